Context: an optimization exercise on an open-source flow, tuned for small area and few clock cycles per item. The choices shown serve that exercise and are no tape-out recipe.
Function was checked by simulation only, so behaviour that the tests miss may differ from the original.
Runs are listed by start time; runs that overlapped did not see each other's results, and the first one shown may already differ from the original design.
Some runs may be left out. An edit can pass the tests and still lose a function that they never use. No driver is modelled on the clock port, so clocking that relies on it looks cheaper here than on a real chip.

==> config.mk <==
export PLATFORM = sky130hd
export DESIGN_NAME = video_to_ram
export DESIGN_NICKNAME = video_to_ram
export VERILOG_FILES = /design/flow/design.v
export SDC_FILE = /design/flow/constraint.sdc
export NUM_CORES = 4
export LEC_CHECK = 0
export CAP_MARGIN = 20
export CORE_MARGIN = 2
export CORE_UTILIZATION = 40
export SLEW_MARGIN = 20
==> constraint.sdc <==
create_clock -name core_clock -period 10.0 [get_ports {i_clk_100_bus}]
set_input_delay 2.0000 -clock core_clock [delete_from_list [all_inputs] [get_ports {i_clk_100_bus}]]
set_output_delay 2.0000 -clock core_clock [all_outputs]
set_load 0.01 [all_outputs]
==> design.v <==
package video_ram_pkg;
	localparam int unsigned DEF_PIXELS_PER_LINE = 64;
	localparam int unsigned DEF_BURST_LEN       = 16;
	localparam int unsigned DEF_BYTES_PER_LINE  = 4096;
	localparam logic [31:0] DEF_BASE_ADDR       = 32'h0010_0000;
	localparam int unsigned DEF_MAX_CREDITS     = 2;
	typedef logic [9:0] line_num_t;
	typedef struct packed {
		logic [7:0] red;
		logic [7:0] green;
		logic [7:0] blue;
		logic [7:0] luma;
	} pixel_t;
	typedef struct packed {
		logic      valid;
		logic      eol;
		line_num_t line_num;
		pixel_t    pix;
	} pix_in_t;
	typedef struct packed {
		logic        valid;
		logic        first;
		logic [31:0] addr;
		logic [31:0] data;
	} mem_beat_t;
	typedef struct packed {
		logic      valid;
		logic      first;
		logic [7:0] luma;
		line_num_t line_num;
	} luma_out_t;
	typedef enum logic [2:0] {
		WR_INIT       = 3'd0,
		WR_START_LINE = 3'd1,
		WR_REQUEST    = 3'd2,
		WR_WRITE      = 3'd3,
		WR_COMPLETE   = 3'd4
	} wr_state_e;
endpackage
`timescale 1ns/1ps
module line_capture #(
	parameter int unsigned PIXELS_PER_LINE = video_ram_pkg::DEF_PIXELS_PER_LINE
) (
	input  logic                               i_clk_100_bus,
	input  logic                               i_rst,
	input  video_ram_pkg::pix_in_t             i_pix,
	input  logic                               i_line_take,
	output logic                               o_wr_en,
	output logic                               o_wr_bank,
	output logic [$clog2(PIXELS_PER_LINE)-1:0] o_wr_addr,
	output logic                               o_line_ready,
	output logic                               o_rd_bank,
	output video_ram_pkg::line_num_t           o_rd_line_num
);
	localparam int unsigned ADDR_W = $clog2(PIXELS_PER_LINE);
	logic [ADDR_W-1:0] wr_addr_q;
	logic              wr_bank_q;
	logic [1:0]        line_cnt_q;
	logic              rd_bank_q;
	logic              next_rd_q;
	video_ram_pkg::line_num_t         bank_line_q [2];
	video_ram_pkg::line_num_t         rd_line_num_q;
	logic              line_done;
	assign line_done = i_pix.valid && i_pix.eol;
	always_ff @(posedge i_clk_100_bus or posedge i_rst)
	begin
		if (i_rst)
		begin
			wr_addr_q <= '0;
			wr_bank_q <= 1'b0;
		end
		else if (line_done)
		begin
			wr_addr_q <= '0;
			wr_bank_q <= ~wr_bank_q;
		end
		else if (i_pix.valid)
		begin
			wr_addr_q <= wr_addr_q + 1'b1;
		end
	end
	always_ff @(posedge i_clk_100_bus)
	begin
		if (line_done)
			bank_line_q[wr_bank_q] <= i_pix.line_num;
	end
	always_ff @(posedge i_clk_100_bus or posedge i_rst)
	begin
		if (i_rst)
		begin
			line_cnt_q <= 2'd0;
			rd_bank_q  <= 1'b0;
			next_rd_q  <= 1'b0;
		end
		else
		begin
			if (line_done && !i_line_take)
				line_cnt_q <= line_cnt_q + 1'b1;
			else if (!line_done && i_line_take)
				line_cnt_q <= line_cnt_q - 1'b1;
			if (i_line_take)
			begin
				rd_bank_q <= next_rd_q;
				next_rd_q <= ~next_rd_q;
			end
		end
	end
	always_ff @(posedge i_clk_100_bus)
	begin
		if (i_line_take)
			rd_line_num_q <= bank_line_q[next_rd_q];
	end
	assign o_wr_en       = i_pix.valid;
	assign o_wr_bank     = wr_bank_q;
	assign o_wr_addr     = wr_addr_q;
	assign o_line_ready  = (line_cnt_q != 2'd0);
	assign o_rd_bank     = rd_bank_q;
	assign o_rd_line_num = rd_line_num_q;
endmodule
`timescale 1ns/1ps
module line_store #(
	parameter int unsigned PIXELS_PER_LINE = video_ram_pkg::DEF_PIXELS_PER_LINE
) (
	input  logic                               i_clk_100_bus,
	input  logic                               i_wr_en,
	input  logic                               i_wr_bank,
	input  logic [$clog2(PIXELS_PER_LINE)-1:0] i_wr_addr,
	input  video_ram_pkg::pixel_t              i_wr_pix,
	input  logic                               i_rd_bank,
	input  logic [$clog2(PIXELS_PER_LINE)-1:0] i_rd_addr,
	output video_ram_pkg::pixel_t              o_rd_pix
);
	logic [31:0] mem [2*PIXELS_PER_LINE];
	video_ram_pkg::pixel_t rd_pix_q;
	always_ff @(posedge i_clk_100_bus)
	begin
		if (i_wr_en)
			mem[{i_wr_bank, i_wr_addr}] <= i_wr_pix;
	end
	always_ff @(posedge i_clk_100_bus)
	begin
		rd_pix_q <= mem[{i_rd_bank, i_rd_addr}];
	end
	assign o_rd_pix = rd_pix_q;
endmodule
`timescale 1ns/1ps
module burst_writer #(
	parameter int unsigned PIXELS_PER_LINE = video_ram_pkg::DEF_PIXELS_PER_LINE,
	parameter int unsigned BURST_LEN       = video_ram_pkg::DEF_BURST_LEN,
	parameter int unsigned BYTES_PER_LINE  = video_ram_pkg::DEF_BYTES_PER_LINE,
	parameter logic [31:0] BASE_ADDR       = video_ram_pkg::DEF_BASE_ADDR,
	parameter int unsigned MAX_CREDITS     = video_ram_pkg::DEF_MAX_CREDITS
) (
	input  logic                               i_clk_100_bus,
	input  logic                               i_rst,
	input  logic                               i_mem_ready,
	input  logic                               i_line_ready,
	input  video_ram_pkg::line_num_t           i_line_num,
	input  logic                               i_credit_return,
	input  video_ram_pkg::pixel_t              i_rd_pix,
	output logic                               o_line_take,
	output logic [$clog2(PIXELS_PER_LINE)-1:0] o_rd_addr,
	output video_ram_pkg::mem_beat_t           o_beat,
	output video_ram_pkg::luma_out_t           o_luma
);
	localparam int unsigned ADDR_W          = $clog2(PIXELS_PER_LINE);
	localparam int unsigned BEAT_W          = $clog2(BURST_LEN);
	localparam int unsigned BURSTS_PER_LINE = PIXELS_PER_LINE / BURST_LEN;
	localparam int unsigned BURST_CNT_W     = $clog2(BURSTS_PER_LINE + 1);
	localparam int unsigned CREDIT_W        = $clog2(MAX_CREDITS + 1);
	localparam logic [31:0] BYTES_PER_BURST = 32'(4 * BURST_LEN);
	video_ram_pkg::wr_state_e              state_q;
	video_ram_pkg::wr_state_e              state_d;
	logic [BURST_CNT_W-1:0] burst_cnt_q;
	logic [CREDIT_W-1:0]    credit_q;
	logic [ADDR_W-1:0]      rd_addr_q;
	logic [31:0]            addr_q;
	logic [31:0]            line_base;
	logic                   credit_take;
	logic                   last_beat;
	logic                   beat_valid_q;
	logic                   beat_first_q;
	logic                   luma_first_q;
	logic [31:0]            beat_addr_q;
	assign credit_take = (state_q == video_ram_pkg::WR_REQUEST) && (credit_q != '0);
	assign last_beat   = (rd_addr_q[BEAT_W-1:0] == BEAT_W'(BURST_LEN - 1));
	assign o_line_take = (state_q == video_ram_pkg::WR_START_LINE) && i_line_ready;
	always_comb
	begin
		state_d = state_q;
		case (state_q)
			video_ram_pkg::WR_INIT:       if (i_mem_ready) state_d = video_ram_pkg::WR_START_LINE;
			video_ram_pkg::WR_START_LINE: if (i_line_ready) state_d = video_ram_pkg::WR_REQUEST;
			video_ram_pkg::WR_REQUEST:    if (credit_take) state_d = video_ram_pkg::WR_WRITE;
			video_ram_pkg::WR_WRITE:      if (last_beat) state_d = video_ram_pkg::WR_COMPLETE;
			video_ram_pkg::WR_COMPLETE:
			begin
				if (burst_cnt_q == BURST_CNT_W'(BURSTS_PER_LINE))
					state_d = video_ram_pkg::WR_START_LINE;
				else
					state_d = video_ram_pkg::WR_REQUEST;
			end
			default:       state_d = video_ram_pkg::WR_INIT;
		endcase
	end
	assign line_base = BASE_ADDR + 32'(BYTES_PER_LINE) * 32'(i_line_num);
	always_ff @(posedge i_clk_100_bus or posedge i_rst)
	begin
		if (i_rst)
		begin
			state_q      <= video_ram_pkg::WR_INIT;
			burst_cnt_q  <= '0;
			credit_q     <= CREDIT_W'(MAX_CREDITS);
			rd_addr_q    <= '0;
			beat_valid_q <= 1'b0;
			beat_first_q <= 1'b0;
			luma_first_q <= 1'b0;
		end
		else
		begin
			state_q <= state_d;
			if (state_q == video_ram_pkg::WR_START_LINE)
				burst_cnt_q <= '0;
			else if (credit_take)
				burst_cnt_q <= burst_cnt_q + 1'b1;
			if (credit_take && !i_credit_return)
				credit_q <= credit_q - 1'b1;
			else if (!credit_take && i_credit_return)
				credit_q <= credit_q + 1'b1;
			if (state_q == video_ram_pkg::WR_START_LINE)
				rd_addr_q <= '0;
			else if (state_q == video_ram_pkg::WR_WRITE)
				rd_addr_q <= rd_addr_q + 1'b1;
			beat_valid_q <= (state_q == video_ram_pkg::WR_WRITE);
			beat_first_q <= (state_q == video_ram_pkg::WR_WRITE) && (rd_addr_q[BEAT_W-1:0] == '0);
			luma_first_q <= (state_q == video_ram_pkg::WR_WRITE) && (rd_addr_q == '0);
		end
	end
	always_ff @(posedge i_clk_100_bus)
	begin
		if (state_q == video_ram_pkg::WR_REQUEST && burst_cnt_q == '0)
			addr_q <= line_base;
		else if (state_q == video_ram_pkg::WR_COMPLETE)
			addr_q <= addr_q + BYTES_PER_BURST;
		beat_addr_q <= addr_q;
	end
	assign o_rd_addr = rd_addr_q;
	always_comb
	begin
		o_beat.valid   = beat_valid_q;
		o_beat.first   = beat_first_q;
		o_beat.addr    = beat_addr_q;
		o_beat.data    = {8'h00, i_rd_pix.red[7:2], 2'b00, i_rd_pix.green[7:2], 2'b00,
			i_rd_pix.blue[7:2], 2'b00};
		o_luma.valid    = beat_valid_q;
		o_luma.first    = luma_first_q;
		o_luma.luma     = i_rd_pix.luma;
		o_luma.line_num = i_line_num;
	end
endmodule
`timescale 1ns/1ps
module video_to_ram #(
	parameter int unsigned PIXELS_PER_LINE = video_ram_pkg::DEF_PIXELS_PER_LINE,
	parameter int unsigned BURST_LEN       = video_ram_pkg::DEF_BURST_LEN,
	parameter int unsigned BYTES_PER_LINE  = video_ram_pkg::DEF_BYTES_PER_LINE,
	parameter logic [31:0] BASE_ADDR       = video_ram_pkg::DEF_BASE_ADDR,
	parameter int unsigned MAX_CREDITS     = video_ram_pkg::DEF_MAX_CREDITS
) (
	input  logic        i_clk_100_bus,
	input  logic        i_rst,
	input  logic        i_pix_valid,
	input  logic        i_pix_eol,
	input  logic [9:0]  i_pix_line_num,
	input  logic [7:0]  i_pix_red,
	input  logic [7:0]  i_pix_green,
	input  logic [7:0]  i_pix_blue,
	input  logic [7:0]  i_pix_luma,
	input  logic        i_mem_ready,
	input  logic        i_credit_return,
	output logic        o_beat_valid,
	output logic        o_beat_first,
	output logic [31:0] o_beat_addr,
	output logic [31:0] o_beat_data,
	output logic        o_luma_valid,
	output logic        o_luma_first,
	output logic [7:0]  o_luma_luma,
	output logic [9:0]  o_luma_line_num
);
	localparam int unsigned ADDR_W = $clog2(PIXELS_PER_LINE);
	video_ram_pkg::pix_in_t   i_pix;
	video_ram_pkg::mem_beat_t o_beat;
	video_ram_pkg::luma_out_t o_luma;
	assign i_pix = {i_pix_valid, i_pix_eol, i_pix_line_num,
		i_pix_red, i_pix_green, i_pix_blue, i_pix_luma};
	assign o_beat_valid    = o_beat.valid;
	assign o_beat_first    = o_beat.first;
	assign o_beat_addr     = o_beat.addr;
	assign o_beat_data     = o_beat.data;
	assign o_luma_valid    = o_luma.valid;
	assign o_luma_first    = o_luma.first;
	assign o_luma_luma     = o_luma.luma;
	assign o_luma_line_num = o_luma.line_num;
	logic              wr_en;
	logic              wr_bank;
	logic [ADDR_W-1:0] wr_addr;
	logic              line_ready;
	logic              line_take;
	logic              rd_bank;
	video_ram_pkg::line_num_t         rd_line_num;
	logic [ADDR_W-1:0] rd_addr;
	video_ram_pkg::pixel_t            rd_pix;
	line_capture #(
		.PIXELS_PER_LINE (PIXELS_PER_LINE)
	) u_capture (
		.i_clk_100_bus (i_clk_100_bus),
		.i_rst         (i_rst),
		.i_pix         (i_pix),
		.i_line_take   (line_take),
		.o_wr_en       (wr_en),
		.o_wr_bank     (wr_bank),
		.o_wr_addr     (wr_addr),
		.o_line_ready  (line_ready),
		.o_rd_bank     (rd_bank),
		.o_rd_line_num (rd_line_num)
	);
	line_store #(
		.PIXELS_PER_LINE (PIXELS_PER_LINE)
	) u_store (
		.i_clk_100_bus (i_clk_100_bus),
		.i_wr_en       (wr_en),
		.i_wr_bank     (wr_bank),
		.i_wr_addr     (wr_addr),
		.i_wr_pix      (i_pix.pix),
		.i_rd_bank     (rd_bank),
		.i_rd_addr     (rd_addr),
		.o_rd_pix      (rd_pix)
	);
	burst_writer #(
		.PIXELS_PER_LINE (PIXELS_PER_LINE),
		.BURST_LEN       (BURST_LEN),
		.BYTES_PER_LINE  (BYTES_PER_LINE),
		.BASE_ADDR       (BASE_ADDR),
		.MAX_CREDITS     (MAX_CREDITS)
	) u_writer (
		.i_clk_100_bus   (i_clk_100_bus),
		.i_rst           (i_rst),
		.i_mem_ready     (i_mem_ready),
		.i_line_ready    (line_ready),
		.i_line_num      (rd_line_num),
		.i_credit_return (i_credit_return),
		.i_rd_pix        (rd_pix),
		.o_line_take     (line_take),
		.o_rd_addr       (rd_addr),
		.o_beat          (o_beat),
		.o_luma          (o_luma)
	);
endmodule
==> run.sh <==
#!/bin/bash
# synth_recipe.tcl (not shown) runs the flow's synth.tcl, then flattens the netlist and writes it again
# the make line also repeats each setting of config.mk as NAME=value (left out here)
make -C /OpenROAD-flow-scripts/flow DESIGN_CONFIG=/design/flow/config.mk WORK_HOME=/design/flow/orfs CLKGATE_MAP_FILE= SYNTH_SCRIPT=/design/flow/synth_recipe.tcl finish
==> flow_summary.toml, run 1 <==
[cts]
clock_sinks = 3464
hold_buffers = 0
cts_setup_buffers = 0
clock_latency_ps = 950
root_buffer = "clkbuf_16"
clock_path_buffers = 4
postCtsResizedCells = 0
cts_tree = "done"
path_clk_slew_ps = 60
cts_max_level = 5
cts_buffers = 348

[detailed_routing]
detail-route-antenna-nets = 0
drtIter0Drc = 8132
viasPerCell = 5.81
drtPass1Iterations = 7
drc = 0
wl_per_cell_um = 31.7
wl_um = 357000
vias = 65400

[critical_path]
critical_path_arrival_ps = 5540
cp_max_fo = 96
regToRegEndpoint = "u_store.rd_pix_q[26]"
start_kind = "register"
path_class = "register to register"
required_ps = 10680
critPathCaptureType = "register"
timing.critical_path.from = "u_writer.rd_addr_q[0]"
rr_worst_depth = 7
ff2ff_setup_slack_ps = 5140
reg2reg_from = "u_writer.rd_addr_q[0]"

[global_routing]
overflow = 0
grt_first_pass_wirelength_um = 500000
grt_pass1_vias = 65100
grt_max_degree = 106
track_usage_pct = 20.8
antenna_found_initial = 23

[finish]
layout_commonest_cell = "edfxtp_1"
final_core_util_pct = 45.9
multi_input_area_um2 = 28000
drive_gt1_share_pct = 24.1
final_cell_mix = "3384 x edfxtp_1, 662 x mux4_2, 351 x clkbuf_16"
layout.nets = 6646
finalNonFillerCells = 11300
syn2layout_area_growth_pct = 14.2
fillers = 27300
seq_area_um2 = 103000

[floorplanning]
initial_core_util_pct = 40.2
die_x_um = 580
die_h_um = 580
die_area_um2 = 337000
rows = 211
core_um2 = 331000
io_pins = 134

[timing]
fmax_mhz = 206
slew_violations = 0
setup_slack_ps = 5140
worstMarginPinSlew_ps = 1300
setup_viol = 0
hold_viol = 0
slew_headroom_pct = 13.1
finClkSkew_ps = 54.8
rsz0062_at_grt = "false"
setup_tns_ps = 0
period_needed_ps = 4860
min_period_over_period_pct = 48.6

[yosys]
synth.cell_area_um2 = 133000
ys_warn_count = 3
synthArstFlopShare_pct = 0.808
syn_inst = 6252
postSynthAreaPerCell_um2 = 21.3
synth-edff-count = 3384
seq_area_frac_synth_pct = 77.8
synth_seq_cells = 3464
synth_cell_types = 72
synth_flop_cell = "edfxtp_1"

[placed_design]
placed_cells_incl_taps = 10600
dp_slack_ps = 4430
io_buffers = 107
dp_hpwl_um = 207000
gp_congestion = 0.828

[worst_hold_path]
hold_path_startpoint = "u_writer.addr_q[31]"
hold_path_end = "u_writer.beat_addr_q[31]"
hp-class = "register to register"
min_path_cells = 0

[outcome]
status = "no timing/DRC/antenna violations"

[job]
drv_cap = 0
[Yosys cell counts, types with 62 or more instances]
master / instances / area, µm²
a211oi_1: 73 / 548
nand2_1: 222 / 833
mux4_2: 662 / 14900
buf_4: 66 / 495
mux2_2: 67 / 754
buf_6: 63 / 709
a22oi_1: 127 / 953
a21oi_1: 124 / 621
nand3_1: 63 / 315
o21ai_0: 62 / 310
buf_2: 87 / 435
clkbuf_1: 126 / 473
nor2_1: 174 / 653
mux2i_1: 349 / 3490
edfxtp_1: 3384 / 102000
[kinds of logic (layout without fill, tap and decap cells)]
family                     after synthesis  after routing  synth area share, %
xor gates and xnor gates                35             35                0.231
muxes                                 1078           1078                 14.4
buffers and inverters                  398           1002                 1.82
adders and majority gates                9              9               0.0848
AOI/OAI and AO/OA                      653            653                 3.49
and+or+nand+nor                        614            614                 2.17
DFF                                   3464           3464                 77.8
other                                    1             36              0.00282
[sequential cells by signal (all words and copies together), names as in the netlist]
name                     flops
u_capture.rd_line_num_q     10
u_writer.rd_addr_q           6
u_store.rd_pix_q            26
u_writer.beat_first_q        1
u_capture.wr_bank_q          1
u_writer.beat_addr_q        26
u_capture.wr_addr_q          6
u_store.mem               3328
u_writer.addr_q             26
u_capture.rd_bank_q          1
u_writer.luma_first_q        1
u_capture.bank_line_q       20
u_writer.credit_q            2
u_writer.beat_valid_q        1
u_capture.next_rd_q          1
u_capture.line_cnt_q         2
u_writer.burst_cnt_q         3
u_writer.state_q             3
[routing by layer]
metal	wire length, µm	GRT usage, %	vias to the layer above
li1	-	-	26800
met1	144000	28.5	35300
met2	174000	33.9	2823
met3	27700	3.32	473
met4	12500	7.35	12
met5	72	0	-
[final cells by class]
type | count | share of cell area [%]
diodes | 16 | 0.0264
clock buffers | 466 | 6.17
clock inverters | 170 | 1.17
inverters | 23 | 0.0619
multi-input cells | 2409 | 18.5
flip-flops and latches | 3464 | 68.2
well taps | 4366 | 3.60
repair buffers | 343 | 2.33
[how the worst max path moves through the flow]
| stage | cells after the start | to | slack (ps) |
|---|---|---|---|
| 5_1_grt | 7 | u_store.rd_pix_q[26] | 5080 |
| 2_1_floorplan | 5 | u_store.mem[95][0] | 4840 |
| 3_5_place_dp | 6 | u_store.mem[127][20] | 4430 |
| 6_report | 7 | u_store.rd_pix_q[26] | 5140 |
| 3_3_place_gp | 6 | u_store.mem[127][4] | 4510 |
| 4_1_cts | 7 | u_store.rd_pix_q[26] | 5020 |
[metrics by stage]
stage / hold slack (ps) / area (µm²)
6_report: 414 / 152000
4_1_cts: 413 / 151000
5_1_grt: 430 / 152000
2_1_floorplan: 369 / 133000
3_5_place_dp: 397 / 140000
3_3_place_gp: 387 / 140000
[worst max-delay path, cell delays in order, from the launching register on]
cell and delay (ps):
dfrtp_4 760, buf_4 550, buf_12 590, mux4_2 600, mux2i_1 380, o221ai_1 220, a221oi_2 980, a22oi_1 480
Testbench counts, summed over its fixed seeds: cycles 23,872, lines 320.
Power of run 1 is not shown: the default activity estimate is doubtful for this run.
==> run 2, diff against run 1 <==
==> design.v (replaced) <==
package video_ram_pkg;
	localparam int unsigned DEF_PIXELS_PER_LINE = 64;
	localparam int unsigned DEF_BURST_LEN       = 16;
	localparam int unsigned DEF_BYTES_PER_LINE  = 4096;
	localparam logic [31:0] DEF_BASE_ADDR       = 32'h0010_0000;
	localparam int unsigned DEF_MAX_CREDITS     = 2;
	typedef logic [9:0] line_num_t;
	typedef struct packed {
		logic [7:0] red;
		logic [7:0] green;
		logic [7:0] blue;
		logic [7:0] luma;
	} pixel_t;
	typedef struct packed {
		logic      valid;
		logic      eol;
		line_num_t line_num;
		pixel_t    pix;
	} pix_in_t;
	typedef struct packed {
		logic        valid;
		logic        first;
		logic [31:0] addr;
		logic [31:0] data;
	} mem_beat_t;
	typedef struct packed {
		logic      valid;
		logic      first;
		logic [7:0] luma;
		line_num_t line_num;
	} luma_out_t;
	typedef enum logic [2:0] {
		WR_INIT       = 3'd0,
		WR_START_LINE = 3'd1,
		WR_REQUEST    = 3'd2,
		WR_WRITE      = 3'd3,
		WR_COMPLETE   = 3'd4
	} wr_state_e;
endpackage
`timescale 1ns/1ps
module video_to_ram (
	input  logic        i_clk_100_bus,
	input  logic        i_rst,
	input  logic        i_pix_valid,
	input  logic        i_pix_eol,
	input  logic [9:0]  i_pix_line_num,
	input  logic [7:0]  i_pix_red,
	input  logic [7:0]  i_pix_green,
	input  logic [7:0]  i_pix_blue,
	input  logic [7:0]  i_pix_luma,
	input  logic        i_mem_ready,
	input  logic        i_credit_return,
	output logic        o_beat_valid,
	output logic        o_beat_first,
	output logic [31:0] o_beat_addr,
	output logic [31:0] o_beat_data,
	output logic        o_luma_valid,
	output logic        o_luma_first,
	output logic [7:0]  o_luma_luma,
	output logic [9:0]  o_luma_line_num
);
	localparam int unsigned SLOTS    = 128;
	localparam int unsigned PW       = 26;
	localparam int unsigned TAP_STEP = 8;
	localparam int unsigned DLY      = TAP_STEP - 1;
	localparam logic [6:0]  TAP0     = 7'd0;
	localparam logic [6:0]  RD_POS   = TAP0 + 7'd63;
	logic [PW-1:0] pix_in;
	assign pix_in = {i_pix_red[7:2], i_pix_green[7:2], i_pix_blue[7:2], i_pix_luma};
	logic [SLOTS-1:0][PW-1:0] ring;
	logic [DLY:1][PW-1:0]     dly;
	logic [DLY:1]             dly_pend;
	logic [6:0]               wpos_q;
	logic [6:0]               rpos_q;
	logic                     in_line_q;
	logic [1:0]               line_cnt_q;
	logic                     wbank_q;
	logic                     rbank_q;
	logic [9:0]               line_num_q [2];
	logic                     beat_q;
	logic [5:0]               beat_idx_q;
	logic [1:0]               credit_q;
	logic                     mem_seen_q;
	logic          line_done;
	logic          in_line_d;
	logic          aligned;
	logic          wr;
	logic [2:0]    wsel;
	logic [PW-1:0] wdata;
	assign line_done = i_pix_valid && i_pix_eol;
	assign in_line_d = line_done ? 1'b0 : (in_line_q || i_pix_valid);
	always_comb
	begin
		wsel = '0;
		for (int i = 1; i <= DLY; i++)
			if (dly_pend[i])
				wsel = 3'(i);
	end
	assign aligned = (wpos_q[2:0] == TAP0[2:0]);
	assign wr      = aligned && (i_pix_valid || (dly_pend != '0));
	assign wdata   = (wsel == '0) ? pix_in : dly[wsel];
	logic [DLY:1] dly_keep;
	always_comb
	begin
		for (int i = 1; i <= DLY; i++)
			dly_keep[i] = dly_pend[i] && !(wr && wsel == 3'(i));
	end
	always_ff @(posedge i_clk_100_bus or posedge i_rst)
	begin
		if (i_rst)
			dly_pend <= '0;
		else
			dly_pend <= {dly_keep[DLY-1:1], i_pix_valid && !(wr && wsel == '0)};
	end
	always_ff @(posedge i_clk_100_bus)
	begin
		dly <= {dly[DLY-1:1], pix_in};
	end
	logic [SLOTS-1:0][PW-1:0] ring_d;
	always_comb
	begin
		ring_d = {ring[SLOTS-2:0], ring[SLOTS-1]};
		for (int i = 0; i < SLOTS; i += TAP_STEP)
			if (wr && wpos_q == 7'(i + int'(TAP0[2:0])))
				ring_d[i + int'(TAP0[2:0])] = wdata;
	end
	always_ff @(posedge i_clk_100_bus)
	begin
		ring <= ring_d;
	end
	always_ff @(posedge i_clk_100_bus)
	begin
		if (line_done)
			line_num_q[wbank_q] <= i_pix_line_num;
	end
	logic       burst_head;
	logic       burst_tail;
	logic       line_tail;
	logic [1:0] credit_d;
	logic [1:0] line_cnt_d;
	logic       mem_seen_d;
	logic       empty_d;
	logic [6:0] rpos_d;
	logic       beat_d;
	assign burst_head = beat_q && (beat_idx_q[3:0] == 4'd0);
	assign burst_tail = beat_q && (beat_idx_q[3:0] == 4'd15);
	assign line_tail  = beat_q && (beat_idx_q == 6'd63);
	assign credit_d   = credit_q - 2'(burst_head) + 2'(i_credit_return);
	assign line_cnt_d = line_cnt_q + 2'(line_done) - 2'(line_tail);
	assign mem_seen_d = mem_seen_q || i_mem_ready;
	assign empty_d    = (line_cnt_d == 2'd0) && !in_line_d;
	assign rpos_d     = empty_d ? (TAP0 - 7'd1) : (rpos_q + 7'(!beat_q));
	assign beat_d     = (beat_q && !burst_tail) ||
		((line_cnt_d != 2'd0) && mem_seen_d && (credit_d != 2'd0) && (rpos_d == RD_POS));
	always_ff @(posedge i_clk_100_bus or posedge i_rst)
	begin
		if (i_rst)
		begin
			wpos_q     <= TAP0;
			rpos_q     <= TAP0 - 7'd1;
			in_line_q  <= 1'b0;
			line_cnt_q <= 2'd0;
			wbank_q    <= 1'b0;
			rbank_q    <= 1'b0;
			beat_q     <= 1'b0;
			beat_idx_q <= '0;
			credit_q   <= 2'd2;
			mem_seen_q <= 1'b0;
		end
		else
		begin
			wpos_q     <= empty_d ? TAP0 : (wpos_q + 7'(!wr));
			rpos_q     <= rpos_d;
			in_line_q  <= in_line_d;
			line_cnt_q <= line_cnt_d;
			wbank_q    <= wbank_q ^ line_done;
			rbank_q    <= rbank_q ^ line_tail;
			beat_q     <= beat_d;
			beat_idx_q <= beat_idx_q + 6'(beat_q);
			credit_q   <= credit_d;
			mem_seen_q <= mem_seen_d;
		end
	end
	logic [PW-1:0] rd_pix;
	logic [9:0]    line_num;
	assign rd_pix   = ring[RD_POS];
	assign line_num = line_num_q[rbank_q];
	assign o_beat_valid    = beat_q;
	assign o_beat_first    = burst_head;
	assign o_beat_addr     = {9'd0, 3'({1'b0, line_num[9:8]} + 3'd1), line_num[7:0], 4'd0,
		beat_idx_q[5:4], 6'd0};
	assign o_beat_data     = {8'h00, rd_pix[25:20], 2'b00, rd_pix[19:14], 2'b00,
		rd_pix[13:8], 2'b00};
	assign o_luma_valid    = beat_q;
	assign o_luma_first    = beat_q && (beat_idx_q == 6'd0);
	assign o_luma_luma     = rd_pix[7:0];
	assign o_luma_line_num = line_num;
endmodule
==> run 2 against run 1 <==
Net effect:
- worst hold slack worse by 130 ps
- core utilization is 1.3 points higher
- still clean on timing, DRC and antenna
- critical path type unchanged
- die area fell by 32%
- final area down 30%
- register-to-register slack got worse by 2800 ps
- synthesized cell count is 7.1% higher
==> flow_summary.toml, run 2 <==
[detailed_routing]
drtIter0Drc = 5141
vias = 51200
viasPerCell = 5.04
drtPass1Iterations = 8
wl_um = 234000
drc = 0
wl_per_cell_um = 23.1
detail-route-antenna-nets = 0

[timing]
finClkSkew_ps = 55.2
worstMarginPinSlew_ps = 1300
period_needed_ps = 7680
slew_headroom_pct = 13.3
min_period_over_period_pct = 76.8
fmax_mhz = 130
setup_viol = 0
hold_viol = 0
rsz0062_at_grt = "false"
setup_tns_ps = 0
slew_violations = 0

[cts]
cts_max_level = 5
postCtsResizedCells = 0
path_clk_slew_ps = 60
cts_setup_buffers = 0
root_buffer = "clkbuf_16"
cts_buffers = 337
clock_sinks = 3566
clock_latency_ps = 930
hold_buffers = 0
clock_path_buffers = 4
cts_tree = "done"

[critical_path]
rr_worst_depth = 21
required_ps = 10740
cp_max_fo = 52
critPathCaptureType = "register"
path_class = "register to register"
critical_path_arrival_ps = 8420
start_kind = "register"

[yosys]
synth_seq_cells = 3566
synth_flop_cell = "dfxtp_1"
syn_inst = 6697
seq_area_frac_synth_pct = 79.2
synth_top_area_share_pct = 77.6
synthSimpleGateAreaFrac_pct = 5.70
synthArstFlopShare_pct = 1.01
synth_common_cells = "3510 x dfxtp_1, 384 x nor2_1, 340 x nand2_1, 336 x o21ai_0, 298 x a21oi_1"
synth_comb_area_leader = "compound AO/OA/AOI/OAI gates"
synth-compound-area-share_pct = 9.22
postSynthAreaPerCell_um2 = 13.5
synth.most_common_cell = "dfxtp_1"
yosys.area.top_type = "dfxtp_1"
synthXorXnorAreaFrac_pct = 0.261
synth-edff-count = 20
muxShareOfSynthArea_pct = 2.75
synth.area.top_cells = "dfxtp_1 78%, o21ai_0 1.9%, a21oi_1 1.6%"
synth.cell_area_um2 = 90600
synth_fa_ha_area_share_pct = 0.417
ys_warn_count = 1
synth_cell_types = 103

[worst_hold_path]
min_path_cells = 0
hp-class = "register to register"

[finish]
layout_commonest_cell = "dfxtp_1"
fin_area_um2 = 106000
layout.nets = 6975
drive_gt1_share_pct = 12.8
reg_top3 = "ring (3328), dly (182), line_num_q (20)"
finalNonFillerCells = 10100
largest_register = "ring"
final_cell_mix = "3510 x dfxtp_1, 362 x nor2_1, 347 x clkbuf_16"
syn2layout_area_growth_pct = 17.1
fillers = 19500
final_core_util_pct = 47.2
largest_reg_flops = 3328

[global_routing]
grt_pass1_vias = 50700
grt_max_degree = 156
track_usage_pct = 20.0
antenna_found_initial = 13
grt_first_pass_wirelength_um = 344000
overflow = 0

[floorplanning]
die_h_um = 480
io_pins = 134
die_area_um2 = 230000
rows = 174
initial_core_util_pct = 40.3
core_um2 = 225000
die_x_um = 480

[placed_design]
placed_cells_incl_taps = 9551
dp_hpwl_um = 145000
place_area_um2 = 94800
gp_congestion = 1.01
io_buffers = 94

[job]
drv_cap = 0

[outcome]
status = "no timing/DRC/antenna violations"
-- run 2: changes by cell type after synthesis, sizes merged, moves of 213 or more --
| cell | before | now |
|---|---|---|
| dfxtp | 52 | 3510 |
| edfxtp | 3384 | 20 |
| mux2i | 349 | 64 |
| mux4 | 662 | 43 |
| nor2 | 174 | 387 |
| o21ai | 62 | 359 |
-- run 2: area by class of cell --
class | count | area (µm²) | share of cell area (%)
clock buffer | 488 | 9980 | 9.40
antenna | 8 | 20.0 | 0.0189
multi-input combinational | 2723 | 17100 | 16.1
timing repair buffer | 240 | 2130 | 2.01
sequential | 3566 | 71800 | 67.7
inverter | 30 | 116 | 0.110
tap | 2992 | 3740 | 3.53
clock inverter | 99 | 1250 | 1.18
-- run 2: worst max-delay path, cell delays in order, from the launching register on --
cell and delay [ps]:
dfrtp_1 460, nor2_1 290, o21ai_4 120, nand2_2 80, clkinv_1 200, ha_1 440
xnor2_1 420, ha_1 320, fa_1 420, ha_1 480, o21a_1 270, nand3_1 190
o211ai_4 790, buf_12 340, o22ai_1 250, mux2i_1 470, mux2i_1 150, o211ai_1 380
o21ai_0 540, a2111oi_4 370, buf_4 330, o31ai_1 140
-- run 2: through the flow --
| stage | setup slack, ps | hold WS [ps] |
|---|---|---|
| 6_report | 2320 | 284 |
| 5_1_grt | 1900 | 290 |
| 4_1_cts | 2460 | 285 |
| 3_5_place_dp | 2430 | 312 |
| 3_3_place_gp | 2530 | 310 |
| 2_1_floorplan | 3740 | 310 |
-- run 2: path summary, 6_finish.rpt --
| kind | startpoint | to | slack (ps) |
|---|---|---|---|
| max in group asynchronous | i_rst | wpos_q[4] | 8080 |
| max | dly_pend[4] | ring[1885] | 2320 |
| min | ring[459] | ring[485] | 280 |
| max reg2reg | dly_pend[4] | ring[1885] | 2320 |
| min reg2reg | ring[459] | ring[485] | 280 |
| min in group asynchronous | i_rst | mem_seen_q | 1530 |
-- run 2: cell families after synthesis --
| family | count (synthesis) |
|---|---|
| DFF | 3566 |
| adders and majority gates | 29 |
| AOI/OAI and AO/OA | 1294 |
| other | 1 |
| xor gates and xnor gates | 27 |
| and+or+nand+nor | 1155 |
| buffers and inverters | 440 |
| muxes | 185 |
-- run 2: layer usage --
layer / part of all wire [%] / vias up / GRT usage (%)
met3: 7.9 / 623 / 5.05
li1: - / 23300 / -
met2: 42 / 2128 / 28.8
met4: 4.8 / 8 / 9.80
met5: 0.027 / - / 0
met1: 46 / 25100 / 28.0
Testbench counts for the RTL of run 2, summed over its fixed seeds: cycles 20,992, lines 320.
Power of run 2 is not shown: the default activity estimate is doubtful for this run.
==> run 3, diff against run 2 <==
--- a/design.v
+++ b/design.v
@@ -66,3 +66,3 @@
 	localparam logic [6:0]  TAP0     = 7'd0;
-	localparam logic [6:0]  RD_POS   = TAP0 + 7'd63;
+	localparam logic [6:0]  RD_POS   = TAP0 + 7'd62;
 	logic [PW-1:0] pix_in;
@@ -85,6 +85,10 @@
 	logic          in_line_d;
-	logic          aligned;
-	logic          wr;
+	logic          empty_d;
+	logic [6:0]    wpos_d;
+	logic          take;
 	logic [2:0]    wsel;
+	logic [DLY:1]  dly_keep;
 	logic [PW-1:0] wdata;
+	logic [PW-1:0] wdata_q;
+	logic          wr_q;
 	assign line_done = i_pix_valid && i_pix_eol;
@@ -98,6 +102,17 @@
 	end
-	assign aligned = (wpos_q[2:0] == TAP0[2:0]);
-	assign wr      = aligned && (i_pix_valid || (dly_pend != '0));
-	assign wdata   = (wsel == '0) ? pix_in : dly[wsel];
-	logic [DLY:1] dly_keep;
+	assign wpos_d = empty_d ? (TAP0 - 7'd1) : (wpos_q + 7'(!wr_q));
+	always_comb
+	begin
+		case (wsel)
+			3'd1:    wdata = dly[1];
+			3'd2:    wdata = dly[2];
+			3'd3:    wdata = dly[3];
+			3'd4:    wdata = dly[4];
+			3'd5:    wdata = dly[5];
+			3'd6:    wdata = dly[6];
+			3'd7:    wdata = dly[7];
+			default: wdata = pix_in;
+		endcase
+	end
+	assign take   = (wpos_d[2:0] == TAP0[2:0]) && (i_pix_valid || (dly_pend != '0));
 	always_comb
@@ -105,3 +120,3 @@
 		for (int i = 1; i <= DLY; i++)
-			dly_keep[i] = dly_pend[i] && !(wr && wsel == 3'(i));
+			dly_keep[i] = dly_pend[i] && !(take && wsel == 3'(i));
 	end
@@ -110,5 +125,11 @@
 		if (i_rst)
+		begin
 			dly_pend <= '0;
+			wr_q     <= 1'b0;
+		end
 		else
-			dly_pend <= {dly_keep[DLY-1:1], i_pix_valid && !(wr && wsel == '0)};
+		begin
+			dly_pend <= {dly_keep[DLY-1:1], i_pix_valid && !(take && wsel == '0)};
+			wr_q     <= take;
+		end
 	end
@@ -117,2 +138,3 @@
 		dly <= {dly[DLY-1:1], pix_in};
+		wdata_q <= wdata;
 	end
@@ -123,4 +145,4 @@
 		for (int i = 0; i < SLOTS; i += TAP_STEP)
-			if (wr && wpos_q == 7'(i + int'(TAP0[2:0])))
-				ring_d[i + int'(TAP0[2:0])] = wdata;
+			if (wr_q && wpos_q == 7'(i + int'(TAP0[2:0])))
+				ring_d[i + int'(TAP0[2:0])] = wdata_q;
 	end
@@ -141,3 +163,2 @@
 	logic       mem_seen_d;
-	logic       empty_d;
 	logic [6:0] rpos_d;
@@ -151,3 +172,3 @@
 	assign empty_d    = (line_cnt_d == 2'd0) && !in_line_d;
-	assign rpos_d     = empty_d ? (TAP0 - 7'd1) : (rpos_q + 7'(!beat_q));
+	assign rpos_d     = empty_d ? (TAP0 - 7'd2) : (rpos_q + 7'(!beat_q));
 	assign beat_d     = (beat_q && !burst_tail) ||
@@ -158,4 +179,4 @@
 		begin
-			wpos_q     <= TAP0;
-			rpos_q     <= TAP0 - 7'd1;
+			wpos_q     <= TAP0 - 7'd1;
+			rpos_q     <= TAP0 - 7'd2;
 			in_line_q  <= 1'b0;
@@ -171,3 +192,3 @@
 		begin
-			wpos_q     <= empty_d ? TAP0 : (wpos_q + 7'(!wr));
+			wpos_q     <= wpos_d;
 			rpos_q     <= rpos_d;
--- a/config.mk
+++ b/config.mk
@@ -10,2 +10,4 @@
 export CORE_UTILIZATION = 40
+export CTS_CLUSTER_DIAMETER = 70
+export CTS_CLUSTER_SIZE = 24
 export SLEW_MARGIN = 20
==> run 3 against run 2 <==
Net effect:
- still clean on timing, DRC and antenna
- clock skew decreased by 4.4 ps
- count of clock-buffer cells in the layout decreased by 302
- final area decreased by 16%
- sequential cell count increased by 27
- worst hold slack improved by 8.2 ps
- register-to-register slack improved by 4000 ps
- die area decreased by 11%
- cell count decreased by 27%
- via count decreased by 42%
- maximum frequency increased by 66%
- wire length decreased by 53%
- synthesized cell count decreased by 32%
- critical endpoint is now o_beat_addr[21]
==> flow_summary.toml, run 3 <==
[floorplanning]
core_um2 = 200000
rows = 164
die_x_um = 453
die_h_um = 453
io_pins = 134
die_area_um2 = 205000
initial_core_util_pct = 40.3

[yosys]
synth-edff-count = 20
synth.most_common_cell = "dfxtp_1"
synth_top_area_share_pct = 87.9
seq_area_frac_synth_pct = 89.8
synthArstFlopShare_pct = 1.03
yosys.area.top_type = "dfxtp_1"
synth_flop_cell = "dfxtp_1"
ys_warn_count = 1
synth.cell_area_um2 = 80500
synth_cell_types = 56
postSynthAreaPerCell_um2 = 17.8
synth.area.top_cells = "dfxtp_1 88%, mux2_2 6.2%, edfxtp_1 0.75%"
syn_inst = 4522
synth_seq_cells = 3593
synth_common_cells = "3536 x dfxtp_1, 440 x mux2_2, 74 x buf_4, 51 x clkbuf_1, 37 x nor2_1"

[critical_path]
cp_max_fo = 11
worstPathCellList = "mux2_2, ha_1, clkdlybuf4s50_1"
required_ps = 8000
path_buf_inv = 1
critical_path_arrival_ps = 2630
path_class = "register to output pin"
start_kind = "register"
cp_top_family = "flip-flops"
reg2reg_from = "dly_pend[7]"
cp_slowest_cell = "dfrtp_1"
critPathCaptureType = "output pin"
regToRegEndpoint = "wdata_q[3]"
max_stage_delay_ps = 640
ff2ff_setup_slack_ps = 6280
rr_worst_depth = 5

[detailed_routing]
viasPerCell = 3.99
vias = 29500
drtPass1Iterations = 5
detail-route-antenna-nets = 0
wl_um = 111000
drc = 0
wl_per_cell_um = 15.0
drtIter0Drc = 1454

[cts]
clock_path_buffers = 3
cts_buffers = 176
root_buffer = "clkbuf_16"
clock_latency_ps = 820
cts_max_level = 4
postCtsResizedCells = 0
path_clk_slew_ps = 80
cts_tree = "done"
cts_setup_buffers = 0
hold_buffers = 0
clock_sinks = 3593

[timing]
fmax_mhz = 216
slew_violations = 0
slew_headroom_pct = 24.9
setup_slack_ps = 5370
worstMarginPinSlew_ps = 1120
setup_viol = 0
min_period_over_period_pct = 46.3
finClkSkew_ps = 50.7
rsz0062_at_grt = "false"
period_needed_ps = 4630
hold_viol = 0
setup_tns_ps = 0

[finish]
syn2layout_area_growth_pct = 10.8
layout.nets = 4744
largest_reg_flops = 3328
fin_area_um2 = 89300
reg_top3 = "ring (3328), dly (182), wdata_q (26)"
drive_gt1_share_pct = 15.3
final_cell_mix = "3536 x dfxtp_1, 440 x mux2_2, 176 x clkbuf_16"
layout_commonest_cell = "dfxtp_1"
largest_register = "ring"
finalNonFillerCells = 7382

[placed_design]
gp_congestion = 0.716
place_area_um2 = 84100
dp_slack_ps = 5360
dp_hpwl_um = 57600
placed_cells_incl_taps = 7161
io_buffers = 94

[global_routing]
antenna_found_initial = 3
overflow = 0
track_usage_pct = 10.9
grt_max_degree = 46
grt_pass1_vias = 30000
grt_first_pass_wirelength_um = 174000

[worst_hold_path]
hp-class = "register to register"
min_path_cells = 0
hold_path_end = "ring[1366]"
hold_path_startpoint = "ring[1340]"

[job]
drv_cap = 0

[outcome]
status = "no timing/DRC/antenna violations"
## run 3: cell count changes after synthesis, moves of 164 or more
cell	change
nand3_1	-198
nand2_1	-304
clkbuf_1	-164
o21ai_0	-335
mux2_2	+362
a21oi_1	-298
nor2_1	-347
## run 3: through the flow
stage / hold slack [ps] / util (%)
2_1_floorplan: 310 / -
3_3_place_gp: 310 / 42.1
3_5_place_dp: 312 / 42.1
4_1_cts: 284 / 44.7
5_1_grt: 297 / 44.7
6_report: 292 / 44.7
## run 3: cell type report
class	instances	area (µm²)
antenna	2	5.00
clock inverter	33	632
clock buffer	186	4490
tap	2656	3320
fill	17200	111000
sequential	3593	72300
timing repair buffer	116	1110
multi-input combinational	781	7310
inverter	15	56.3
## run 3: logic make-up (layout without fill, tap and decap cells)
kind of cell / Yosys count / count (layout) / synth area share, %
compound gates: 106 / 106 / 1.07
xor+xnor: 18 / 18 / 0.214
fa+ha+maj: 13 / 13 / 0.202
buf+inv: 180 / 350 / 1.31
flops: 3593 / 3593 / 89.8
mux: 446 / 446 / 6.23
other cells: 1 / 35 / 0.00466
simple gates: 165 / 165 / 1.15
## run 3: worst max-delay path by stage
stage | from | to | slack [ps] | cells past startpoint
final | rbank_q | o_beat_addr[21] | 5370 | 3
after global placement | i_pix_valid | dly_pend[4] | 5370 | 11
after global routing | rbank_q | o_beat_addr[21] | 5220 | 3
after floorplan | i_pix_valid | beat_q | 6370 | 8
after detailed placement | i_pix_valid | dly_pend[2] | 5360 | 11
after CTS | rbank_q | o_beat_addr[21] | 5240 | 3
## run 3: routing by layer
metal | global-route usage [%] | vias to the layer above | wire [µm] | part of all wire (%)
li1 | - | 14700 | - | -
met1 | 15.4 | 14300 | 56200 | 51
met2 | 16.5 | 358 | 47800 | 43
met3 | 2.24 | 211 | 3580 | 3.2
met4 | 3.97 | 0 | 3330 | 3.0
met5 | 0 | - | 0 | 0
## run 3: worst register-to-register path: stages, from the launching register on
cell	delay, ps
dfrtp_2	730
nor4_2	980
buf_4	520
nand3_1	660
buf_4	480
o22a_1	270
Testbench counts for the RTL of run 3, summed over its fixed seeds: cycles 20,992, lines 320.
Power of run 3 is not shown: the default activity estimate is doubtful for this run.
==> run 4, diff against run 3 <==
--- a/config.mk
+++ b/config.mk
@@ -10,4 +10,4 @@
 export CORE_UTILIZATION = 40
-export CTS_CLUSTER_DIAMETER = 70
-export CTS_CLUSTER_SIZE = 24
+export CTS_CLUSTER_DIAMETER = 80
+export CTS_CLUSTER_SIZE = 30
 export SLEW_MARGIN = 20
==> run 4 against run 3 <==
Net effect:
- first-iteration DRC count grew 13%
- register-to-register slack lost 30 ps
- still clean
- global-route usage down 0.11 points
- maximum frequency fell by 0.85%
- die area unchanged
- wire length decreased by 0.82%
- via count down 0.79%
- largest cell class unchanged
- critical endpoint unchanged
==> flow_summary.toml, run 4 <==
[worst_hold_path]
min_path_cells = 0
hp-class = "register to register"
hold_path_startpoint = "ring[1512]"
hold_path_end = "ring[1538]"

[yosys]
synth-edff-count = 20
synthArstFlopShare_pct = 1.03
synth_cell_types = 56
synth_flop_cell = "dfxtp_1"
syn_inst = 4522
synth_common_cells = "3536 x dfxtp_1, 440 x mux2_2, 74 x buf_4, 51 x clkbuf_1, 37 x nor2_1"
synth.most_common_cell = "dfxtp_1"
synth_top_area_share_pct = 87.9
seq_area_frac_synth_pct = 89.8
yosys.area.top_type = "dfxtp_1"
synth.cell_area_um2 = 80500
ys_warn_count = 1
synth.area.top_cells = "dfxtp_1 88%, mux2_2 6.2%, edfxtp_1 0.75%"
postSynthAreaPerCell_um2 = 17.8
synth_seq_cells = 3593

[floorplanning]
io_pins = 134
die_x_um = 453
die_h_um = 453
initial_core_util_pct = 40.3
core_um2 = 200000
die_area_um2 = 205000
rows = 164

[global_routing]
track_usage_pct = 10.8
overflow = 0
grt_pass1_vias = 29600
antenna_found_initial = 3
grt_first_pass_wirelength_um = 173000
grt_max_degree = 46

[timing]
rsz0062_at_grt = "false"
finClkSkew_ps = 37.8
setup_viol = 0
fmax_mhz = 214
setup_tns_ps = 0
slew_violations = 0
period_needed_ps = 4670
min_period_over_period_pct = 46.7
slew_headroom_pct = 23.6
hold_viol = 0
worstMarginPinSlew_ps = 1140

[critical_path]
ff2ff_setup_slack_ps = 6250
cp_max_fo = 11
critical_path_arrival_ps = 2670
rr_worst_depth = 5
critPathCaptureType = "output pin"
reg2reg_from = "dly_pend[7]"
required_ps = 8000
path_class = "register to output pin"
start_kind = "register"
regToRegEndpoint = "wdata_q[3]"

[cts]
root_buffer = "clkbuf_16"
clock_latency_ps = 820
cts_max_level = 4
cts_buffers = 143
cts_tree = "done"
path_clk_slew_ps = 110
postCtsResizedCells = 0
cts_setup_buffers = 0
clock_sinks = 3593
clock_path_buffers = 3
hold_buffers = 0

[placed_design]
gp_congestion = 0.716
dp_hpwl_um = 57600
io_buffers = 94

[detailed_routing]
drc = 0
drtPass1Iterations = 8
drtIter0Drc = 1642
highest_layer = "met4"
met3_length_um = 3240
wl_met2_um = 47500
vias = 29300
wl_per_cell_um = 15.0
detail-route-antenna-nets = 0
viasPerCell = 3.98
drt-met1-wl_um = 56000
wl_um = 110000

[finish]
layout.nets = 4712
layout_commonest_cell = "dfxtp_1"
final_cell_mix = "3536 x dfxtp_1, 440 x mux2_2, 145 x clkbuf_16"
drive_gt1_share_pct = 14.6
syn2layout_area_growth_pct = 9.68
reg_top3 = "ring (3328), dly (182), wdata_q (26)"
largest_register = "ring"
largest_reg_flops = 3328

[job]
drv_cap = 0

[outcome]
status = "no timing/DRC/antenna violations"
==> run 4: worst max path at each step <==
stage                startpoint               to  slack, ps  depth (start not counted)
CTS                     rbank_q  o_beat_addr[21]       5170                          3
detailed placement  i_pix_valid      dly_pend[2]       5360                         11
global placement    i_pix_valid      dly_pend[4]       5370                         11
finish                  rbank_q  o_beat_addr[21]       5330                          3
floorplan           i_pix_valid           beat_q       6370                          8
global route            rbank_q  o_beat_addr[21]       5170                          3
==> run 4: cell families (layout without fill, tap and decap cells) <==
family	after synthesis	count (layout)	synth area share, %
AOI/OAI and AO/OA	106	106	1.07
xor gates and xnor gates	18	18	0.214
adders and majority gates	13	13	0.202
buffers and inverters	180	312	1.31
DFF	3593	3593	89.8
muxes	446	446	6.23
other	1	35	0.00466
and+or+nand+nor	165	165	1.15
==> run 4: cell type report <==
class	instances	area, µm²
fillers	17300	112000
well taps	2656	3320
multi-input cells	781	7310
repair buffers	117	1130
diodes	2	5.00
clock inverters	27	494
inverters	15	56.3
flip-flops and latches	3593	72300
clock buffers	153	3680
==> run 4: critical path: stages (launching register included) <==
cell and delay, ps:
dfrtp_1 650, mux2_2 410, ha_1 270, clkdlybuf4s50_1 520
==> run 4: routing by layer <==
| metal | track usage, % | vias to the layer above |
|---|---|---|
| met2 | 16.3 | 304 |
| met4 | 4.04 | 0 |
| met1 | 15.4 | 14200 |
| met3 | 2.02 | 188 |
| met5 | 0 | - |
| li1 | - | 14600 |
==> run 4: per-stage QoR <==
stage / cell area (µm²) / utilization, % / setup slack [ps] / std cells / hold WS [ps]
3_5_place_dp: 84100 / 42.1 / 5360 / 7161 / 312
6_report: 88300 / 44.2 / 5330 / 7344 / 308
4_1_cts: 88300 / 44.2 / 5170 / 7341 / 305
3_3_place_gp: 84100 / 42.1 / 5370 / 7161 / 310
2_1_floorplan: 80700 / - / 6370 / 4554 / 310
5_1_grt: 88300 / 44.2 / 5170 / 7344 / 320
Power of run 4 is not shown: the default activity estimate is doubtful for this run.
==> run 5, diff against run 4 <==
--- a/config.mk
+++ b/config.mk
@@ -9,5 +9,5 @@
 export CORE_MARGIN = 2
-export CORE_UTILIZATION = 40
-export CTS_CLUSTER_DIAMETER = 80
-export CTS_CLUSTER_SIZE = 30
+export CORE_UTILIZATION = 65
+export CTS_CLUSTER_DIAMETER = 70
+export CTS_CLUSTER_SIZE = 36
 export SLEW_MARGIN = 20
==> run 5 against run 4 <==
Net effect:
- sequential share of layout area up 0.73 points
- critical endpoint unchanged
- global-route usage increased by 6.2 points
- synthesized area unchanged
- setup slack better by 21 ps
- die area is 38% lower
- worst hold slack worse by 22 ps
- maximum frequency increased by 0.45%
- first-iteration DRC count fell by 3.5%
- largest cell class unchanged
- critical path depth did not move
==> flow_summary.toml, run 5 <==
[yosys]
synth_cell_types = 56
synthArstFlopShare_pct = 1.03
postSynthAreaPerCell_um2 = 17.8
ys_warn_count = 1
synth_seq_cells = 3593
synth-edff-count = 20
synth.most_common_cell = "dfxtp_1"
synth.area.top_cells = "dfxtp_1 88%, mux2_2 6.2%, edfxtp_1 0.75%"
synth_common_cells = "3536 x dfxtp_1, 440 x mux2_2, 74 x buf_4, 51 x clkbuf_1, 37 x nor2_1"
syn_inst = 4522
synth.cell_area_um2 = 80500
seq_area_frac_synth_pct = 89.8
yosys.area.top_type = "dfxtp_1"
synth_top_area_share_pct = 87.9
synth_flop_cell = "dfxtp_1"

[global_routing]
grt_first_pass_wirelength_um = 166000
grt_max_degree = 46
grtUsageMet1_pct = 26.8
use_met3_pct = 2.77
track_usage_pct = 17.0
globalRoute.busiestLayer = "met1"
met2_usage_pct = 24.0
antenna_found_initial = 1
overflow = 0
grt_pass1_vias = 28700

[cts]
clock_sinks = 3593
cts_tree = "done"
cts_setup_buffers = 0
cts_max_level = 4
cts_buffers = 138
clock_latency_ps = 790
path_clk_slew_ps = 110
clock_path_buffers = 3
root_buffer = "clkbuf_16"
hold_buffers = 0
postCtsResizedCells = 0

[job]
drv_cap = 0

[critical_path]
path_class = "register to output pin"
timing.critical_path.from = "rbank_q"
critical_path_arrival_ps = 2650
start_kind = "register"
reg2reg_from = "dly_pend[7]"
critPathCaptureType = "output pin"
cp_max_fo = 11
required_ps = 8000

[timing]
setup_tns_ps = 0
rsz0062_at_grt = "false"
slew_violations = 0
slew_headroom_pct = 30.0
hold_viol = 0
period_needed_ps = 4650
min_period_over_period_pct = 46.5
setup_viol = 0
finClkSkew_ps = 37.4
worstMarginPinSlew_ps = 1050
fmax_mhz = 215

[placed_design]
gp_congestion = 0.705
dp_hpwl_um = 55900
io_buffers = 94

[finish]
seq_area_um2 = 72300
layout_commonest_cell = "dfxtp_1"
drive_gt1_share_pct = 15.6
fillers = 8054
largest_reg_flops = 3328
multi_input_area_um2 = 7290
final_cell_mix = "3536 x dfxtp_1, 440 x mux2_2, 143 x clkbuf_16"
reg_top3 = "ring (3328), dly (182), wdata_q (26)"
layout.nets = 4710
antennaDiodeCount = 0
syn2layout_area_growth_pct = 8.71
largest_register = "ring"

[floorplanning]
initial_core_util_pct = 65.3
rows = 129
die_h_um = 356
die_x_um = 356
io_pins = 134
core_um2 = 123000
die_area_um2 = 127000

[detailed_routing]
vias = 29100
drtPass1Iterations = 6
wl_um = 105000
wl_per_cell_um = 16.5
drc = 0
drtIter0Drc = 1584
detail-route-antenna-nets = 0
viasPerCell = 4.56

[outcome]
status = "no timing/DRC/antenna violations"

[worst_hold_path]
hp-class = "register to register"
hold_path_startpoint = "ring[1926]"
-- run 5: cell counts after synthesis --
No cell type changed its count.
-- run 5: critical path, stage by stage (launching register included) --
cell and delay, ps:
dfrtp_1 660, mux2_2 410, ha_1 280, clkdlybuf4s50_1 530
-- run 5: per-layer routing --
layer / vias to the layer above / part of all wire [%]
met3: 157 / 2.9
met1: 14000 / 55
met2: 283 / 40
met4: 0 / 2.3
met5: - / 0
li1: 14700 / -
-- run 5: layout make-up --
class | count | area share [%]
sequential | 3593 | 82.6
multi-input combinational | 781 | 8.33
clock buffer | 157 | 4.24
tap | 1637 | 2.34
timing repair buffer | 120 | 1.30
clock inverter | 76 | 1.10
inverter | 15 | 0.0643
-- run 5: cell families (layout without fill, tap and decap cells) --
logic type	count (synthesis)	count (layout)	synth area share, %
compound gates	106	106	1.07
fa+ha+maj	13	13	0.202
xor+xnor	18	18	0.214
flops	3593	3593	89.8
buf+inv	180	368	1.31
other cells	1	33	0.00466
mux	446	446	6.23
simple gates	165	165	1.15
-- run 5: path summary, 6_finish.rpt --
kind / endpoint / slack [ps] / depth (start not counted)
max: o_beat_addr[21] / 5350 / 3
min: ring[1952] / 290 / 0
max reg2reg: wdata_q[9] / 6840 / 7
min reg2reg: ring[1952] / 290 / 0
max in group asynchronous: wpos_q[5] / 8000 / 3
min in group asynchronous: beat_idx_q[5] / 1630 / 3
-- run 5: metrics by stage --
step                      instances  hold slack (ps)  worst slack, ps  util, %  instance area (µm²)
after floorplan                4554              310             6370        -                80700
after global placement         6146              310             5150     67.2                82900
after detailed placement       6146              312             5120     67.2                82900
after CTS                      6379              288             5260     71.0                87500
after global routing           6379              279             5210     71.0                87500
final                          6379              286             5350     71.0                87500
Power of run 5 is not shown: the default activity estimate is doubtful for this run.
==> run 6, diff against run 5 <==
--- a/design.v
+++ b/design.v
@@ -65,3 +65,3 @@
 	localparam int unsigned DLY      = TAP_STEP - 1;
-	localparam logic [6:0]  TAP0     = 7'd0;
+	localparam logic [6:0]  TAP0     = 7'd2;
 	localparam logic [6:0]  RD_POS   = TAP0 + 7'd62;
@@ -145,4 +145,7 @@
 		for (int i = 0; i < SLOTS; i += TAP_STEP)
+		begin
 			if (wr_q && wpos_q == 7'(i + int'(TAP0[2:0])))
-				ring_d[i + int'(TAP0[2:0])] = wdata_q;
+				ring_d[i + int'(TAP0[2:0])] = (((i / TAP_STEP) % 2) == 0) ? ~wdata_q : wdata_q;
+			ring_d[i + int'(TAP0[2:0])] = ~ring_d[i + int'(TAP0[2:0])];
+		end
 	end
@@ -206,3 +209,3 @@
 	logic [9:0]    line_num;
-	assign rd_pix   = ring[RD_POS];
+	assign rd_pix   = (((int'(RD_POS) - int'(TAP0[2:0])) / TAP_STEP) % 2 == 1) ? ~ring[RD_POS] : ring[RD_POS];
 	assign line_num = line_num_q[rbank_q];
--- a/config.mk
+++ b/config.mk
@@ -9,5 +9,5 @@
 export CORE_MARGIN = 2
-export CORE_UTILIZATION = 65
-export CTS_CLUSTER_DIAMETER = 70
-export CTS_CLUSTER_SIZE = 36
+export CORE_UTILIZATION = 40
+export CTS_CLUSTER_DIAMETER = 90
+export CTS_CLUSTER_SIZE = 34
 export SLEW_MARGIN = 20
==> run 6 against run 5 <==
Net effect:
- still clean on timing, DRC and antenna
- wire length increased by 6.2%
- first-iteration DRC count increased by 3.0%
- core utilization decreased by 27 points
- synthesized area decreased by 1.1%
- critical path type unchanged
- highest routed layer unchanged
==> flow_summary.toml, run 6 <==
[finish]
syn2layout_area_growth_pct = 8.57
finalNonFillerCells = 7520
final_cell_mix = "3536 x dfxtp_1, 282 x nor2_1, 209 x mux2i_1, 209 x a21oi_1, 119 x clkbuf_16"
multi_input_area_um2 = 6460
reg_top3 = "ring (3328), dly (182), wdata_q (26)"
layout.nets = 4924
layout_commonest_cell = "dfxtp_1"
drive_gt1_share_pct = 4.10
largest_reg_flops = 3328
largest_register = "ring"
seq_area_um2 = 72300
fillers = 17200

[yosys]
synth_common_cells = "3536 x dfxtp_1, 282 x nor2_1, 209 x a21oi_1, 209 x mux2i_1, 83 x clkbuf_1"
synth-edff-count = 20
synth_top_area_share_pct = 88.9
syn_inst = 4785
synth_flop_cell = "dfxtp_1"
yosys.area.top_type = "dfxtp_1"
synth_cell_types = 61
synthArstFlopShare_pct = 1.03
postSynthAreaPerCell_um2 = 16.6
synth.area.top_cells = "dfxtp_1 89%, mux2i_1 2.6%, nor2_1 1.3%"
synth_comb_area_leader = "multiplexers"
synth_seq_cells = 3593
synth_fa_ha_area_share_pct = 0.204
synth.cell_area_um2 = 79700
synth.most_common_cell = "dfxtp_1"
ys_warn_count = 1
muxShareOfSynthArea_pct = 2.92
synth-compound-area-share_pct = 2.39
synthSimpleGateAreaFrac_pct = 2.12
synthXorXnorAreaFrac_pct = 0.217
seq_area_frac_synth_pct = 90.8

[detailed_routing]
drtPass1Iterations = 6
detail-route-antenna-nets = 0
drtIter0Drc = 1631
drc = 0
wl_per_cell_um = 14.9
wl_um = 112000
viasPerCell = 3.99
vias = 30000

[timing]
setup_viol = 0
worstMarginPinSlew_ps = 1060
period_needed_ps = 4840
min_period_over_period_pct = 48.4
setup_tns_ps = 0
fmax_mhz = 207
finClkSkew_ps = 25.2
hold_viol = 0
setup_slack_ps = 5160
rsz0062_at_grt = "false"
slew_violations = 0
slew_headroom_pct = 29.3

[critical_path]
regToRegEndpoint = "wdata_q[6]"
timing.critical_path.to = "o_beat_addr[21]"
rr_worst_depth = 6
cp_max_fo = 11
reg2reg_from = "dly_pend[7]"
critPathCaptureType = "output pin"
start_kind = "register"
path_class = "register to output pin"
ff2ff_setup_slack_ps = 6690
critical_path_arrival_ps = 2840
required_ps = 8000
timing.critical_path.from = "rbank_q"

[floorplanning]
rows = 163
core_um2 = 198000
die_x_um = 450
die_area_um2 = 203000
io_pins = 134
die_h_um = 450
initial_core_util_pct = 40.3

[global_routing]
antenna_found_initial = 7
grt_max_degree = 53
track_usage_pct = 11.0
overflow = 0
grt_pass1_vias = 30000
grt_first_pass_wirelength_um = 175000

[cts]
clock_path_buffers = 3
path_clk_slew_ps = 110
cts_max_level = 3
cts_setup_buffers = 0
postCtsResizedCells = 0
clock_sinks = 3593
cts_tree = "done"
hold_buffers = 0
root_buffer = "clkbuf_16"
cts_buffers = 117
clock_latency_ps = 770

[outcome]
status = "no timing/DRC/antenna violations"

[placed_design]
gp_congestion = 0.715
dp_hpwl_um = 60900
placed_cells_incl_taps = 7384
io_buffers = 94
dp_slack_ps = 5170

[job]
drv_cap = 0

[worst_hold_path]
hp-class = "register to register"
==> run 6: metal layers <==
| metal | global-route usage, % | up-vias | wire, µm | part of all wire (%) |
|---|---|---|---|---|
| met4 | 3.31 | 0 | 2980 | 2.7 |
| met2 | 16.2 | 317 | 46200 | 41 |
| met1 | 16.4 | 14400 | 59400 | 53 |
| met5 | 0 | - | 0 | 0 |
| li1 | - | 15100 | - | - |
| met3 | 1.91 | 177 | 3360 | 3.0 |
==> run 6: area by class of cell <==
type	count	area share (%)
multi-input cells	996	7.46
diodes	2	0.00579
well taps	2640	3.82
repair buffers	116	1.28
flip-flops and latches	3593	83.6
clock inverters	9	0.181
clock buffers	125	3.47
inverters	39	0.169
==> run 6: how the worst min path moves through the flow <==
| stage | slack [ps] | end | startpoint | cells past startpoint |
|---|---|---|---|---|
| 2_1_floorplan | 310 | ring[0] | ring[3302] | 0 |
| 3_3_place_gp | 310 | ring[1551] | ring[1525] | 0 |
| 3_5_place_dp | 310 | ring[1568] | ring[1542] | 0 |
| 4_1_cts | 320 | ring[3151] | ring[3125] | 0 |
| 5_1_grt | 320 | ring[1261] | ring[1235] | 0 |
| 6_report | 320 | ring[1334] | ring[1308] | 0 |
==> run 6: kinds of logic after synthesis <==
family,Yosys count
muxes,230
buffers and inverters,228
xor gates and xnor gates,18
DFF,3593
AOI/OAI and AO/OA,312
and+or+nand+nor,390
adders and majority gates,13
other,1
==> run 6: worst max-delay path, cell delays in order (launching register included) <==
cell	delay [ps]
dfrtp_1	810
mux2_2	440
ha_1	280
clkdlybuf4s50_1	540
==> run 6: per-stage QoR <==
step,cell area (µm²),hold WS [ps],utilization [%]
after floorplan,79800,310,-
after global placement,83300,310,42.2
after detailed placement,83300,312,42.2
after CTS,86500,321,43.8
after global routing,86500,318,43.8
final,86500,320,43.8
Testbench counts for the RTL of run 6, summed over its fixed seeds: cycles 20,992, lines 320.
Power of run 6 is not shown: the default activity estimate is doubtful for this run.
==> run 7, diff against run 6 <==
--- a/config.mk
+++ b/config.mk
@@ -9,4 +9,4 @@
 export CORE_MARGIN = 2
-export CORE_UTILIZATION = 40
-export CTS_CLUSTER_DIAMETER = 90
+export CORE_UTILIZATION = 45
+export CTS_CLUSTER_DIAMETER = 75
 export CTS_CLUSTER_SIZE = 34
==> run 7 against run 6 <==
Net effect:
- global-route usage is 1.1 points higher
- synthesized area is the same
- non-clock buffer count shrank 1
- maximum frequency increased by 1.9%
- final area rose by 0.39%
- wire length shrank 2.6%
- first-iteration DRC count is 2.6% lower
- still clean on timing, DRC and antenna
- synthesized cell count stayed put
- count of clock-buffer cells in the layout is 16 higher
==> flow_summary.toml, run 7 <==
[finish]
finalNonFillerCells = 7255
fin_area_um2 = 86800
drive_gt1_share_pct = 4.86
largest_register = "ring"
largest_reg_flops = 3328
reg_top3 = "ring (3328), dly (182), wdata_q (26)"
syn2layout_area_growth_pct = 9.00
layout.nets = 4936
fillers = 14700
layout_commonest_cell = "dfxtp_1"
final_cell_mix = "3536 x dfxtp_1, 282 x nor2_1, 209 x mux2i_1, 209 x a21oi_1, 135 x clkbuf_16"

[timing]
fmax_mhz = 211
period_needed_ps = 4750
slew_violations = 0
min_period_over_period_pct = 47.5
rsz0062_at_grt = "false"
finClkSkew_ps = 28.0
setup_viol = 0
hold_viol = 0
worstMarginPinSlew_ps = 1060
setup_tns_ps = 0
slew_headroom_pct = 29.3

[floorplanning]
die_x_um = 425
die_area_um2 = 180000
die_h_um = 425
initial_core_util_pct = 45.2
rows = 154
core_um2 = 176000
io_pins = 134

[placed_design]
dp_hpwl_um = 58100
io_buffers = 94
placed_cells_incl_taps = 7083
gp_congestion = 0.697
place_area_um2 = 82900

[cts]
cts_tree = "done"
clock_sinks = 3593
clock_latency_ps = 810
cts_max_level = 4
hold_buffers = 0
root_buffer = "clkbuf_16"
cts_setup_buffers = 0
cts_buffers = 130
clock_path_buffers = 3
postCtsResizedCells = 0
path_clk_slew_ps = 110

[yosys]
synthArstFlopShare_pct = 1.03
synth-compound-area-share_pct = 2.39
synth_fa_ha_area_share_pct = 0.204
synth_cell_types = 61
synth.cell_area_um2 = 79700
synth.area.top_cells = "dfxtp_1 89%, mux2i_1 2.6%, nor2_1 1.3%"
synth_flop_cell = "dfxtp_1"
synthSimpleGateAreaFrac_pct = 2.12
synth_seq_cells = 3593
synth_common_cells = "3536 x dfxtp_1, 282 x nor2_1, 209 x a21oi_1, 209 x mux2i_1, 83 x clkbuf_1"
seq_area_frac_synth_pct = 90.8
ys_warn_count = 1
postSynthAreaPerCell_um2 = 16.6
synth-edff-count = 20
synth_comb_area_leader = "multiplexers"
synthXorXnorAreaFrac_pct = 0.217
yosys.area.top_type = "dfxtp_1"
synth_top_area_share_pct = 88.9
syn_inst = 4785
muxShareOfSynthArea_pct = 2.92
synth.most_common_cell = "dfxtp_1"

[global_routing]
grt_pass1_vias = 29600
grt_first_pass_wirelength_um = 171000
track_usage_pct = 12.1
overflow = 0
grt_max_degree = 53
antenna_found_initial = 6

[worst_hold_path]
hold_path_startpoint = "ring[3256]"
hp-class = "register to register"

[detailed_routing]
wl_per_cell_um = 15.0
drtPass1Iterations = 5
viasPerCell = 4.13
drtIter0Drc = 1589
wl_um = 109000
drc = 0
detail-route-antenna-nets = 0
vias = 29900

[critical_path]
start_kind = "register"
cp_max_fo = 11
worstPathCellList = "mux2_2, ha_1, clkdlybuf4s50_1"
cp_slowest_cell = "dfrtp_1"
path_buf_inv = 1
timing.critical_path.from = "rbank_q"
critical_path_arrival_ps = 2750
path_class = "register to output pin"
critPathCaptureType = "output pin"
required_ps = 8000
reg2reg_from = "wpos_q[2]"
max_stage_delay_ps = 730
cp_top_family = "flip-flops"

[outcome]
status = "no timing/DRC/antenna violations"

[job]
drv_cap = 0
==> run 7: changes by cell type in the layout (fill, tap and decap cells not counted), moves of 2 or more <==
cell | before | now
clkbuf_16 | 119 | 135
inv_6 | 3 | 9
buf_4 | 22 | 20
clkinv_16 | 3 | 6
clkbuf_1 | 6 | 4
inv_8 | 1 | 5
clkinv_8 | 0 | 2
inv_16 | 1 | 3
clkinvlp_4 | 0 | 2
clkbuf_8 | 0 | 2
==> run 7: cell families after synthesis <==
logic type / Yosys count
DFF: 3593
and+or+nand+nor: 390
xor gates and xnor gates: 18
AOI/OAI and AO/OA: 312
other: 1
adders and majority gates: 13
muxes: 230
buffers and inverters: 228
==> run 7: area by class of cell <==
class	instances	area (µm²)	area share, %
Inverter	39	146	0.169
Clock buffer	141	3420	3.94
Clock inverter	29	458	0.527
Timing Repair Buffer	115	1100	1.27
Tap cell	2340	2930	3.37
Multi-Input combinational cell	996	6450	7.43
Antenna cell	2	5.00	0.00576
Sequential cell	3593	72300	83.3
==> run 7: worst paths after layout <==
path	endpoint	slack, ps	cells past startpoint
max	o_beat_addr[21]	5250	3
min	ring[3282]	310	0
max reg2reg	ring[2151]	6820	6
min reg2reg	ring[3282]	310	0
max in group asynchronous	wpos_q[0]	8040	3
min in group asynchronous	mem_seen_q	1600	3
==> run 7: metal layers <==
metal	wire length, µm	vias up	GRT usage, %
met3	3760	165	2.39
met5	0	-	0
met4	2430	0	3.59
met2	44100	363	17.5
met1	58700	14200	18.4
li1	-	15200	-
==> run 7: through the flow <==
step | hold slack (ps) | setup WS, ps | util, %
3_5_place_dp | 312 | 5440 | 47.1
6_report | 309 | 5250 | 49.3
4_1_cts | 311 | 5120 | 49.3
2_1_floorplan | 310 | 6280 | -
5_1_grt | 312 | 5060 | 49.3
3_3_place_gp | 310 | 5450 | 47.1
Power of run 7 is not shown: the default activity estimate is doubtful for this run.
==> run 8, diff against run 7 <==
--- a/config.mk
+++ b/config.mk
@@ -9,5 +9,5 @@
 export CORE_MARGIN = 2
-export CORE_UTILIZATION = 45
-export CTS_CLUSTER_DIAMETER = 75
-export CTS_CLUSTER_SIZE = 34
+export CORE_UTILIZATION = 40
+export CTS_CLUSTER_DIAMETER = 85
+export CTS_CLUSTER_SIZE = 32
 export SLEW_MARGIN = 20
==> run 8 against run 7 <==
Net effect:
- sequential cell count is the same
- final area grew 0.18%
- synthesized area unchanged
- critical path type unchanged
- largest cell class unchanged
- highest routed layer unchanged
==> flow_summary.toml, run 8 <==
[cts]
clock_sinks = 3593
postCtsResizedCells = 0
cts_max_level = 4
clock_path_buffers = 3
root_buffer = "clkbuf_16"
cts_tree = "done"
hold_buffers = 0
clock_latency_ps = 790
path_clk_slew_ps = 110
cts_setup_buffers = 0
cts_buffers = 131

[outcome]
status = "no timing/DRC/antenna violations"

[timing]
holdWs_ps = 306
setup_viol = 0
setup_tns_ps = 0
finClkSkew_ps = 45.8
period_needed_ps = 4860
worstMarginPinSlew_ps = 1070
min_period_over_period_pct = 48.6
hold_viol = 0
rsz0062_at_grt = "false"
slew_headroom_pct = 28.5
slew_violations = 0
fmax_mhz = 206
setup_slack_ps = 5140

[critical_path]
worstPathCellList = "mux2_2, ha_1, clkdlybuf4s50_1"
cp_slowest_cell = "dfrtp_1"
critical_path_arrival_ps = 2860
start_kind = "register"
path_buf_inv = 1
required_ps = 8000
cp_top_family = "flip-flops"
path_depth = 3
rr_worst_depth = 6
max_stage_delay_ps = 810
critPathCaptureType = "output pin"
path_class = "register to output pin"
cp_max_fo = 11

[global_routing]
antenna_found_initial = 7
overflow = 0
track_usage_pct = 11.1
grtUsageMet1_pct = 16.4
use_met3_pct = 2.05
grt_pass1_vias = 30200
grt_first_pass_wirelength_um = 176000
grt_max_degree = 53
met2_usage_pct = 16.3
globalRoute.busiestLayer = "met1"

[detailed_routing]
viasPerCell = 4.00
drtPass1Iterations = 4
wl_per_cell_um = 14.9
drtIter0Drc = 1640
detail-route-antenna-nets = 0
wl_um = 112000
vias = 30200
drc = 0

[finish]
reg_top3 = "ring (3328), dly (182), wdata_q (26)"
drive_gt1_share_pct = 4.51
layout.nets = 4938
syn2layout_area_growth_pct = 9.19
largest_register = "ring"
largest_reg_flops = 3328
layout_commonest_cell = "dfxtp_1"
final_cell_mix = "3536 x dfxtp_1, 282 x nor2_1, 209 x mux2i_1, 209 x a21oi_1, 137 x clkbuf_16"

[worst_hold_path]
hp-class = "register to register"
min_path_cells = 0

[floorplanning]
initial_core_util_pct = 40.3
die_area_um2 = 203000
core_um2 = 198000
rows = 163
die_h_um = 450
io_pins = 134
die_x_um = 450

[yosys]
synth-edff-count = 20
ys_warn_count = 1
yosys.area.top_type = "dfxtp_1"
syn_inst = 4785
synth_cell_types = 61
postSynthAreaPerCell_um2 = 16.6
synth.most_common_cell = "dfxtp_1"
synth.area.top_cells = "dfxtp_1 89%, mux2i_1 2.6%, nor2_1 1.3%"
seq_area_frac_synth_pct = 90.8
synth.cell_area_um2 = 79700
synth_top_area_share_pct = 88.9
synth_seq_cells = 3593
synthArstFlopShare_pct = 1.03
synth_flop_cell = "dfxtp_1"
synth_common_cells = "3536 x dfxtp_1, 282 x nor2_1, 209 x a21oi_1, 209 x mux2i_1, 83 x clkbuf_1"

[placed_design]
dp_hpwl_um = 60900
io_buffers = 94
dp_slack_ps = 5170
gp_congestion = 0.715

[job]
drv_cap = 0
-- run 8: cell counts after synthesis --
Identical to the previous run, type by type.
-- run 8: kinds of logic after synthesis --
group | Yosys count | synth area share [%]
compound gates | 312 | 2.39
xor+xnor | 18 | 0.217
fa+ha+maj | 13 | 0.204
buf+inv | 228 | 1.36
flops | 3593 | 90.8
mux | 230 | 2.92
other cells | 1 | 0.00471
simple gates | 390 | 2.12
-- run 8: worst paths after layout --
| path | end | start | slack (ps) |
|---|---|---|---|
| worst max-delay path | o_beat_addr[21] | rbank_q | 5140 |
| max in group asynchronous | wpos_q[0] | i_rst | 8010 |
| min in group asynchronous | mem_seen_q | i_rst | 1610 |
| worst min-delay path | ring[1656] | ring[1630] | 310 |
| worst max register to register | wdata_q[18] | dly_pend[7] | 6690 |
| worst min register to register | ring[1656] | ring[1630] | 310 |
-- run 8: through the flow --
stage,std cells,utilization (%),area (µm²)
floorplan,4817,-,79800
global placement,7384,42.2,83300
detailed placement,7384,42.2,83300
CTS,7540,44.0,87000
global route,7542,44.0,87000
finish,7543,44.0,87000
-- run 8: metal layers --
layer	share of wire (%)	vias to the layer above
li1	-	15200
met2	42	327
met1	53	14500
met3	3.1	160
met5	0	-
met4	2.5	0
-- run 8: worst reg2reg max path: stages (launching register included) --
cell and delay (ps):
dfrtp_1 540, buf_4 410, or4_1 740, nand4b_4 660
o221ai_1 410, nand2_1 90, o32a_1 350
-- run 8: layout make-up --
class                      count  area [µm²]
clock inverter                11         180
sequential                  3593       72300
tap                         2640        3300
fill                       17200      111000
antenna                        3        7.51
timing repair buffer         116        1110
clock buffer                 145        3470
inverter                      39         146
multi-input combinational    996        6460
Power of run 8 is not shown: the default activity estimate is doubtful for this run.
==> run 9, diff against run 8 <==
==> flow/run.sh (new file) <==
#!/bin/bash
# Standard layout, with plain buf_1 cells as the port buffers.
set -euo pipefail
export BUFFER_PORTS_ARGS="-buffer_cell sky130_fd_sc_hd__buf_1"
bash standard.sh > standard_make.log 2>&1
==> standard.sh (new file) <==
#!/bin/bash
# synth_recipe.tcl (not shown) runs the flow's synth.tcl, then flattens the netlist and writes it again
# the make line also repeats each setting of config.mk as NAME=value (left out here)
make -C /OpenROAD-flow-scripts/flow DESIGN_CONFIG=/design/flow/config.mk WORK_HOME=/design/flow/orfs CLKGATE_MAP_FILE= SYNTH_SCRIPT=/design/flow/synth_recipe.tcl "${@:-finish}"
--- a/config.mk
+++ b/config.mk
@@ -10,4 +10,4 @@
 export CORE_UTILIZATION = 40
-export CTS_CLUSTER_DIAMETER = 85
-export CTS_CLUSTER_SIZE = 32
+export CTS_CLUSTER_DIAMETER = 90
+export CTS_CLUSTER_SIZE = 34
 export SLEW_MARGIN = 20
removed: run.sh
==> run 9 against run 8 <==
Net effect:
- count of clock-buffer cells in the layout fell by 17
- non-clock buffer count down 1
- synthesized cell count did not move
- sequential share of layout area rose by 1.0 points
- clock skew barely moved
- setup slack improved by 420 ps
- register-to-register slack better by 50 ps
- still clean
- cell count down 0.20%
- wire length shrank 0.32%
- highest routed layer unchanged
- via count down 0.43%
==> flow_summary.toml, run 9 <==
[outcome]
status = "no timing/DRC/antenna violations"

[yosys]
ys_warn_count = 1
syn_inst = 4785
synth_seq_cells = 3593
synthArstFlopShare_pct = 1.03
synth.cell_area_um2 = 79700
synth.most_common_cell = "dfxtp_1"
synth_cell_types = 61
postSynthAreaPerCell_um2 = 16.6
seq_area_frac_synth_pct = 90.8
synth_top_area_share_pct = 88.9
synth.area.top_cells = "dfxtp_1 89%, mux2i_1 2.6%, nor2_1 1.3%"
yosys.area.top_type = "dfxtp_1"
synth-edff-count = 20
synth_flop_cell = "dfxtp_1"
synth_common_cells = "3536 x dfxtp_1, 282 x nor2_1, 209 x a21oi_1, 209 x mux2i_1, 83 x clkbuf_1"

[job]
drv_cap = 0

[floorplanning]
die_h_um = 450
initial_core_util_pct = 40.3
die_area_um2 = 203000
rows = 163
core_um2 = 198000
io_pins = 134
die_x_um = 450

[finish]
fillers = 17200
finalNonFillerCells = 7528
reg_top3 = "ring (3328), dly (182), wdata_q (26)"
syn2layout_area_growth_pct = 7.87
final_cell_mix = "3536 x dfxtp_1, 282 x nor2_1, 209 x mux2i_1, 209 x a21oi_1, 118 x clkbuf_16"
drive_gt1_share_pct = 4.08
multi_input_area_um2 = 6460
seq_area_um2 = 72300
layout_commonest_cell = "dfxtp_1"
largest_reg_flops = 3328
largest_register = "ring"
layout.nets = 4923

[cts]
cts_setup_buffers = 0
hold_buffers = 0
clock_latency_ps = 800
postCtsResizedCells = 0
cts_tree = "done"
cts_max_level = 3
clock_path_buffers = 3
clock_sinks = 3593
cts_buffers = 117
path_clk_slew_ps = 110
root_buffer = "clkbuf_16"

[timing]
slew_headroom_pct = 25.4
setup_tns_ps = 0
fmax_mhz = 225
setup_viol = 0
hold_viol = 0
rsz0062_at_grt = "false"
finClkSkew_ps = 45.6
setup_slack_ps = 5560
period_needed_ps = 4440
slew_violations = 0
min_period_over_period_pct = 44.4
worstMarginPinSlew_ps = 1120

[critical_path]
cp_top_family = "flip-flops"
cp_max_fo = 11
path_depth = 3
critical_path_arrival_ps = 2440
start_kind = "register"
worstPathCellList = "mux2_2, ha_1, buf_1"
timing.critical_path.from = "rbank_q"
critPathCaptureType = "output pin"
cp_slowest_cell = "dfrtp_1"
rr_worst_depth = 6
required_ps = 8000
timing.critical_path.to = "o_beat_addr[21]"
path_class = "register to output pin"
regToRegEndpoint = "ring[2563]"
reg2reg_from = "wpos_q[2]"
path_buf_inv = 1
max_stage_delay_ps = 810
ff2ff_setup_slack_ps = 6740

[global_routing]
use_met3_pct = 1.97
grt_max_degree = 53
grt_first_pass_wirelength_um = 175000
met2_usage_pct = 16.4
grt_pass1_vias = 30100
overflow = 0
antenna_found_initial = 13
grtUsageMet1_pct = 16.4
track_usage_pct = 11.0
globalRoute.busiestLayer = "met1"

[placed_design]
gp_congestion = 0.713
dp_hpwl_um = 61400
dp_slack_ps = 5500
placed_cells_incl_taps = 7383
io_buffers = 94

[worst_hold_path]
min_path_cells = 0
hp-class = "register to register"

[detailed_routing]
wl_um = 112000
vias = 30000
wl_per_cell_um = 14.9
detail-route-antenna-nets = 0
viasPerCell = 3.99
drc = 0
drtPass1Iterations = 5
drtIter0Drc = 1762
## run 9: cell counts after synthesis
No cell type changed its count.
## run 9: cell families after synthesis
| logic type | Yosys count | share of synthesized area, % |
|---|---|---|
| compound gates | 312 | 2.39 |
| xor+xnor | 18 | 0.217 |
| fa+ha+maj | 13 | 0.204 |
| buf+inv | 228 | 1.36 |
| flops | 3593 | 90.8 |
| mux | 230 | 2.92 |
| other cells | 1 | 0.00471 |
| simple gates | 390 | 2.12 |
## run 9: worst min path at each step
stage | startpoint | to | slack, ps
2_1_floorplan | ring[3302] | ring[0] | 310
3_3_place_gp | ring[1614] | ring[1640] | 310
3_5_place_dp | ring[1001] | ring[1027] | 310
4_1_cts | ring[1581] | ring[1607] | 300
5_1_grt | ring[1363] | ring[1389] | 320
6_report | ring[1311] | ring[1337] | 300
## run 9: through the flow
stage	util (%)	instance area, µm²	hold slack [ps]
5_1_grt	43.5	85900	318
3_5_place_dp	41.9	82700	312
3_3_place_gp	41.9	82700	310
6_report	43.5	85900	303
4_1_cts	43.5	85900	300
2_1_floorplan	-	79800	310
## run 9: final cells by class
class / count / area share (%)
diodes: 7 / 0.0204
clock inverters: 10 / 0.215
well taps: 2640 / 3.84
clock buffers: 128 / 3.48
repair buffers: 115 / 0.603
multi-input cells: 996 / 7.51
flip-flops and latches: 3593 / 84.2
inverters: 39 / 0.170
## run 9: worst register-to-register path, stage by stage (launching register included)
cell and delay [ps]:
dfrtp_1 430, nand4bb_1 300, nor3b_1 880, nand2_2 780, buf_4 520, nor2_1 150
a21oi_1 60
## run 9: layer usage
layer / share of wire (%) / routed length [µm]
met2: 42 / 46500
met4: 2.6 / 2890
met3: 3.2 / 3540
met1: 53 / 58900
met5: 0 / 0
Power of run 9 is not shown: the default activity estimate is doubtful for this run.
==> run 10, diff against run 9 <==
==> run.sh (new file) <==
#!/bin/bash
# synth_recipe.tcl (not shown) runs the flow's synth.tcl, then flattens the netlist and writes it again
# the make line also repeats each setting of config.mk as NAME=value (left out here)
make -C /OpenROAD-flow-scripts/flow DESIGN_CONFIG=/design/flow/config.mk WORK_HOME=/design/flow/orfs CLKGATE_MAP_FILE= SYNTH_SCRIPT=/design/flow/synth_recipe.tcl finish
--- a/config.mk
+++ b/config.mk
@@ -10,2 +10,3 @@
 export CORE_UTILIZATION = 40
+export CTS_BUF_LIST = sky130_fd_sc_hd__clkbuf_4 sky130_fd_sc_hd__clkbuf_8 sky130_fd_sc_hd__clkbuf_16
 export CTS_CLUSTER_DIAMETER = 90
removed: flow/run.sh
removed: standard.sh
==> run 10 against run 9 <==
Net effect:
- wire length shrank 0.11%
- first-iteration DRC count shrank 10%
- count of clock-buffer cells in the layout shrank 3
- cell count is essentially flat
- core utilization grew 0.30 points
- worst hold slack gained 17 ps
- still clean on timing, DRC and antenna
- die area is the same
- maximum frequency shrank 8.0%
- non-clock buffer count grew 1
- sequential cell count is the same
==> flow_summary.toml, run 10 <==
[outcome]
status = "no timing/DRC/antenna violations"

[cts]
cts_buffers = 117
clock_path_buffers = 3
path_clk_slew_ps = 120
hold_buffers = 0
cts_max_level = 3
cts_setup_buffers = 0
cts_tree = "done"
clock_sinks = 3593
root_buffer = "clkbuf_16"
postCtsResizedCells = 0
clock_latency_ps = 770

[critical_path]
ff2ff_setup_slack_ps = 6700
start_kind = "register"
reg2reg_from = "dly_pend[7]"
regToRegEndpoint = "wdata_q[6]"
path_depth = 3
cp_slowest_cell = "dfrtp_1"
max_stage_delay_ps = 800
critical_path_arrival_ps = 2830
worstPathCellList = "mux2_2, ha_1, clkdlybuf4s50_1"
cp_max_fo = 11
required_ps = 8000
rr_worst_depth = 6
timing.critical_path.from = "rbank_q"
cp_top_family = "flip-flops"
critPathCaptureType = "output pin"
path_class = "register to output pin"
path_buf_inv = 1
timing.critical_path.to = "o_beat_addr[21]"

[placed_design]
io_buffers = 94
dp_hpwl_um = 60900
gp_congestion = 0.715
place_area_um2 = 83300

[yosys]
synth-compound-area-share_pct = 2.39
synth_top_area_share_pct = 88.9
yosys.area.top_type = "dfxtp_1"
synth.most_common_cell = "dfxtp_1"
synthArstFlopShare_pct = 1.03
synth_seq_cells = 3593
ys_warn_count = 1
synthXorXnorAreaFrac_pct = 0.217
synth.area.top_cells = "dfxtp_1 89%, mux2i_1 2.6%, nor2_1 1.3%"
syn_inst = 4785
synth.cell_area_um2 = 79700
muxShareOfSynthArea_pct = 2.92
synth_common_cells = "3536 x dfxtp_1, 282 x nor2_1, 209 x a21oi_1, 209 x mux2i_1, 83 x clkbuf_1"
postSynthAreaPerCell_um2 = 16.6
synth_fa_ha_area_share_pct = 0.204
synth_cell_types = 61
synth_comb_area_leader = "multiplexers"
synthSimpleGateAreaFrac_pct = 2.12
synth-edff-count = 20
seq_area_frac_synth_pct = 90.8
synth_flop_cell = "dfxtp_1"

[global_routing]
track_usage_pct = 11.0
grt_max_degree = 53
antenna_found_initial = 7
grt_pass1_vias = 30000
grt_first_pass_wirelength_um = 175000
overflow = 0

[finish]
reg_top3 = "ring (3328), dly (182), wdata_q (26)"
largest_reg_flops = 3328
drive_gt1_share_pct = 4.22
largest_register = "ring"
layout.nets = 4924
fillers = 17200
fin_area_um2 = 86500
layout_commonest_cell = "dfxtp_1"
final_cell_mix = "3536 x dfxtp_1, 282 x nor2_1, 209 x mux2i_1, 209 x a21oi_1, 119 x clkbuf_16"
syn2layout_area_growth_pct = 8.61

[detailed_routing]
wl_per_cell_um = 14.9
vias = 30000
drc = 0
detail-route-antenna-nets = 0
drtPass1Iterations = 7
viasPerCell = 3.99
wl_um = 112000
drtIter0Drc = 1582

[worst_hold_path]
hp-class = "register to register"

[floorplanning]
rows = 163
die_area_um2 = 203000
die_x_um = 450
io_pins = 134
core_um2 = 198000
die_h_um = 450
initial_core_util_pct = 40.3

[timing]
fmax_mhz = 207
setup_viol = 0
slew_violations = 0
rsz0062_at_grt = "false"
finClkSkew_ps = 25.2
hold_viol = 0
min_period_over_period_pct = 48.3
slew_headroom_pct = 29.7
setup_tns_ps = 0
period_needed_ps = 4830
worstMarginPinSlew_ps = 1050

[job]
drv_cap = 0
-- run 10: changes by cell type in the layout (fill, tap and decap cells not counted), sizes merged --
cell | before | now
buf | 115 | 22
clkbuf | 128 | 125
clkdlybuf4s50 | 0 | 94
clkinv | 5 | 4
diode | 7 | 4
-- run 10: stage by stage --
step	instances	hold WS, ps	utilization [%]	worst slack (ps)
final	7522	320	43.8	5170
after global routing	7520	318	43.8	4980
after CTS	7518	321	43.8	5030
after detailed placement	7384	312	42.2	5170
after global placement	7384	310	42.2	5210
after floorplan	4817	310	-	6280
-- run 10: worst min path at each step --
stage	startpoint	end	depth (start not counted)
CTS	ring[3125]	ring[3151]	0
floorplan	ring[3302]	ring[0]	0
global placement	ring[1525]	ring[1551]	0
detailed placement	ring[1542]	ring[1568]	0
finish	ring[3125]	ring[3151]	0
global route	ring[1235]	ring[1261]	0
-- run 10: kinds of logic (layout without fill, tap and decap cells) --
group	after synthesis	after routing
flops	3593	3593
simple gates	390	390
compound gates	312	312
mux	230	230
buf+inv	228	289
xor+xnor	18	18
fa+ha+maj	13	13
other cells	1	37
-- run 10: area by class of cell --
| class | instances | area, µm² | area share [%] |
|---|---|---|---|
| timing repair buffer | 116 | 1110 | 1.28 |
| antenna | 4 | 10.0 | 0.0116 |
| tap | 2640 | 3300 | 3.82 |
| inverter | 39 | 146 | 0.169 |
| multi-input combinational | 996 | 6460 | 7.46 |
| clock buffer | 125 | 3020 | 3.49 |
| clock inverter | 9 | 156 | 0.181 |
| sequential | 3593 | 72300 | 83.6 |
-- run 10: worst reg2reg max path: stages, from the launching register on --
cell and delay (ps):
dfrtp_1 540, buf_4 400, or4_1 750, nand4b_4 660, o221ai_1 400, nand2_1 90, o32a_1 350
-- run 10: metal layers --
metal / share of wire (%) / GRT usage, %
met1: 53 / 16.4
met2: 41 / 16.2
met3: 2.9 / 1.91
met4: 2.7 / 3.32
met5: 0 / 0
Power of run 10 is not shown: the default activity estimate is doubtful for this run.
==> run 11, diff against run 10 <==
==> flow/run.sh (new file) <==
#!/bin/bash
# Standard layout, with plain buf_1 cells as the port buffers and buf_12 clock leaves.
set -euo pipefail
export BUFFER_PORTS_ARGS="-buffer_cell sky130_fd_sc_hd__buf_1"
export CTS_ARGS="-sink_clustering_enable -repair_clock_nets -sink_clustering_size 30 -sink_clustering_max_diameter 80 -buf_list sky130_fd_sc_hd__clkbuf_16 -sink_clustering_buffer sky130_fd_sc_hd__buf_12"
bash standard.sh > standard_make.log 2>&1
==> standard.sh (new file) <==
#!/bin/bash
# synth_recipe.tcl (not shown) runs the flow's synth.tcl, then flattens the netlist and writes it again
# the make line also repeats each setting of config.mk as NAME=value (left out here)
make -C /OpenROAD-flow-scripts/flow DESIGN_CONFIG=/design/flow/config.mk WORK_HOME=/design/flow/orfs CLKGATE_MAP_FILE= SYNTH_SCRIPT=/design/flow/synth_recipe.tcl "${@:-finish}"
--- a/config.mk
+++ b/config.mk
@@ -10,3 +10,2 @@
 export CORE_UTILIZATION = 40
-export CTS_BUF_LIST = sky130_fd_sc_hd__clkbuf_4 sky130_fd_sc_hd__clkbuf_8 sky130_fd_sc_hd__clkbuf_16
 export CTS_CLUSTER_DIAMETER = 90
removed: run.sh
==> run 11 against run 10 <==
Net effect:
- non-clock buffer count fell by 1
- largest cell class unchanged
- synthesized cell count did not move
- via count rose by 0.95%
- first-iteration DRC count fell by 3.2%
- register-to-register slack improved by 50 ps
- still clean on timing, DRC and antenna
- cell count rose by 0.57%
- setup slack improved by 380 ps
==> flow_summary.toml, run 11 <==
[critical_path]
rr_worst_depth = 6
reg2reg_from = "wpos_q[2]"
regToRegEndpoint = "ring[2548]"
path_depth = 3
required_ps = 8000
critPathCaptureType = "output pin"
timing.critical_path.to = "o_beat_addr[21]"
start_kind = "register"
max_stage_delay_ps = 810
timing.critical_path.from = "rbank_q"
path_class = "register to output pin"
cp_max_fo = 11
critical_path_arrival_ps = 2450
worstPathCellList = "mux2_2, ha_1, buf_1"
ff2ff_setup_slack_ps = 6750
path_buf_inv = 1
cp_top_family = "flip-flops"
cp_slowest_cell = "dfrtp_1"

[finish]
layout.nets = 4946
fillers = 17300
final_cell_mix = "3536 x dfxtp_1, 282 x nor2_1, 209 x mux2i_1, 209 x a21oi_1, 123 x buf_12"
multi_input_area_um2 = 6460
layout_commonest_cell = "dfxtp_1"
largest_reg_flops = 3328
drive_gt1_share_pct = 4.76
reg_top3 = "ring (3328), dly (182), wdata_q (26)"
final_core_util_pct = 43.6
seq_area_um2 = 72300
syn2layout_area_growth_pct = 8.04
largest_register = "ring"

[worst_hold_path]
hp-class = "register to register"

[detailed_routing]
wl_um = 112000
wl_per_cell_um = 14.8
drtPass1Iterations = 6
viasPerCell = 4.00
drtIter0Drc = 1531
vias = 30300
drc = 0
detail-route-antenna-nets = 0

[yosys]
synth_seq_cells = 3593
synth_cell_types = 61
synth-edff-count = 20
ys_warn_count = 1
synth_top_area_share_pct = 88.9
syn_inst = 4785
postSynthAreaPerCell_um2 = 16.6
seq_area_frac_synth_pct = 90.8
synth.area.top_cells = "dfxtp_1 89%, mux2i_1 2.6%, nor2_1 1.3%"
synth_common_cells = "3536 x dfxtp_1, 282 x nor2_1, 209 x a21oi_1, 209 x mux2i_1, 83 x clkbuf_1"
synth.most_common_cell = "dfxtp_1"
synthArstFlopShare_pct = 1.03
synth_flop_cell = "dfxtp_1"
synth.cell_area_um2 = 79700
yosys.area.top_type = "dfxtp_1"

[global_routing]
antenna_found_initial = 13
grt_pass1_vias = 30400
track_usage_pct = 11.1
grt_first_pass_wirelength_um = 176000
grt_max_degree = 53
overflow = 0

[cts]
clock_latency_ps = 790
path_clk_slew_ps = 110
clock_sinks = 3593
cts_tree = "done"
clock_path_buffers = 3
cts_buffers = 140
cts_setup_buffers = 0
hold_buffers = 0
cts_max_level = 4
postCtsResizedCells = 0
root_buffer = "clkbuf_16"

[floorplanning]
rows = 163
die_h_um = 450
die_x_um = 450
io_pins = 134
initial_core_util_pct = 40.3
die_area_um2 = 203000
core_um2 = 198000

[placed_design]
dp_hpwl_um = 61400
io_buffers = 94
gp_congestion = 0.713

[timing]
period_needed_ps = 4450
slew_violations = 0
setup_tns_ps = 0
min_period_over_period_pct = 44.5
slew_headroom_pct = 24.6
worstMarginPinSlew_ps = 1130
fmax_mhz = 225
hold_viol = 0
setup_viol = 0
rsz0062_at_grt = "false"
finClkSkew_ps = 27.8

[outcome]
status = "no timing/DRC/antenna violations"

[job]
drv_cap = 0
-- run 11: cell counts after synthesis --
No cell type changed its count.
-- run 11: worst register-to-register path, cell delays in order, from the launching register on --
cell	delay, ps
dfrtp_1	420
nand4bb_1	300
nor3b_1	880
nand2_2	790
buf_4	520
nor2_1	160
a21oi_1	50
-- run 11: logic make-up after synthesis --
group,after synthesis,synth area share (%)
flops,3593,90.8
simple gates,390,2.12
other cells,1,0.00471
buf+inv,228,1.36
compound gates,312,2.39
mux,230,2.92
xor+xnor,18,0.217
fa+ha+maj,13,0.204
-- run 11: worst min path at each step --
stage / start / to / slack, ps / cells past startpoint
global route: ring[2177] / ring[2203] / 320 / 0
CTS: ring[98] / ring[124] / 320 / 0
global placement: ring[1614] / ring[1640] / 310 / 0
floorplan: ring[3302] / ring[0] / 310 / 0
finish: ring[2818] / ring[2844] / 320 / 0
detailed placement: ring[1001] / ring[1027] / 310 / 0
-- run 11: routing by layer --
metal  GRT usage, %  vias to the layer above  share of wire, %
met5              0                        -                 0
met1           16.3                    14500                52
li1               -                    15200                 -
met4           3.41                        0               2.4
met2           16.4                      370                42
met3           2.46                      178               3.7
-- run 11: area by class of cell --
cell class	count	share of cell area (%)
diodes	8	0.0233
clock buffers	141	3.38
clock inverters	33	0.462
inverters	39	0.170
multi-input cells	996	7.50
flip-flops and latches	3593	84.0
well taps	2640	3.84
repair buffers	115	0.602
-- run 11: stage by stage --
step	setup WS (ps)	hold slack (ps)	instance area [µm²]	cells
final	5550	317	86100	7565
after global routing	5330	321	86100	7563
after CTS	5400	318	86100	7557
after detailed placement	5500	312	82700	7383
after global placement	5570	310	82700	7382
after floorplan	6280	310	79800	4817
Power of run 11 is not shown: the default activity estimate is doubtful for this run.
==> run 12, diff against run 11 <==
==> flow/run.sh (replaced) <==
#!/bin/bash
# Standard layout, with plain buf_1 cells as the port buffers.
set -euo pipefail
export BUFFER_PORTS_ARGS="-buffer_cell sky130_fd_sc_hd__buf_1"
bash standard.sh > standard_make.log 2>&1
--- a/config.mk
+++ b/config.mk
@@ -9,5 +9,5 @@
 export CORE_MARGIN = 2
-export CORE_UTILIZATION = 40
-export CTS_CLUSTER_DIAMETER = 90
-export CTS_CLUSTER_SIZE = 34
+export CORE_UTILIZATION = 50
+export CTS_CLUSTER_DIAMETER = 60
+export CTS_CLUSTER_SIZE = 38
 export SLEW_MARGIN = 20
==> run 12 against run 11 <==
Net effect:
- global-route usage is 2.2 points higher
- count of clock-buffer cells in the layout is 9 higher
- cell count is 6.7% lower
- setup slack better by 180 ps
- sequential share of layout area is 1.0 points lower
- synthesized area stayed put
- synthesized cell count stayed put
- via count is 0.79% lower
- first-iteration DRC count is 14% higher
- maximum frequency is 4.3% higher
- core utilization is 11 points higher
- critical path depth stayed put
- critical path type unchanged
==> flow_summary.toml, run 12 <==
[outcome]
status = "no timing/DRC/antenna violations"

[timing]
rsz0062_at_grt = "false"
min_period_over_period_pct = 42.7
setup_viol = 0
period_needed_ps = 4270
slew_headroom_pct = 26.9
worstMarginPinSlew_ps = 1100
fmax_mhz = 234
finClkSkew_ps = 52.0
setup_tns_ps = 0
slew_violations = 0
hold_viol = 0

[yosys]
synth-edff-count = 20
synth_cell_types = 61
ys_warn_count = 1
synth_top_area_share_pct = 88.9
seq_area_frac_synth_pct = 90.8
synth.most_common_cell = "dfxtp_1"
postSynthAreaPerCell_um2 = 16.6
synthArstFlopShare_pct = 1.03
synth_flop_cell = "dfxtp_1"
syn_inst = 4785
synth.area.top_cells = "dfxtp_1 89%, mux2i_1 2.6%, nor2_1 1.3%"
yosys.area.top_type = "dfxtp_1"
synth.cell_area_um2 = 79700
synth_common_cells = "3536 x dfxtp_1, 282 x nor2_1, 209 x a21oi_1, 209 x mux2i_1, 83 x clkbuf_1"
synth_seq_cells = 3593

[cts]
cts_max_level = 4
root_buffer = "clkbuf_16"
cts_buffers = 139
hold_buffers = 0
clock_latency_ps = 800
cts_tree = "done"
clock_sinks = 3593
cts_setup_buffers = 0
clock_path_buffers = 3
postCtsResizedCells = 0
path_clk_slew_ps = 120

[floorplanning]
die_h_um = 403
die_area_um2 = 163000
rows = 146
die_x_um = 403
core_um2 = 158000
io_pins = 134
initial_core_util_pct = 50.3

[finish]
largest_reg_flops = 3328
final_cell_mix = "3532 x dfxtp_1, 282 x nor2_1, 209 x mux2i_1, 209 x a21oi_1, 145 x clkbuf_16"
fillers = 12400
drive_gt1_share_pct = 6.30
largest_register = "ring"
reg_top3 = "ring (3328), dly (182), wdata_q (26)"
syn2layout_area_growth_pct = 9.35
antennaDiodeCount = 0
layout.nets = 4945
layout_commonest_cell = "dfxtp_1"

[detailed_routing]
vias = 30000
drtIter0Drc = 1740
wl_per_cell_um = 15.2
drtPass1Iterations = 5
viasPerCell = 4.26
wl_um = 107000
drc = 0
detail-route-antenna-nets = 0

[critical_path]
critical_path_arrival_ps = 2270
required_ps = 8000
start_kind = "register"
path_buf_inv = 1
worstPathCellList = "mux2_2, ha_1, buf_1"
cp_top_family = "flip-flops"
max_stage_delay_ps = 650
cp_slowest_cell = "dfrtp_1"
cp_max_fo = 11
path_class = "register to output pin"
critPathCaptureType = "output pin"

[placed_design]
dp_hpwl_um = 57200
gp_congestion = 0.718
io_buffers = 94

[job]
drv_cap = 0

[global_routing]
track_usage_pct = 13.4
grt_first_pass_wirelength_um = 169000
overflow = 0
grt_max_degree = 53
antenna_found_initial = 0
grt_pass1_vias = 29500

[worst_hold_path]
hp-class = "register to register"
run 12: cell counts after synthesis:
Identical to the previous run, type by type.
run 12: cell families after synthesis:
group / synth area share, %
AOI/OAI and AO/OA: 2.39
xor gates and xnor gates: 0.217
adders and majority gates: 0.204
buffers and inverters: 1.36
DFF: 90.8
muxes: 2.92
other: 0.00471
and+or+nand+nor: 2.12
run 12: layer usage:
metal	vias up	routed length [µm]	track usage, %
met5	-	0	0
met4	0	2270	3.99
met3	157	3790	2.56
met2	358	43400	18.9
met1	14200	58000	20.7
li1	15300	-	-
run 12: metrics by stage:
| step | setup slack (ps) | area [µm²] | util (%) | std cells | hold WS, ps |
|---|---|---|---|---|---|
| floorplan | 6280 | 79800 | - | 4817 | 310 |
| global placement | 5840 | 82000 | 51.8 | 6815 | 310 |
| detailed placement | 5770 | 82000 | 51.8 | 6815 | 312 |
| CTS | 5620 | 87100 | 55.0 | 7055 | 309 |
| global route | 5580 | 87100 | 55.0 | 7055 | 302 |
| finish | 5730 | 87100 | 55.0 | 7055 | 307 |
run 12: path summary, 6_finish.rpt:
path	from	slack, ps	depth (start not counted)	end
worst max-delay path	rbank_q	5730	3	o_beat_addr[21]
worst min-delay path	ring[974]	310	0	ring[1000]
worst max register to register	dly_pend[7]	6610	6	wdata_q[18]
worst min register to register	ring[974]	310	0	ring[1000]
max in group asynchronous	i_rst	8360	3	wpos_q[0]
min in group asynchronous	i_rst	1280	3	credit_q[0]
run 12: cell type report:
type,count,area [µm²],share of cell area (%)
inverter,39,146,0.168
clock inverter,90,1410,1.62
clock buffer,150,3680,4.22
tap,2072,2590,2.98
multi-input combinational,996,6450,7.40
sequential,3593,72300,83.0
timing repair buffer,115,510,0.586
Power of run 12 is not shown: the default activity estimate is doubtful for this run.

==> what the ideal ports hide <==
In the flow no input, the clock included, has a driving cell. The finished layouts below were timed again as built, in two steps.
Step 1 sets driving cells, clkbuf_16 on the clock port and buf_2 on the other inputs (assumed; they add their load-dependent delay and slew).
Step 2 also shifts input and output timing later by t, the mid clock arrival at the registers, as if the neighbouring blocks saw the same clock.
Slacks: ideal ports / drivers / drivers and shift; pairs: ideal ports / drivers.
run | t (ns) | setup slack, ns | clock arrival spread, ns | slew at the worst register clock pin (ns) | worst data-port slew with drivers (ns)
run 1 | 1.031 | 5.136 / 5.136 / 4.344 | 0.061 / 0.061 | 0.07 / 0.07 | 0.24
run 2 | 0.986 | 2.320 / 2.320 / 2.320 | 0.058 / 0.057 | 0.07 / 0.07 | 0.05
run 3 | 0.885 | 5.366 / 5.282 / 5.441 | 0.068 / 0.068 | 0.09 / 0.09 | 0.09
run 4 | 0.886 | 5.327 / 5.240 / 5.435 | 0.050 / 0.050 | 0.11 / 0.11 | 0.09
run 5 | 0.843 | 5.348 / 5.278 / 5.129 | 0.044 / 0.045 | 0.12 / 0.12 | 0.05
run 6 | 0.843 | 5.161 / 5.082 / 5.205 | 0.035 / 0.035 | 0.12 / 0.12 | 0.18
run 7 | 0.865 | 5.251 / 5.174 / 5.453 | 0.038 / 0.039 | 0.12 / 0.12 | 0.15
run 8 | 0.855 | 5.135 / 5.057 / 5.206 | 0.057 / 0.057 | 0.12 / 0.12 | 0.18
run 9 | 0.859 | 5.559 / 5.476 / 5.524 | 0.055 / 0.055 | 0.12 / 0.12 | 0.20
run 10 | 0.841 | 5.172 / 5.093 / 5.201 | 0.037 / 0.037 | 0.12 / 0.12 | 0.19
run 11 | 0.861 | 5.549 / 5.467 / 5.501 | 0.036 / 0.036 | 0.12 / 0.12 | 0.20
run 12 | 0.854 | 5.734 / 5.659 / 5.786 | 0.063 / 0.064 | 0.13 / 0.13 | 0.06
After both steps every run listed still meets setup and hold. For run 1, which loses most, drivers alone change the setup slack by 0.000 ns; drivers and shift together by -0.792 ns.
